Source: an optimization exercise on an open RTL-to-GDS flow (aim: small area, a short achievable clock period and few clock cycles per item). Production flows keep margins and buffers that such runs may drop. At most, simulation tests tie the RTL to the original design; equivalence was not proved. The runs stand in the order in which they began. Some may have run side by side, so a run need not build on the results above it, and the first need not be the original design. The series may have gaps, and a smaller design here may also do less where the tests do not look. Function not checked in runs 2 and 3: the RTL went through the layout flow alone. No activity file was given, so power comes from the tool's default toggle rates.

==> design.v <==
`default_nettype none
package decodePkg;
    localparam logic [5:0] rType = 6'h00;
    localparam logic [5:0] bltz  = 6'h01;
    localparam logic [5:0] j     = 6'h02;
    localparam logic [5:0] jal   = 6'h03;
    localparam logic [5:0] beq   = 6'h04;
    localparam logic [5:0] bne   = 6'h05;
    localparam logic [5:0] bgtz  = 6'h07;
    localparam logic [5:0] addi  = 6'h08;
    localparam logic [5:0] andi  = 6'h0c;
    localparam logic [5:0] ori   = 6'h0d;
    localparam logic [5:0] xori  = 6'h0e;
    localparam logic [5:0] lui   = 6'h0f;
    localparam logic [5:0] fSll = 6'h00;
    localparam logic [5:0] fSrl = 6'h02;
    localparam logic [5:0] fSra = 6'h03;
    localparam logic [5:0] fJr  = 6'h08;
    localparam logic [5:0] fAdd = 6'h20;
    localparam logic [5:0] fSub = 6'h22;
    localparam logic [5:0] fAnd = 6'h24;
    localparam logic [5:0] fOr  = 6'h25;
    localparam logic [5:0] fXor = 6'h26;
    localparam logic [5:0] fSlt = 6'h2a;
    localparam logic [3:0] opNop  = 4'd0;
    localparam logic [3:0] opAdd  = 4'd1;
    localparam logic [3:0] opSub  = 4'd2;
    localparam logic [3:0] opAnd  = 4'd3;
    localparam logic [3:0] opOr   = 4'd4;
    localparam logic [3:0] opXor  = 4'd5;
    localparam logic [3:0] opSlt  = 4'd6;
    localparam logic [3:0] opSll  = 4'd7;
    localparam logic [3:0] opSrl  = 4'd8;
    localparam logic [3:0] opSra  = 4'd9;
    localparam logic [3:0] opPass = 4'd10;
    localparam int BundleW = 4 + 5 + 1 + 4 * 32 + 1;
endpackage
`default_nettype wire
`timescale 1ns/1ps
`default_nettype none
module regFile (
    input  wire logic                   clk,
    input  wire logic                   rstN,
    input  wire logic                   we,
    input  wire logic [5-1:0] wAddr,
    input  wire logic [32-1:0] wData,
    input  wire logic [5-1:0] rAddrA,
    input  wire logic [5-1:0] rAddrB,
    output logic      [32-1:0] rDataA,
    output logic      [32-1:0] rDataB
);
    localparam int NumRegs = 1 << 5;
    logic [32-1:0] regs [NumRegs];
    always_ff @(posedge clk)
    begin
        if (!rstN)
        begin
            for (int i = 0; i < NumRegs; i++)
                regs[i] <= '0;
        end
        else if (we && wAddr != '0)
        begin
            regs[wAddr] <= wData;
        end
    end
    assign rDataA = (rAddrA == '0) ? '0 : regs[rAddrA];
    assign rDataB = (rAddrB == '0) ? '0 : regs[rAddrB];
endmodule
`default_nettype wire
`timescale 1ns/1ps
`default_nettype none
module instDecoder (
    input  wire logic                          clk,
    input  wire logic                          rstN,
    input  wire logic                          wbCyc,
    input  wire logic                          wbStb,
    input  wire logic                          wbWe,
    input  wire logic [6-1:0]         wbAdr,
    input  wire logic [32-1:0]        wbDat,
    output logic                               ack,
    input  wire logic                          fifoFull,
    output logic                               push,
    output logic [decodePkg::BundleW-1:0]      bundle
);
    localparam logic [5-1:0] LinkReg = 31;
    logic [32-1:0] pc;
    logic [32-1:0] npc;
    logic [32-1:0] inst;
    logic [32-1:0] imm;
    logic [32-1:0] rDataA;
    logic [32-1:0] rDataB;
    logic [32-1:0] branchAddr;
    logic [32-1:0] jumpTarget;
    logic [5-1:0] rs;
    logic [5-1:0] rt;
    logic [5-1:0] rd;
    logic                   regARead;
    logic                   regBRead;
    logic                   sel;
    logic                   isInst;
    logic                   regWe;
    logic [3:0]             bOp;
    logic [5-1:0] bRegcAddr;
    logic                   bRegcWrite;
    logic [32-1:0] bOperandA;
    logic [32-1:0] bOperandB;
    logic [32-1:0] bJumpAddr;
    logic                   bJumpTaken;
    function automatic logic [3:0] opFor(input logic [5:0] opcode,
                                         input logic [5:0] funct);
        opFor = decodePkg::opNop;
        case (opcode)
            decodePkg::addi: opFor = decodePkg::opAdd;
            decodePkg::andi: opFor = decodePkg::opAnd;
            decodePkg::ori:  opFor = decodePkg::opOr;
            decodePkg::xori: opFor = decodePkg::opXor;
            decodePkg::lui:  opFor = decodePkg::opPass;
            decodePkg::jal:  opFor = decodePkg::opPass;
            decodePkg::rType:
            begin
                case (funct)
                    decodePkg::fAdd: opFor = decodePkg::opAdd;
                    decodePkg::fSub: opFor = decodePkg::opSub;
                    decodePkg::fAnd: opFor = decodePkg::opAnd;
                    decodePkg::fOr:  opFor = decodePkg::opOr;
                    decodePkg::fXor: opFor = decodePkg::opXor;
                    decodePkg::fSlt: opFor = decodePkg::opSlt;
                    decodePkg::fSll: opFor = decodePkg::opSll;
                    decodePkg::fSrl: opFor = decodePkg::opSrl;
                    decodePkg::fSra: opFor = decodePkg::opSra;
                    default:         opFor = decodePkg::opNop;
                endcase
            end
            default: opFor = decodePkg::opNop;
        endcase
    endfunction
    assign inst = wbDat;
    assign rs   = inst[25:21];
    assign rt   = inst[20:16];
    assign rd   = inst[15:11];
    assign npc        = pc + 32'(4);
    assign branchAddr = npc + {{(32-18){inst[15]}}, inst[15:0], 2'b00};
    assign jumpTarget = {npc[32-1 -: 4], inst[25:0], 2'b00};
    assign sel    = wbCyc && wbStb;
    assign isInst = wbAdr == 32;
    assign regWe  = ack && wbWe && (wbAdr < 32);
    assign push   = ack && wbWe && isInst;
    regFile u_regFile (
        .clk    (clk),
        .rstN   (rstN),
        .we     (regWe),
        .wAddr  (wbAdr[5-1:0]),
        .wData  (wbDat),
        .rAddrA (rs),
        .rAddrB (rt),
        .rDataA (rDataA),
        .rDataB (rDataB)
    );
    always_comb
    begin
        bOp        = opFor(inst[31:26], inst[5:0]);
        bRegcAddr  = '0;
        bRegcWrite = 1'b0;
        bJumpAddr  = '0;
        bJumpTaken = 1'b0;
        regARead   = 1'b0;
        regBRead   = 1'b0;
        imm        = '0;
        case (inst[31:26])
            decodePkg::rType:
            begin
                case (inst[5:0])
                    decodePkg::fAdd, decodePkg::fSub, decodePkg::fAnd,
                    decodePkg::fOr, decodePkg::fXor, decodePkg::fSlt:
                    begin
                        regARead   = 1'b1;
                        regBRead   = 1'b1;
                        bRegcWrite = 1'b1;
                        bRegcAddr  = rd;
                    end
                    decodePkg::fSll, decodePkg::fSrl, decodePkg::fSra:
                    begin
                        regBRead   = 1'b1;
                        imm        = {{(32-5){1'b0}}, inst[10:6]};
                        bRegcWrite = 1'b1;
                        bRegcAddr  = rd;
                    end
                    decodePkg::fJr:
                    begin
                        regARead   = 1'b1;
                        bJumpTaken = 1'b1;
                        bJumpAddr  = rDataA;
                    end
                    default:
                    begin
                        regARead = 1'b0;
                    end
                endcase
            end
            decodePkg::addi, decodePkg::andi, decodePkg::ori, decodePkg::xori:
            begin
                regARead   = 1'b1;
                imm        = {{(32-16){1'b0}}, inst[15:0]};
                bRegcWrite = 1'b1;
                bRegcAddr  = rt;
            end
            decodePkg::lui:
            begin
                imm        = {inst[15:0], {(32-16){1'b0}}};
                bRegcWrite = 1'b1;
                bRegcAddr  = rt;
            end
            decodePkg::beq, decodePkg::bne:
            begin
                regARead   = 1'b1;
                regBRead   = 1'b1;
                bJumpAddr  = branchAddr;
                bJumpTaken = (inst[31:26] == decodePkg::beq) ? (rDataA == rDataB)
                                                             : (rDataA != rDataB);
            end
            decodePkg::bgtz, decodePkg::bltz:
            begin
                regARead   = 1'b1;
                bJumpAddr  = branchAddr;
                bJumpTaken = (inst[31:26] == decodePkg::bgtz) ? ($signed(rDataA) > 0)
                                                              : ($signed(rDataA) < 0);
            end
            decodePkg::j:
            begin
                bJumpTaken = 1'b1;
                bJumpAddr  = jumpTarget;
            end
            decodePkg::jal:
            begin
                imm        = npc;
                bRegcWrite = 1'b1;
                bRegcAddr  = LinkReg;
                bJumpTaken = 1'b1;
                bJumpAddr  = jumpTarget;
            end
            default:
            begin
                imm = '0;
            end
        endcase
        bOperandA = regARead ? rDataA : imm;
        bOperandB = regBRead ? rDataB : imm;
    end
    assign bundle = {bOp, bRegcAddr, bRegcWrite, bOperandA, bOperandB, bJumpAddr, bJumpTaken,
                     pc};
    always_ff @(posedge clk)
    begin
        if (!rstN)
        begin
            ack <= 1'b0;
            pc  <= '0;
        end
        else
        begin
            ack <= sel && !ack && (!isInst || !fifoFull);
            if (push)
                pc <= bJumpTaken ? bJumpAddr : npc;
        end
    end
endmodule
`default_nettype wire
`timescale 1ns/1ps
`default_nettype none
module decodeFifo (
    input  wire logic                  clk,
    input  wire logic                  rstN,
    input  wire logic                  push,
    input  wire logic [decodePkg::BundleW-1:0] pushData,
    input  wire logic                  pop,
    output logic [decodePkg::BundleW-1:0] popData,
    output logic                       full,
    output logic                       empty
);
    localparam int Depth = 4;
    localparam int PtrW  = (Depth > 1) ? $clog2(Depth) : 1;
    localparam int CntW  = $clog2(Depth + 1);
    logic [decodePkg::BundleW-1:0] mem [Depth];
    logic [PtrW-1:0] wrPtr;
    logic [PtrW-1:0] rdPtr;
    logic [CntW-1:0] count;
    logic            doPush;
    logic            doPop;
    assign doPush = push && !full;
    assign doPop  = pop && !empty;
    always_ff @(posedge clk)
    begin
        if (doPush)
            mem[wrPtr] <= pushData;
    end
    always_ff @(posedge clk)
    begin
        if (!rstN)
        begin
            wrPtr <= '0;
            rdPtr <= '0;
            count <= '0;
        end
        else
        begin
            if (doPush)
                wrPtr <= (wrPtr == PtrW'(Depth - 1)) ? '0 : wrPtr + 1'b1;
            if (doPop)
                rdPtr <= (rdPtr == PtrW'(Depth - 1)) ? '0 : rdPtr + 1'b1;
            if (doPush && !doPop)
                count <= count + 1'b1;
            else if (doPop && !doPush)
                count <= count - 1'b1;
        end
    end
    assign popData = mem[rdPtr];
    assign full    = count == CntW'(Depth);
    assign empty   = count == '0;
endmodule
`default_nettype wire
`timescale 1ns/1ps
`default_nettype none
module wbIssueMaster (
    input  wire logic                          clk,
    input  wire logic                          rstN,
    input  wire logic                          empty,
    input  wire logic [decodePkg::BundleW-1:0] headData,
    output logic                               pop,
    output logic                               wbCyc,
    output logic                               wbStb,
    output logic                               wbWe,
    output logic [decodePkg::BundleW-1:0]      wbDat,
    input  wire logic                          ack
);
    localparam logic StIdle = 1'b0;
    localparam logic StBusy = 1'b1;
    logic                          state;
    logic [decodePkg::BundleW-1:0] datQ;
    always_ff @(posedge clk)
    begin
        if (!rstN)
        begin
            state <= StIdle;
        end
        else
        begin
            case (state)
                StIdle:
                    if (!empty)
                        state <= StBusy;
                StBusy:
                    if (ack)
                        state <= StIdle;
                default:
                    state <= StIdle;
            endcase
        end
    end
    always_ff @(posedge clk)
    begin
        if (state == StIdle && !empty)
            datQ <= headData;
    end
    assign pop = (state == StBusy) && ack;
    assign wbCyc = state == StBusy;
    assign wbStb = state == StBusy;
    assign wbWe  = 1'b1;
    assign wbDat = datQ;
endmodule
`default_nettype wire
`timescale 1ns/1ps
`default_nettype none
module decodeTop (
    input  wire logic                   clk,
    input  wire logic                   rstN,
    input  wire logic                   wbInCyc,
    input  wire logic                   wbInStb,
    input  wire logic                   wbInWe,
    input  wire logic [6-1:0]  wbInAdr,
    input  wire logic [32-1:0] wbInDat,
    output logic                        wbInAck,
    output logic                        wbOutCyc,
    output logic                        wbOutStb,
    output logic                        wbOutWe,
    output logic [3:0]                  wbOutOp,
    output logic [5-1:0]      wbOutRegcAddr,
    output logic                        wbOutRegcWrite,
    output logic [32-1:0]      wbOutOperandA,
    output logic [32-1:0]      wbOutOperandB,
    output logic [32-1:0]      wbOutJumpAddr,
    output logic                        wbOutJumpTaken,
    output logic [32-1:0]      wbOutPc,
    input  wire logic                   wbOutAck
);
    logic [decodePkg::BundleW-1:0] pushData;
    logic [decodePkg::BundleW-1:0] headData;
    logic                          push;
    logic                          pop;
    logic                          fifoFull;
    logic                          fifoEmpty;
    instDecoder u_instDecoder (
        .clk      (clk),
        .rstN     (rstN),
        .wbCyc    (wbInCyc),
        .wbStb    (wbInStb),
        .wbWe     (wbInWe),
        .wbAdr    (wbInAdr),
        .wbDat    (wbInDat),
        .ack      (wbInAck),
        .fifoFull (fifoFull),
        .push     (push),
        .bundle   (pushData)
    );
    decodeFifo u_decodeFifo (
        .clk      (clk),
        .rstN     (rstN),
        .push     (push),
        .pushData (pushData),
        .pop      (pop),
        .popData  (headData),
        .full     (fifoFull),
        .empty    (fifoEmpty)
    );
    wbIssueMaster u_wbIssueMaster (
        .clk      (clk),
        .rstN     (rstN),
        .empty    (fifoEmpty),
        .headData (headData),
        .pop      (pop),
        .wbCyc    (wbOutCyc),
        .wbStb    (wbOutStb),
        .wbWe     (wbOutWe),
        .wbDat    ({wbOutOp, wbOutRegcAddr, wbOutRegcWrite, wbOutOperandA, wbOutOperandB,
                    wbOutJumpAddr, wbOutJumpTaken, wbOutPc}),
        .ack      (wbOutAck)
    );
endmodule
`default_nettype wire
==> run.sh <==
#!/bin/bash
# synth_recipe.tcl (not shown) runs the flow's synth.tcl, then flattens the netlist and writes it again
# the make line also repeats each setting of config.mk as NAME=value (left out here)
make -C /OpenROAD-flow-scripts/flow DESIGN_CONFIG=/design/flow/config.mk WORK_HOME=/design/flow/orfs CLKGATE_MAP_FILE= SYNTH_SCRIPT=/design/flow/synth_recipe.tcl finish
==> config.mk <==
export PLATFORM = sky130hd
export DESIGN_NAME = decodeTop
export DESIGN_NICKNAME = decodeTop
export VERILOG_FILES = /design/flow/design.v
export SDC_FILE = /design/flow/constraint.sdc
export NUM_CORES = 4
export LEC_CHECK = 0
export CAP_MARGIN = 20
export CORE_MARGIN = 2
export CORE_UTILIZATION = 40
export SLEW_MARGIN = 20
==> constraint.sdc <==
create_clock -name core_clock -period 10.0 [get_ports {clk}]
set_input_delay 2.0000 -clock core_clock [delete_from_list [all_inputs] [get_ports {clk}]]
set_output_delay 2.0000 -clock core_clock [all_outputs]
set_load 0.01 [all_outputs]
==> results of run 1 <==
## stage by stage
step / util / total power, uW / setup WS (ns) / cell area, um2 / std cells
floorplan: - / 9160 / 2.53 / 84800 / 5446
global placement: 0.428 / 9690 / 1.53 / 89800 / 8100
detailed placement: 0.428 / 9710 / 1.80 / 90000 / 8111
CTS: 0.457 / 16400 / 2.73 / 95900 / 8453
global route: 0.457 / 16800 / 2.51 / 96100 / 8460
finish: 0.457 / 16400 / 2.50 / 96100 / 8465
## synth_stat cells, drive strengths merged, types with 5 or more instances
| cell | number |
|---|---|
| o221ai | 47 |
| a31o | 10 |
| clkbuf | 338 |
| nand4 | 26 |
| a31oi | 29 |
| nor4b | 8 |
| a21oi | 77 |
| and3 | 16 |
| or4 | 7 |
| a221oi | 7 |
| nand3 | 78 |
| buf | 162 |
| mux4 | 569 |
| a211oi | 72 |
| nor2b | 22 |
| o22ai | 51 |
| nand2 | 169 |
| o311ai | 13 |
| a2111oi | 7 |
| o211ai | 44 |
| nand3b | 7 |
| and2 | 847 |
| edfxtp | 1719 |
| xnor2 | 61 |
| dfxtp | 41 |
| a22oi | 107 |
| a21o | 17 |
| ha | 41 |
| nand2b | 9 |
| mux2 | 14 |
| a22o | 29 |
| nor2 | 118 |
| mux2i | 213 |
| o21ai | 131 |
| xor2 | 26 |
| inv | 30 |
| nor4 | 21 |
| nor3 | 164 |
| a211o | 7 |
| o21bai | 5 |
| or3 | 5 |
| o31ai | 6 |
## logic make-up after synthesis
| group | count (synthesis) |
|---|---|
| DFF | 1760 |
| and+or+nand+nor | 1512 |
| muxes | 796 |
| AOI/OAI and AO/OA | 681 |
| buffers and inverters | 534 |
| xor gates and xnor gates | 87 |
| adders and majority gates | 43 |
| other | 2 |
## sequential cells by signal, indices dropped and copies added, names as in the netlist
register and flops:
u_instDecoder.u_regFile.regs 1024, u_decodeFifo.mem 556, u_wbIssueMaster.datQ 139, u_instDecoder.pc 32, u_decodeFifo.count 3, u_decodeFifo.rdPtr 2, u_decodeFifo.wrPtr 2, u_instDecoder.ack 1
u_wbIssueMaster.state 1
## worst max-delay path by stage
| stage | from | depth (start not counted) | to |
|---|---|---|---|
| after floorplan | wbInAdr[3] | 7 | u_decodeFifo.mem[0][0] |
| after CTS | wbInDat[23] | 15 | u_instDecoder.pc[14] |
| after global placement | wbInDat[23] | 14 | u_instDecoder.pc[14] |
| final | wbInDat[23] | 15 | u_instDecoder.pc[9] |
| after detailed placement | wbInDat[23] | 15 | u_instDecoder.pc[14] |
| after global routing | wbInDat[21] | 15 | u_instDecoder.pc[14] |
## cells in the final DEF, fill, tap and decap left out, types with 24 or more instances in the layout
cell             count
a211oi_1            72
a21oi_1             77
a22o_1              29
a22oi_1            107
a31oi_1             29
and2_1             841
buf_4              156
clkbuf_1            47
clkbuf_16          186
clkdlybuf4s50_1    171
clkinv_1            43
clkinv_2            27
conb_1              33
dfxtp_1             39
edfxtp_1          1719
ha_1                41
inv_1               28
mux2i_1            213
mux4_2             569
nand2_1            168
nand3_1             77
nand4_1             26
nor2_1              81
nor2_4              32
nor3_1             163
o211ai_1            42
o21ai_0             74
o21ai_1             24
o21ai_4             31
o221ai_1            47
o22ai_1             51
xnor2_1             61
xor2_1              26
## power by group through the flow
stage                     combinational (uW)  clock, uW  sequential [uW]
after floorplan                          760          0             8400
after global placement                  1280          0             8410
after global routing                    1360       7160             8280
after CTS                               1300       6880             8260
after detailed placement                1290          0             8420
final                                   1330       6800             8270
## critical path, cell delays in order
cell	delay [ns]
buf_4	0.53
inv_2	0.30
buf_4	0.48
nand2_1	0.99
o22ai_1	0.29
a211oi_1	0.69
o21ai_1	0.38
xor2_1	0.25
nor4_1	0.28
and3_1	0.27
a21boi_1	0.15
o31a_2	0.53
nor2_4	0.42
inv_2	0.25
o311ai_1	0.33
## cell type report
cell class / count / area [um2] / share of cell area
inverter: 34 / 128 / 0.00133
timing repair buffer: 366 / 3520 / 0.0366
multi-input combinational: 3152 / 30500 / 0.317
clock buffer: 235 / 4860 / 0.0506
clock inverter: 107 / 1110 / 0.0115
antenna: 6 / 15.0 / 0.000156
tap: 2805 / 3510 / 0.0365
sequential: 1760 / 52400 / 0.546
## per-layer routing
layer / track usage / share of wire / vias up
li1: - / - / 21488
met1: 0.345 / 0.39 / 27495
met4: 0.120 / 0.052 / 10
met5: 0 / 0.00020 / -
met3: 0.0595 / 0.10 / 677
met2: 0.395 / 0.46 / 3161
==> flow_summary.json, run 1 <==
{
  "drt_wl_total_um": 281000,
  "cts-root-buf": "clkbuf_16",
  "power_switching_share": 0.243,
  "relSlewSlack": 0.0977,
  "synth-seq-cells": 1760,
  "ff2ff_path_depth": 18,
  "ys_seq_area_frac": 0.620,
  "cellLeakagePower_uw": 0.0327,
  "intPower_uw": 12400,
  "async_reset_ff_frac": 0,
  "die_w_um": 464,
  "syn_to_final_growth_pct": 13.5,
  "post_cts_buffers": 0,
  "ant_nets": 0,
  "worst-path-max-fanout": 32,
  "fillCellCount": 18104,
  "dp_hpwl_um": 170000,
  "synthFlopType": "edfxtp_1",
  "finalCritPeriodShare": 0.750,
  "power.switching_uw": 3980,
  "synth.avg_cell_area_um2": 15.6,
  "comb_power_share": 0.081,
  "min_from": "u_decodeFifo.count[2]",
  "vdd_ir_drop_max_mv": 0.190,
  "timing.rr.end": "u_decodeFifo.mem[0][64]",
  "clkTransAtPathRegs_ns": 0.06,
  "cts_hold_buf": 0,
  "synth-compound-area-share": 0.0558,
  "clock_path_buffers": 3,
  "overflow": 0,
  "p_seq_frac": 0.504,
  "clock_sink_count": 1760,
  "crit_type": "input pin to flip-flop",
  "rsz0062_at_grt": "false",
  "synth_xor_area_frac": 0.00900,
  "synth_comb_area_leader": "multiplexers",
  "drv_cap": 0,
  "clock_power_share": 0.415,
  "postCtsResizedCells": 0,
  "dieArea_mm2": 0.215,
  "crit_arrival_ns": 8.27,
  "hold_path_end": "u_instDecoder.ack",
  "route.detailed.drc": 0,
  "pin_count": 187,
  "port_buffers": 185,
  "htreeDepth": 4,
  "reg2reg_from": "u_instDecoder.pc[4]",
  "synth_top_cell_area_share": 0.610,
  "yosys-top-cells-area": "edfxtp_1 (61%), mux4_2 (15%), and2_1 (6.3%), mux2i_1 (2.5%), clkbuf_1 (1.5%)",
  "firstDrtPassIters": 6,
  "tns_ns": 0,
  "viasPerCell": 6.24,
  "setup_viol_count_final": 0,
  "whs_path_depth": 1,
  "nNetsFinal": 5586,
  "coreArea_mm2": 0.210,
  "drive_gt1_frac": 0.203,
  "synth-simple-area-share": 0.101,
  "grt_pass1_wl_um": 394000,
  "max_freq_mhz": 133,
  "fp.dieH_um": 464,
  "yosys_warnings": 4,
  "first_global_vias": 52493,
  "yosysUniqueCellTypes": 83,
  "cellPowerDensity_mw_per_mm2": 171,
  "worstMarginPinSlew_ns": 1.34,
  "vias": 52831,
  "first_iter_violations": 6981,
  "grt_antenna_before_repair": 22,
  "grt_max_degree": 129,
  "synth_fa_ha_area_frac": 0.00653,
  "synth_edf_count": 1719,
  "crit_path_start_kind": "input pin",
  "r2r_setup_slack_ns": 4.17,
  "clk_latency_ns": 0.87,
  "globalplace.congestion": 0.944,
  "required_ns": 10.77,
  "num_rows": 168,
  "grt_usage": 0.257,
  "netlist_area_mm2": 0.0846,
  "start_util": 0.403,
  "final_max_slew_viol_count": 0,
  "endpoint_kind": "flip-flop",
  "fin_skew_ns": 0.0596,
  "muxShareOfSynthArea": 0.178,
  "hold_ws_ns": 0.496,
  "cts_tree": "built",
  "syn_inst": 5415,
  "final-hold-violation-count": 0,
  "yosysTopAreaCell": "edfxtp_1",
  "min_path_type": "flip-flop to flip-flop",
  "fin_crit_ns": 7.50,
  "cts_buffers": 185,
  "wl_per_cell_um": 33.2,
  "run_status": "complete, no violations"
}
Testbench counts, summed over its fixed seeds: cycles 11,054, items 4,800.
==> inputs of run 2 (changes only) <==
--- a/design.v
+++ b/design.v
@@ -34,6 +34,7 @@
     localparam logic [3:0] opSra  = 4'd9;
     localparam logic [3:0] opPass = 4'd10;
     localparam int BundleW = 4 + 5 + 1 + 4 * 32 + 1;
+    localparam int EntryW = 3 * 32;
 endpackage
 `default_nettype wire
 `timescale 1ns/1ps
@@ -44,27 +45,25 @@
     input  wire logic                   we,
     input  wire logic [5-1:0] wAddr,
     input  wire logic [32-1:0] wData,
-    input  wire logic [5-1:0] rAddrA,
-    input  wire logic [5-1:0] rAddrB,
-    output logic      [32-1:0] rDataA,
-    output logic      [32-1:0] rDataB
+    input  wire logic [5-1:0] rAddr,
+    output logic      [32-1:0] rData
 );
     localparam int NumRegs = 1 << 5;
-    logic [32-1:0] regs [NumRegs];
-    always_ff @(posedge clk)
-    begin
-        if (!rstN)
+    logic [32-1:0] rv [NumRegs];
+    logic [32-1:0] wDataR;
+    assign wDataR = rstN ? wData : '0;
+    assign rv[0]  = '0;
+    for (genvar i = 1; i < NumRegs; i++)
+    begin : g_reg
+        logic [32-1:0] q;
+        always_ff @(posedge clk)
         begin
-            for (int i = 0; i < NumRegs; i++)
-                regs[i] <= '0;
-        end
-        else if (we && wAddr != '0)
-        begin
-            regs[wAddr] <= wData;
+            if (!rstN || (we && wAddr == 5'(i)))
+                q <= wDataR;
         end
+        assign rv[i] = q;
     end
-    assign rDataA = (rAddrA == '0) ? '0 : regs[rAddrA];
-    assign rDataB = (rAddrB == '0) ? '0 : regs[rAddrB];
+    assign rData = rv[rAddr];
 endmodule
 `default_nettype wire
 `timescale 1ns/1ps
@@ -78,9 +77,157 @@
     input  wire logic [6-1:0]         wbAdr,
     input  wire logic [32-1:0]        wbDat,
     output logic                               ack,
-    input  wire logic                          fifoFull,
+    input  wire logic                          done,
     output logic                               push,
-    output logic [decodePkg::BundleW-1:0]      bundle
+    output logic [decodePkg::EntryW-1:0]       entry
+);
+    localparam int Depth = 3 + 1;
+    localparam int CntW  = $clog2(Depth + 1);
+    logic                   ackEn;
+    logic                   isInst;
+    logic                   take;
+    logic                   usesRt;
+    logic [CntW-1:0]        credit;
+    logic [CntW-1:0]        creditD;
+    logic                   rtPhase;
+    logic [5-1:0] rAddr;
+    logic [32-1:0] rData;
+    logic                   regWe;
+    logic [32-1:0] instQ;
+    logic [32-1:0] rsV;
+    assign ack    = wbCyc && wbStb && ackEn;
+    assign isInst = wbWe && (wbAdr == 6'(32));
+    assign take   = ack && isInst;
+    always_comb
+    begin
+        usesRt = 1'b0;
+        case (wbDat[31:26])
+            decodePkg::rType:
+                case (wbDat[5:0])
+                    decodePkg::fAdd, decodePkg::fSub, decodePkg::fAnd, decodePkg::fOr,
+                    decodePkg::fXor, decodePkg::fSlt, decodePkg::fSll, decodePkg::fSrl,
+                    decodePkg::fSra:
+                        usesRt = 1'b1;
+                    default:
+                        usesRt = 1'b0;
+                endcase
+            decodePkg::beq, decodePkg::bne:
+                usesRt = 1'b1;
+            default:
+                usesRt = 1'b0;
+        endcase
+    end
+    always_comb
+    begin
+        creditD = credit;
+        if (take && !done)
+            creditD = credit + 1'b1;
+        else if (done && !take)
+            creditD = credit - 1'b1;
+    end
+    always_ff @(posedge clk)
+    begin
+        if (!rstN)
+        begin
+            ackEn   <= 1'b1;
+            credit  <= '0;
+            push    <= 1'b0;
+            rtPhase <= 1'b0;
+        end
+        else
+        begin
+            ackEn   <= !(take && usesRt) && (creditD != CntW'(Depth));
+            credit  <= creditD;
+            push    <= take;
+            rtPhase <= take && usesRt;
+        end
+    end
+    always_ff @(posedge clk)
+    begin
+        if (take)
+        begin
+            instQ <= wbDat;
+            rsV   <= rData;
+        end
+    end
+    assign regWe = ack && wbWe && !wbAdr[6-1];
+    assign rAddr = rtPhase ? instQ[20:16] : wbDat[25:21];
+    regFile u_regFile (
+        .clk    (clk),
+        .rstN   (rstN),
+        .we     (regWe),
+        .wAddr  (wbAdr[5-1:0]),
+        .wData  (wbDat),
+        .rAddr  (rAddr),
+        .rData  (rData)
+    );
+    assign entry = {instQ, rsV, rData};
+endmodule
+`default_nettype wire
+`timescale 1ns/1ps
+`default_nettype none
+module decodeFifo (
+    input  wire logic                  clk,
+    input  wire logic                  rstN,
+    input  wire logic                  push,
+    input  wire logic [decodePkg::EntryW-1:0] pushData,
+    input  wire logic                  pop,
+    output logic [decodePkg::EntryW-1:0] popData,
+    output logic                       empty
+);
+    localparam int Depth = 3;
+    localparam int PtrW  = (Depth > 1) ? $clog2(Depth) : 1;
+    localparam int CntW  = $clog2(Depth + 1);
+    logic [decodePkg::EntryW-1:0] mem [Depth];
+    logic [PtrW-1:0] wrPtr;
+    logic [PtrW-1:0] rdPtr;
+    logic [CntW-1:0] count;
+    always_ff @(posedge clk)
+    begin
+        if (push)
+            mem[wrPtr] <= pushData;
+    end
+    always_ff @(posedge clk)
+    begin
+        if (!rstN)
+        begin
+            wrPtr <= '0;
+            rdPtr <= '0;
+            count <= '0;
+        end
+        else
+        begin
+            if (push)
+                wrPtr <= (wrPtr == PtrW'(Depth - 1)) ? '0 : wrPtr + 1'b1;
+            if (pop)
+                rdPtr <= (rdPtr == PtrW'(Depth - 1)) ? '0 : rdPtr + 1'b1;
+            if (push && !pop)
+                count <= count + 1'b1;
+            else if (pop && !push)
+                count <= count - 1'b1;
+        end
+    end
+    assign popData = mem[rdPtr];
+    assign empty   = count == '0;
+endmodule
+`default_nettype wire
+`timescale 1ns/1ps
+`default_nettype none
+module wbIssueMaster (
+    input  wire logic                          clk,
+    input  wire logic                          rstN,
+    input  wire logic                          empty,
+    input  wire logic [decodePkg::EntryW-1:0]  headData,
+    input  wire logic                          push,
+    input  wire logic [decodePkg::EntryW-1:0]  pushData,
+    output logic                               pop,
+    output logic                               bypass,
+    output logic                               done,
+    output logic                               wbCyc,
+    output logic                               wbStb,
+    output logic                               wbWe,
+    output logic [decodePkg::BundleW-1:0]      wbDat,
+    input  wire logic                          ack
 );
     localparam logic [5-1:0] LinkReg = 31;
     logic [32-1:0] pc;
@@ -96,9 +243,6 @@
     logic [5-1:0] rd;
     logic                   regARead;
     logic                   regBRead;
-    logic                   sel;
-    logic                   isInst;
-    logic                   regWe;
     logic [3:0]             bOp;
     logic [5-1:0] bRegcAddr;
     logic                   bRegcWrite;
@@ -106,6 +250,9 @@
     logic [32-1:0] bOperandB;
     logic [32-1:0] bJumpAddr;
     logic                   bJumpTaken;
+    logic                   valid;
+    logic                   load;
+    logic [decodePkg::BundleW-1:0] datQ;
     function automatic logic [3:0] opFor(input logic [5:0] opcode,
                                          input logic [5:0] funct);
         opFor = decodePkg::opNop;
@@ -134,28 +281,13 @@
             default: opFor = decodePkg::opNop;
         endcase
     endfunction
-    assign inst = wbDat;
+    assign {inst, rDataA, rDataB} = empty ? pushData : headData;
     assign rs   = inst[25:21];
     assign rt   = inst[20:16];
     assign rd   = inst[15:11];
     assign npc        = pc + 32'(4);
     assign branchAddr = npc + {{(32-18){inst[15]}}, inst[15:0], 2'b00};
     assign jumpTarget = {npc[32-1 -: 4], inst[25:0], 2'b00};
-    assign sel    = wbCyc && wbStb;
-    assign isInst = wbAdr == 32;
-    assign regWe  = ack && wbWe && (wbAdr < 32);
-    assign push   = ack && wbWe && isInst;
-    regFile u_regFile (
-        .clk    (clk),
-        .rstN   (rstN),
-        .we     (regWe),
-        .wAddr  (wbAdr[5-1:0]),
-        .wData  (wbDat),
-        .rAddrA (rs),
-        .rAddrB (rt),
-        .rDataA (rDataA),
-        .rDataB (rDataB)
-    );
     always_comb
     begin
         bOp        = opFor(inst[31:26], inst[5:0]);
@@ -246,123 +378,36 @@
         bOperandA = regARead ? rDataA : imm;
         bOperandB = regBRead ? rDataB : imm;
     end
-    assign bundle = {bOp, bRegcAddr, bRegcWrite, bOperandA, bOperandB, bJumpAddr, bJumpTaken,
-                     pc};
-    always_ff @(posedge clk)
-    begin
-        if (!rstN)
-        begin
-            ack <= 1'b0;
-            pc  <= '0;
-        end
-        else
-        begin
-            ack <= sel && !ack && (!isInst || !fifoFull);
-            if (push)
-                pc <= bJumpTaken ? bJumpAddr : npc;
-        end
-    end
-endmodule
-`default_nettype wire
-`timescale 1ns/1ps
-`default_nettype none
-module decodeFifo (
-    input  wire logic                  clk,
-    input  wire logic                  rstN,
-    input  wire logic                  push,
-    input  wire logic [decodePkg::BundleW-1:0] pushData,
-    input  wire logic                  pop,
-    output logic [decodePkg::BundleW-1:0] popData,
-    output logic                       full,
-    output logic                       empty
-);
-    localparam int Depth = 4;
-    localparam int PtrW  = (Depth > 1) ? $clog2(Depth) : 1;
-    localparam int CntW  = $clog2(Depth + 1);
-    logic [decodePkg::BundleW-1:0] mem [Depth];
-    logic [PtrW-1:0] wrPtr;
-    logic [PtrW-1:0] rdPtr;
-    logic [CntW-1:0] count;
-    logic            doPush;
-    logic            doPop;
-    assign doPush = push && !full;
-    assign doPop  = pop && !empty;
-    always_ff @(posedge clk)
-    begin
-        if (doPush)
-            mem[wrPtr] <= pushData;
-    end
-    always_ff @(posedge clk)
-    begin
-        if (!rstN)
-        begin
-            wrPtr <= '0;
-            rdPtr <= '0;
-            count <= '0;
-        end
-        else
-        begin
-            if (doPush)
-                wrPtr <= (wrPtr == PtrW'(Depth - 1)) ? '0 : wrPtr + 1'b1;
-            if (doPop)
-                rdPtr <= (rdPtr == PtrW'(Depth - 1)) ? '0 : rdPtr + 1'b1;
-            if (doPush && !doPop)
-                count <= count + 1'b1;
-            else if (doPop && !doPush)
-                count <= count - 1'b1;
-        end
-    end
-    assign popData = mem[rdPtr];
-    assign full    = count == CntW'(Depth);
-    assign empty   = count == '0;
-endmodule
-`default_nettype wire
-`timescale 1ns/1ps
-`default_nettype none
-module wbIssueMaster (
-    input  wire logic                          clk,
-    input  wire logic                          rstN,
-    input  wire logic                          empty,
-    input  wire logic [decodePkg::BundleW-1:0] headData,
-    output logic                               pop,
-    output logic                               wbCyc,
-    output logic                               wbStb,
-    output logic                               wbWe,
-    output logic [decodePkg::BundleW-1:0]      wbDat,
-    input  wire logic                          ack
-);
-    localparam logic StIdle = 1'b0;
-    localparam logic StBusy = 1'b1;
-    logic                          state;
-    logic [decodePkg::BundleW-1:0] datQ;
+    assign done   = valid && ack;
+    assign load   = (!empty || push) && (!valid || ack);
+    assign pop    = load && !empty;
+    assign bypass = load && empty;
     always_ff @(posedge clk)
     begin
         if (!rstN)
         begin
-            state <= StIdle;
+            valid <= 1'b0;
+            pc    <= '0;
         end
         else
         begin
-            case (state)
-                StIdle:
-                    if (!empty)
-                        state <= StBusy;
-                StBusy:
-                    if (ack)
-                        state <= StIdle;
-                default:
-                    state <= StIdle;
-            endcase
+            if (load)
+            begin
+                valid <= 1'b1;
+                pc    <= bJumpTaken ? bJumpAddr : npc;
+            end
+            else if (ack)
+                valid <= 1'b0;
         end
     end
     always_ff @(posedge clk)
     begin
-        if (state == StIdle && !empty)
-            datQ <= headData;
+        if (load)
+            datQ <= {bOp, bRegcAddr, bRegcWrite, bOperandA, bOperandB, bJumpAddr, bJumpTaken,
+                     pc};
     end
-    assign pop = (state == StBusy) && ack;
-    assign wbCyc = state == StBusy;
-    assign wbStb = state == StBusy;
+    assign wbCyc = valid;
+    assign wbStb = valid;
     assign wbWe  = 1'b1;
     assign wbDat = datQ;
 endmodule
@@ -391,12 +436,13 @@
     output logic [32-1:0]      wbOutPc,
     input  wire logic                   wbOutAck
 );
-    logic [decodePkg::BundleW-1:0] pushData;
-    logic [decodePkg::BundleW-1:0] headData;
-    logic                          push;
-    logic                          pop;
-    logic                          fifoFull;
-    logic                          fifoEmpty;
+    logic [decodePkg::EntryW-1:0] pushData;
+    logic [decodePkg::EntryW-1:0] headData;
+    logic                         push;
+    logic                         pop;
+    logic                         done;
+    logic                         fifoEmpty;
+    logic                         bypass;
     instDecoder u_instDecoder (
         .clk      (clk),
         .rstN     (rstN),
@@ -406,18 +452,17 @@
         .wbAdr    (wbInAdr),
         .wbDat    (wbInDat),
         .ack      (wbInAck),
-        .fifoFull (fifoFull),
+        .done     (done),
         .push     (push),
-        .bundle   (pushData)
+        .entry    (pushData)
     );
     decodeFifo u_decodeFifo (
         .clk      (clk),
         .rstN     (rstN),
-        .push     (push),
+        .push     (push && !bypass),
         .pushData (pushData),
         .pop      (pop),
         .popData  (headData),
-        .full     (fifoFull),
         .empty    (fifoEmpty)
     );
     wbIssueMaster u_wbIssueMaster (
@@ -425,7 +470,11 @@
         .rstN     (rstN),
         .empty    (fifoEmpty),
         .headData (headData),
+        .push     (push),
+        .pushData (pushData),
         .pop      (pop),
+        .bypass   (bypass),
+        .done     (done),
         .wbCyc    (wbOutCyc),
         .wbStb    (wbOutStb),
         .wbWe     (wbOutWe),
==> run 2 against run 1 <==
  * Power up 3.2%
  * Via count down 16%
  * Sequential cell count down 230
  * Setup slack worse by 0.63 ns
  * Critical path depth down 1
  * Synthesized cell count down 18%
  * Hold slack worse by 0.010 ns
  * Register-to-register slack worse by 1.4 ns
  * Sequential share of layout area up 6.6 points
  * Die area down 24%
  * Cell area down 23%
  * Sequential power down 4.6%
  * Highest routed layer unchanged
==> flow_summary.json, run 2 <==
{
  "setup_viol_count_final": 0,
  "max_freq_mhz": 123,
  "endpoint_kind": "flip-flop",
  "yosysTopAreaCell": "edfxtp_1",
  "whs_path_depth": 2,
  "clk_latency_ns": 0.84,
  "cts_tree": "built",
  "cts_buffers": 158,
  "drive_gt1_frac": 0.121,
  "clock_sink_count": 1530,
  "fp.dieH_um": 404,
  "ff2ff_path_depth": 14,
  "required_ns": 10.74,
  "worst-path-max-fanout": 16,
  "crit_family": "simple AND/OR/NAND/NOR gates",
  "synth_edf_count": 1483,
  "cp_slowest_cell": "nor4b_1",
  "num_rows": 146,
  "ant_nets": 0,
  "globalplace.congestion": 0.965,
  "slowest_delay_ns": 1.11,
  "final_common_cell": "edfxtp_1",
  "crit_type": "input pin to flip-flop",
  "drt_wl_total_um": 236000,
  "synth.avg_cell_area_um2": 14.4,
  "postCtsResizedCells": 0,
  "reg2reg_from": "u_instDecoder.rtPhase",
  "timing.critical_path.buf_inv": 2,
  "post_cts_buffers": 0,
  "syn_to_final_growth_pct": 16.5,
  "final-hold-violation-count": 0,
  "drv_cap": 0,
  "design_area_mm2": 0.0744,
  "pin_count": 187,
  "placed_area_mm2": 0.0694,
  "grt_pass1_wl_um": 326000,
  "power_uw": 16900,
  "start_util": 0.403,
  "port_buffers": 185,
  "grt_antenna_before_repair": 10,
  "grt_max_degree": 131,
  "fin_crit_ns": 8.12,
  "netlist_area_mm2": 0.0638,
  "largestRegisters": "u_instDecoder.u_regFile.g.q x992, u_decodeFifo.mem x288, u_wbIssueMaster.datQ x139",
  "yosys-top-cells-area": "edfxtp_1 (70%), o21ai_0 (3.1%), mux2i_1 (2.6%), a21oi_1 (1.9%), a22oi_1 (1.8%)",
  "viasPerCell": 6.40,
  "rsz0062_at_grt": "false",
  "worstMarginPinSlew_ns": 1.28,
  "ys_seq_area_frac": 0.712,
  "timing.rr.end": "u_wbIssueMaster.pc[1]",
  "finalCritPeriodShare": 0.812,
  "first_global_vias": 41788,
  "hold_path_end": "u_instDecoder.credit[2]",
  "vdd_ir_drop_max_mv": 0.176,
  "vias": 44126,
  "route.detailed.drc": 0,
  "synthFlopType": "edfxtp_1",
  "tns_ns": 0,
  "cts_hold_buf": 0,
  "clkTransAtPathRegs_ns": 0.06,
  "yosys_warnings": 5,
  "clock_path_buffers": 3,
  "first_iter_violations": 6527,
  "place_inst": 6608,
  "final_max_slew_viol_count": 0,
  "largest_reg_flops": 992,
  "dp_hpwl_um": 149000,
  "grt_usage": 0.284,
  "run_status": "complete, no violations",
  "dieArea_mm2": 0.163,
  "yosysUniqueCellTypes": 100,
  "wl_per_cell_um": 34.2,
  "relSlewSlack": 0.147,
  "instances_no_fill": 6900,
  "cellLeakagePower_uw": 0.0251,
  "die_w_um": 404,
  "syn_inst": 4432,
  "htreeDepth": 4,
  "cts-root-buf": "clkbuf_16",
  "overflow": 0,
  "nNetsFinal": 4776,
  "final_cell_mix": "edfxtp_1 (1483), o21ai_0 (361), nand2_1 (251)",
  "synth_top_cell_area_share": 0.698,
  "synth-seq-cells": 1530,
  "synth.most_common_cell": "edfxtp_1",
  "post-route-util": 0.470,
  "coreArea_mm2": 0.158,
  "min_from": "u_instDecoder.credit[2]",
  "cellPowerDensity_mw_per_mm2": 228,
  "min_path_type": "flip-flop to flip-flop",
  "fin_skew_ns": 0.0700,
  "r2r_setup_slack_ns": 2.73,
  "crit_path_start_kind": "input pin",
  "crit_arrival_ns": 8.86,
  "crit_chain": "clkdlybuf4s50_1 > nor4b_1 > a2bb2oi_4 > buf_4 > o2bb2ai_1 > a2111oi_0 > nand4_1 > xnor2_1 > nand2_1 > or4_4 > a2111oi_4 > nand3_1 > a31oi_1 > mux2i_1",
  "synth_common_cells": "edfxtp_1 (1483), o21ai_0 (393), nand2_1 (255)",
  "largest_register": "u_instDecoder.u_regFile.g.q",
  "firstDrtPassIters": 6,
  "async_reset_ff_frac": 0
}
run 2: changes by cell type in the layout (fill, tap and decap cells not counted), moves of 55 or more:
cell	previous run	this run
a21oi_1	77	238
nand2_1	168	251
a211oi_1	72	17
edfxtp_1	1719	1483
nor3_1	163	39
nor2_1	81	151
and2_1	841	44
mux4_2	569	0
o21ai_0	74	361
a22o_1	29	84
run 2: cell type report:
| class | count | area [um2] |
|---|---|---|
| fill | 13730 | 84000 |
| sequential | 1530 | 45500 |
| antenna | 2 | 5.00 |
| inverter | 68 | 260 |
| timing repair buffer | 393 | 3510 |
| tap | 2072 | 2590 |
| clock inverter | 90 | 746 |
| multi-input combinational | 2547 | 17600 |
| clock buffer | 198 | 4220 |
run 2: worst max path at each step:
stage                      from                     end  slack [ns]  cells after the start
floorplan              wbOutAck  u_decodeFifo.mem[0][0]        0.39                      4
global placement    wbInDat[21]   u_wbIssueMaster.pc[0]        1.39                     14
detailed placement  wbInDat[21]   u_wbIssueMaster.pc[0]        1.35                     15
CTS                 wbInDat[21]   u_wbIssueMaster.pc[0]        2.21                     15
global route        wbInDat[21]   u_wbIssueMaster.pc[1]        1.84                     15
finish              wbInDat[25]   u_wbIssueMaster.pc[1]        1.88                     14
run 2: metrics by stage:
step	hold WS, ns	setup WS, ns
6_report	0.486	1.88
5_1_grt	0.495	1.84
4_1_cts	0.477	2.21
3_5_place_dp	0.469	1.35
3_3_place_gp	0.446	1.39
2_1_floorplan	0.406	0.386
run 2: kinds of logic after synthesis:
kind of cell	Yosys count	synth area share
AO/OA/AOI/OAI	1382	0.146
XOR/XNOR	87	0.0119
adder cells (fa/ha/maj)	34	0.00678
buffers and inverters	355	0.0228
flip-flops	1530	0.712
multiplexers	191	0.0306
other	1	0.0000587
AND/OR/NAND/NOR	852	0.0692
run 2: layer usage:
metal  up-vias  GRT usage  part of all wire
met1     22184      0.368              0.37
met3       614     0.0609              0.11
met4         4      0.153             0.061
met2      3034      0.447              0.46
li1      18290          -                 -
met5         -          0           0.00012
run 2: tightest hold or removal path, stage by stage, from the launching register on:
cell and delay [ns]:
dfxtp_1 0.31, nand2_1 0.05, a21oi_1 0.07
run 2: power by group:
group / switching (uW) / internal (uW)
Sequential: 195 / 7690
Combinational: 2200 / 1120
Clock: 2570 / 3150
==> inputs of run 3 (changes only) <==
--- a/design.v
+++ b/design.v
@@ -45,8 +45,10 @@
     input  wire logic                   we,
     input  wire logic [5-1:0] wAddr,
     input  wire logic [32-1:0] wData,
-    input  wire logic [5-1:0] rAddr,
-    output logic      [32-1:0] rData
+    input  wire logic [5-1:0] rAddrA,
+    input  wire logic [5-1:0] rAddrB,
+    output logic      [32-1:0] rDataA,
+    output logic      [32-1:0] rDataB
 );
     localparam int NumRegs = 1 << 5;
     logic [32-1:0] rv [NumRegs];
@@ -63,7 +65,8 @@
         end
         assign rv[i] = q;
     end
-    assign rData = rv[rAddr];
+    assign rDataA = rv[rAddrA];
+    assign rDataB = rv[rAddrB];
 endmodule
 `default_nettype wire
 `timescale 1ns/1ps
@@ -81,87 +84,52 @@
     output logic                               push,
     output logic [decodePkg::EntryW-1:0]       entry
 );
-    localparam int Depth = 3 + 1;
+    localparam int Depth = 2 + 1;
     localparam int CntW  = $clog2(Depth + 1);
     logic                   ackEn;
     logic                   isInst;
-    logic                   take;
-    logic                   usesRt;
     logic [CntW-1:0]        credit;
     logic [CntW-1:0]        creditD;
-    logic                   rtPhase;
-    logic [5-1:0] rAddr;
-    logic [32-1:0] rData;
+    logic [32-1:0] rDataA;
+    logic [32-1:0] rDataB;
     logic                   regWe;
-    logic [32-1:0] instQ;
-    logic [32-1:0] rsV;
     assign ack    = wbCyc && wbStb && ackEn;
     assign isInst = wbWe && (wbAdr == 6'(32));
-    assign take   = ack && isInst;
-    always_comb
-    begin
-        usesRt = 1'b0;
-        case (wbDat[31:26])
-            decodePkg::rType:
-                case (wbDat[5:0])
-                    decodePkg::fAdd, decodePkg::fSub, decodePkg::fAnd, decodePkg::fOr,
-                    decodePkg::fXor, decodePkg::fSlt, decodePkg::fSll, decodePkg::fSrl,
-                    decodePkg::fSra:
-                        usesRt = 1'b1;
-                    default:
-                        usesRt = 1'b0;
-                endcase
-            decodePkg::beq, decodePkg::bne:
-                usesRt = 1'b1;
-            default:
-                usesRt = 1'b0;
-        endcase
-    end
+    assign push   = ack && isInst;
     always_comb
     begin
         creditD = credit;
-        if (take && !done)
+        if (push && !done)
             creditD = credit + 1'b1;
-        else if (done && !take)
+        else if (done && !push)
             creditD = credit - 1'b1;
     end
     always_ff @(posedge clk)
     begin
         if (!rstN)
         begin
-            ackEn   <= 1'b1;
-            credit  <= '0;
-            push    <= 1'b0;
-            rtPhase <= 1'b0;
+            ackEn  <= 1'b1;
+            credit <= '0;
         end
         else
         begin
-            ackEn   <= !(take && usesRt) && (creditD != CntW'(Depth));
-            credit  <= creditD;
-            push    <= take;
-            rtPhase <= take && usesRt;
-        end
-    end
-    always_ff @(posedge clk)
-    begin
-        if (take)
-        begin
-            instQ <= wbDat;
-            rsV   <= rData;
+            ackEn  <= creditD != CntW'(Depth);
+            credit <= creditD;
         end
     end
     assign regWe = ack && wbWe && !wbAdr[6-1];
-    assign rAddr = rtPhase ? instQ[20:16] : wbDat[25:21];
     regFile u_regFile (
         .clk    (clk),
         .rstN   (rstN),
         .we     (regWe),
         .wAddr  (wbAdr[5-1:0]),
         .wData  (wbDat),
-        .rAddr  (rAddr),
-        .rData  (rData)
+        .rAddrA (wbDat[25:21]),
+        .rAddrB (wbDat[20:16]),
+        .rDataA (rDataA),
+        .rDataB (rDataB)
     );
-    assign entry = {instQ, rsV, rData};
+    assign entry = {wbDat, rDataA, rDataB};
 endmodule
 `default_nettype wire
 `timescale 1ns/1ps
@@ -175,7 +143,7 @@
     output logic [decodePkg::EntryW-1:0] popData,
     output logic                       empty
 );
-    localparam int Depth = 3;
+    localparam int Depth = 2;
     localparam int PtrW  = (Depth > 1) ? $clog2(Depth) : 1;
     localparam int CntW  = $clog2(Depth + 1);
     logic [decodePkg::EntryW-1:0] mem [Depth];
@@ -218,10 +186,7 @@
     input  wire logic                          rstN,
     input  wire logic                          empty,
     input  wire logic [decodePkg::EntryW-1:0]  headData,
-    input  wire logic                          push,
-    input  wire logic [decodePkg::EntryW-1:0]  pushData,
     output logic                               pop,
-    output logic                               bypass,
     output logic                               done,
     output logic                               wbCyc,
     output logic                               wbStb,
@@ -251,7 +216,6 @@
     logic [32-1:0] bJumpAddr;
     logic                   bJumpTaken;
     logic                   valid;
-    logic                   load;
     logic [decodePkg::BundleW-1:0] datQ;
     function automatic logic [3:0] opFor(input logic [5:0] opcode,
                                          input logic [5:0] funct);
@@ -281,7 +245,7 @@
             default: opFor = decodePkg::opNop;
         endcase
     endfunction
-    assign {inst, rDataA, rDataB} = empty ? pushData : headData;
+    assign {inst, rDataA, rDataB} = headData;
     assign rs   = inst[25:21];
     assign rt   = inst[20:16];
     assign rd   = inst[15:11];
@@ -378,10 +342,8 @@
         bOperandA = regARead ? rDataA : imm;
         bOperandB = regBRead ? rDataB : imm;
     end
-    assign done   = valid && ack;
-    assign load   = (!empty || push) && (!valid || ack);
-    assign pop    = load && !empty;
-    assign bypass = load && empty;
+    assign done = valid && ack;
+    assign pop  = !empty && (!valid || ack);
     always_ff @(posedge clk)
     begin
         if (!rstN)
@@ -391,7 +353,7 @@
         end
         else
         begin
-            if (load)
+            if (pop)
             begin
                 valid <= 1'b1;
                 pc    <= bJumpTaken ? bJumpAddr : npc;
@@ -402,7 +364,7 @@
     end
     always_ff @(posedge clk)
     begin
-        if (load)
+        if (pop)
             datQ <= {bOp, bRegcAddr, bRegcWrite, bOperandA, bOperandB, bJumpAddr, bJumpTaken,
                      pc};
     end
@@ -442,7 +404,6 @@
     logic                         pop;
     logic                         done;
     logic                         fifoEmpty;
-    logic                         bypass;
     instDecoder u_instDecoder (
         .clk      (clk),
         .rstN     (rstN),
@@ -459,7 +420,7 @@
     decodeFifo u_decodeFifo (
         .clk      (clk),
         .rstN     (rstN),
-        .push     (push && !bypass),
+        .push     (push),
         .pushData (pushData),
         .pop      (pop),
         .popData  (headData),
@@ -470,10 +431,7 @@
         .rstN     (rstN),
         .empty    (fifoEmpty),
         .headData (headData),
-        .push     (push),
-        .pushData (pushData),
         .pop      (pop),
-        .bypass   (bypass),
         .done     (done),
         .wbCyc    (wbOutCyc),
         .wbStb    (wbOutStb),
==> run 3 against run 2 <==
  * Via count rose by 5.3%
  * Largest power group unchanged
  * Non-clock buffer count shrank 83
  * Routed wire length is 15% higher
==> flow_summary.json, run 3 <==
{
  "multi_input_area_mm2": 0.0176,
  "crit_path_start_kind": "flip-flop",
  "clock_path_buffers": 3,
  "fp.dieH_um": 386,
  "fin_skew_ns": 0.0318,
  "cellPowerDensity_mw_per_mm2": 219,
  "instances_no_fill": 6226,
  "dieArea_mm2": 0.149,
  "overflow": 0,
  "largest_reg_flops": 992,
  "postCtsResizedCells": 0,
  "final_cell_mix": "edfxtp_1 (1323), a22oi_1 (593), nand3_1 (204)",
  "async_reset_ff_frac": 0,
  "grt_max_degree": 79,
  "yosysTopAreaCell": "edfxtp_1",
  "synth.avg_cell_area_um2": 14.6,
  "clkTransAtPathRegs_ns": 0.06,
  "max_freq_mhz": 178,
  "finalCritPeriodShare": 0.561,
  "intPower_uw": 10800,
  "synth-seq-cells": 1364,
  "yosys-top-cells-area": "edfxtp_1 (68%), a22oi_1 (7.6%), a221oi_1 (2.4%), a22o_1 (2.4%), mux2i_1 (1.9%)",
  "power_uw": 14900,
  "largest_register": "u_instDecoder.u_regFile.g.q",
  "final_max_slew_viol_count": 0,
  "vias": 46452,
  "grt_pass1_wl_um": 358000,
  "relSlewSlack": 0.228,
  "synthFlopType": "edfxtp_1",
  "first_iter_violations": 10649,
  "port_buffers": 185,
  "setup_viol_count_final": 0,
  "place_inst": 5965,
  "viasPerCell": 7.46,
  "required_ns": 10.67,
  "synth_top_cell_area_share": 0.680,
  "drive_gt1_frac": 0.106,
  "drt_wl_total_um": 270000,
  "power_switching_share": 0.278,
  "yosys_warnings": 5,
  "pin_count": 187,
  "syn_to_final_growth_pct": 16.7,
  "rsz0062_at_grt": "false",
  "cellLeakagePower_uw": 0.0229,
  "tns_ns": 0,
  "fin_crit_ns": 5.61,
  "grt_usage": 0.353,
  "coreArea_mm2": 0.145,
  "yosysUniqueCellTypes": 73,
  "crit_type": "flip-flop to flip-flop",
  "route.detailed.drc": 0,
  "run_status": "complete, no violations",
  "htreeDepth": 4,
  "worst-path-max-fanout": 50,
  "synth.most_common_cell": "edfxtp_1",
  "wl_per_cell_um": 43.4,
  "start_util": 0.402,
  "cts_hold_buf": 0,
  "netlist_area_mm2": 0.0584,
  "first_global_vias": 42901,
  "synth_common_cells": "edfxtp_1 (1323), a22oi_1 (593), clkbuf_1 (230)",
  "min_path_type": "flip-flop to flip-flop",
  "final-seq-area_mm2": 0.0406,
  "grt_antenna_before_repair": 15,
  "nNetsFinal": 4268,
  "power.switching_uw": 4150,
  "largestRegisters": "u_instDecoder.u_regFile.g.q x992, u_decodeFifo.mem x192, u_wbIssueMaster.datQ x139",
  "p_seq_frac": 0.482,
  "die_w_um": 386,
  "clk_latency_ns": 0.81,
  "syn_inst": 4002,
  "cts_tree": "built",
  "clock_sink_count": 1364,
  "synth_edf_count": 1323,
  "ant_nets": 0,
  "num_rows": 140,
  "vdd_ir_drop_max_mv": 0.202,
  "drv_cap": 0,
  "worstMarginPinSlew_ns": 1.16,
  "comb_power_share": 0.155,
  "endpoint_kind": "flip-flop",
  "firstDrtPassIters": 20,
  "final_common_cell": "edfxtp_1",
  "crit_arrival_ns": 6.29,
  "cts-root-buf": "clkbuf_16",
  "dp_hpwl_um": 154000,
  "final-hold-violation-count": 0,
  "globalplace.congestion": 1.01,
  "clock_power_share": 0.363,
  "ys_seq_area_frac": 0.694,
  "fillCellCount": 12466,
  "cts_buffers": 140,
  "post_cts_buffers": 0
}
==> run 3: cell types whose count changed in the layout (fill, tap and decap cells not counted), sizes merged, moves of 148 or more <==
cell    change
a21oi     -186
a221oi    +148
a22oi     +441
nand2     -153
edfxtp    -160
o21ai     -277
==> run 3: worst max-delay path: stages, from the launching register on <==
cell and delay (ns):
dfxtp_4 0.48, buf_4 0.70, mux2i_1 0.58, inv_1 0.38, ha_1 0.46, and3_1 0.24, nor2b_1 0.13, a21oi_1 0.65
nand2_1 0.25, or2_1 0.28, a21oi_1 0.25, o21ai_1 0.15, xor2_1 0.15, a221o_1 0.38, a221o_1 0.32
==> run 3: logic make-up (layout without fill, tap and decap cells) <==
family | Yosys count | count (layout) | share of synthesized area
AO/OA/AOI/OAI | 1297 | 1297 | 0.170
XOR/XNOR | 122 | 122 | 0.0183
adder cells (fa/ha/maj) | 34 | 34 | 0.00741
buffers and inverters | 295 | 590 | 0.0196
flip-flops | 1364 | 1364 | 0.694
multiplexers | 117 | 117 | 0.0203
other | 1 | 13 | 0.0000642
AND/OR/NAND/NOR | 772 | 772 | 0.0702
==> run 3: final cells by class <==
type | instances | share of cell area
sequential | 1364 | 0.595
multi-input combinational | 2343 | 0.258
clock buffer | 154 | 0.0534
timing repair buffer | 310 | 0.0409
tap | 1917 | 0.0352
clock inverter | 95 | 0.0157
inverter | 31 | 0.00178
antenna | 12 | 0.000441
==> run 3: per-stage QoR <==
step / hold WS (ns) / setup slack, ns / utilization / cell area, um2
2_1_floorplan: 0.406 / 1.98 / - / 58400
3_3_place_gp: 0.475 / 4.14 / 0.436 / 63400
3_5_place_dp: 0.496 / 4.20 / 0.436 / 63400
4_1_cts: 0.507 / 4.56 / 0.469 / 68100
5_1_grt: 0.521 / 4.25 / 0.469 / 68100
6_report: 0.516 / 4.39 / 0.469 / 68200
==> run 3: metal layers <==
layer  vias to the layer above  routed length (um)  GRT usage
met4                        14               25200      0.247
met5                         -                 162    0.00292
met1                     22299               88100      0.420
met3                      1655               43400      0.144
met2                      5276              113000      0.521
li1                      17208                   -          -
==> run 3: power groups by stage <==
stage | Clock (uW) | Combinational, uW | Sequential [uW]
CTS | 5430 | 2240 | 7190
detailed placement | 0 | 2240 | 7310
finish | 5430 | 2310 | 7210
global route | 5660 | 2380 | 7230
floorplan | 0 | 966 | 7380
global placement | 0 | 2230 | 7310
==> run 3: path summary, 6_finish.rpt <==
path / slack (ns) / startpoint / to / cells after the start
worst max register to register: 4.39 / flip-flop / u_wbIssueMaster.pc[17] / 14
worst max-delay path: 4.39 / flip-flop / u_wbIssueMaster.pc[17] / 14
worst min register to register: 0.52 / u_wbIssueMaster.pc[31] / u_wbIssueMaster.datQ[31] / 0
worst min-delay path: 0.52 / u_wbIssueMaster.pc[31] / u_wbIssueMaster.datQ[31] / 0
==> inputs of run 4 (changes only) <==
--- a/design.v
+++ b/design.v
@@ -144,38 +144,47 @@
     output logic                       empty
 );
     localparam int Depth = 2;
-    localparam int PtrW  = (Depth > 1) ? $clog2(Depth) : 1;
     localparam int CntW  = $clog2(Depth + 1);
     logic [decodePkg::EntryW-1:0] mem [Depth];
-    logic [PtrW-1:0] wrPtr;
-    logic [PtrW-1:0] rdPtr;
-    logic [CntW-1:0] count;
-    always_ff @(posedge clk)
-    begin
-        if (push)
-            mem[wrPtr] <= pushData;
+    logic [CntW-1:0]              count;
+    if (Depth == 2)
+    begin : g_two
+        always_ff @(posedge clk)
+        begin
+            if (pop || count == '0)
+                mem[0] <= (count == CntW'(2)) ? mem[1] : pushData;
+            if (push)
+                mem[1] <= pushData;
+        end
+    end
+    else
+    begin : g_any
+        for (genvar i = 0; i < Depth; i++)
+        begin : g_ent
+            always_ff @(posedge clk)
+            begin
+                if (pop)
+                begin
+                    if (push && count == CntW'(i + 1))
+                        mem[i] <= pushData;
+                    else if (i + 1 < Depth)
+                        mem[i] <= mem[(i + 1 < Depth) ? i + 1 : i];
+                end
+                else if (push && count == CntW'(i))
+                    mem[i] <= pushData;
+            end
+        end
     end
     always_ff @(posedge clk)
     begin
         if (!rstN)
-        begin
-            wrPtr <= '0;
-            rdPtr <= '0;
             count <= '0;
-        end
-        else
-        begin
-            if (push)
-                wrPtr <= (wrPtr == PtrW'(Depth - 1)) ? '0 : wrPtr + 1'b1;
-            if (pop)
-                rdPtr <= (rdPtr == PtrW'(Depth - 1)) ? '0 : rdPtr + 1'b1;
-            if (push && !pop)
-                count <= count + 1'b1;
-            else if (pop && !push)
-                count <= count - 1'b1;
-        end
+        else if (push && !pop)
+            count <= count + 1'b1;
+        else if (pop && !push)
+            count <= count - 1'b1;
     end
-    assign popData = mem[rdPtr];
+    assign popData = mem[0];
     assign empty   = count == '0;
 endmodule
 `default_nettype wire
==> flow/run.sh (new file) <==
#!/bin/bash
set -euo pipefail
bash standard.sh SETUP_SLACK_MARGIN=5.6 \
    "BUFFER_PORTS_ARGS=-buffer_cell sky130_fd_sc_hd__buf_1" finish > standard.log 2>&1
==> standard.sh (new file) <==
#!/bin/bash
# synth_recipe.tcl (not shown) runs the flow's synth.tcl, then flattens the netlist and writes it again
# the make line also repeats each setting of config.mk as NAME=value (left out here)
make -C /OpenROAD-flow-scripts/flow DESIGN_CONFIG=/design/flow/config.mk WORK_HOME=/design/flow/orfs CLKGATE_MAP_FILE= SYNTH_SCRIPT=/design/flow/synth_recipe.tcl "${@:-finish}"
--- a/config.mk
+++ b/config.mk
@@ -8,4 +8,5 @@
 export CAP_MARGIN = 20
 export CORE_MARGIN = 2
 export CORE_UTILIZATION = 40
+export CTS_BUF_LIST = sky130_fd_sc_hd__clkbuf_8
 export SLEW_MARGIN = 20
removed: run.sh
==> run 4 against run 3 <==
  * Register-to-register slack better by 1.4 ns
  * Still clean on timing, DRC and antenna
  * Sequential power up 7.6%
  * Non-clock buffer count up 7
  * Global-route usage down 0.82 points
  * Via count up 0.12%
==> flow_summary.json, run 4 <==
{
  "run_status": "complete, no violations",
  "max_freq_mhz": 219,
  "worst-path-max-fanout": 19,
  "clk_latency_ns": 0.99,
  "netlist_area_mm2": 0.0585,
  "synth.avg_cell_area_um2": 14.5,
  "die_w_um": 386,
  "synth_edf_count": 1323,
  "synth_common_cells": "edfxtp_1 (1323), a22oi_1 (594), nand3_1 (233)",
  "rsz0062_at_grt": "true",
  "num_rows": 140,
  "finalCritPeriodShare": 0.456,
  "final_max_slew_viol_count": 0,
  "cts_buffers": 209,
  "relSlewSlack": 0.130,
  "fin_skew_ns": 0.0697,
  "dieArea_mm2": 0.149,
  "viasPerCell": 7.29,
  "synth-seq-cells": 1361,
  "vias": 46507,
  "critPathLaunch": "wbInDat[19]",
  "crit_arrival_ns": 5.37,
  "synthFlopType": "edfxtp_1",
  "firstDrtPassIters": 13,
  "largest_reg_flops": 992,
  "async_reset_ff_frac": 0,
  "min_from": "u_wbIssueMaster.pc[13]",
  "cellLeakagePower_uw": 0.0233,
  "crit_path_start_kind": "input pin",
  "pin_count": 187,
  "cts_hold_buf": 0,
  "ant_nets": 0,
  "syn_to_final_growth_pct": 14.0,
  "cts_tree": "built",
  "synth_top_cell_area_share": 0.679,
  "timing.rr.end": "u_wbIssueMaster.pc[31]",
  "cellPowerDensity_mw_per_mm2": 221,
  "yosysTopAreaCell": "edfxtp_1",
  "wl_per_cell_um": 41.6,
  "coreArea_mm2": 0.145,
  "endpoint_kind": "flip-flop",
  "drt_wl_total_um": 265000,
  "min_path_type": "flip-flop to flip-flop",
  "drive_gt1_frac": 0.149,
  "worstSetupEndpoint": "u_decodeFifo.mem[0][8]",
  "drv_cap": 0,
  "grt_antenna_before_repair": 13,
  "route.detailed.drc": 0,
  "grt_pass1_wl_um": 358000,
  "ys_seq_area_frac": 0.692,
  "crit_chain": "buf_2 > or3b_2 > nor2_4 > buf_4 > a22o_1 > a221oi_1 > nand4_1 > or3_1 > mux2_2",
  "r2r_setup_slack_ns": 5.78,
  "grt_max_degree": 64,
  "yosysUniqueCellTypes": 79,
  "yosys_warnings": 6,
  "setup_viol_count_final": 0,
  "crit_type": "input pin to flip-flop",
  "nNetsFinal": 4356,
  "ff2ff_path_depth": 18,
  "largest_register": "u_instDecoder.u_regFile.g.q",
  "reg2reg_from": "u_wbIssueMaster.pc[7]",
  "power_uw": 14700,
  "vdd_ir_drop_max_mv": 0.155,
  "clock_path_buffers": 3,
  "slowest_delay_ns": 0.91,
  "globalplace.congestion": 0.966,
  "cp_slowest_cell": "nor2_4",
  "first_iter_violations": 11728,
  "grt_usage": 0.345,
  "fin_crit_ns": 4.56,
  "overflow": 0,
  "final_cell_mix": "edfxtp_1 (1323), a22oi_1 (594), nand3_1 (232)",
  "yosys-top-cells-area": "edfxtp_1 (68%), a22oi_1 (7.6%), a221oi_1 (2.6%), a22o_1 (2.6%), nand3_1 (2.0%)",
  "cts-root-buf": "clkbuf_8",
  "clock_sink_count": 1361,
  "first_global_vias": 43314,
  "synth.most_common_cell": "edfxtp_1",
  "htreeDepth": 4,
  "final_common_cell": "edfxtp_1",
  "worstMarginPinSlew_ns": 1.30,
  "syn_inst": 4029,
  "required_ns": 10.80,
  "final-hold-violation-count": 0,
  "start_util": 0.402,
  "fillCellCount": 12688,
  "port_buffers": 185,
  "largestRegisters": "u_instDecoder.u_regFile.g.q x992, u_decodeFifo.mem x192, u_wbIssueMaster.datQ x139",
  "tns_ns": 0,
  "clkTransAtPathRegs_ns": 0.06,
  "dp_hpwl_um": 149000,
  "fp.dieH_um": 386
}
[run 4: cell types whose count changed in the layout (fill, tap and decap cells not counted), moves of 34 or more]
cell	previous run	this run
xnor2_1	73	33
clkbuf_8	0	212
clkdlybuf4s50_1	184	0
mux2i_1	109	7
o221ai_1	34	0
nand2_1	102	154
buf_1	0	179
nand4_1	115	64
inv_1	29	77
clkbuf_16	144	0
mux2_2	7	96
[run 4: cells by family (layout without fill, tap and decap cells)]
| group | count (synthesis) | after routing | synth area share |
|---|---|---|---|
| flip-flops | 1361 | 1361 | 0.692 |
| AND/OR/NAND/NOR | 827 | 827 | 0.0736 |
| AO/OA/AOI/OAI | 1301 | 1301 | 0.172 |
| buffers and inverters | 306 | 729 | 0.0207 |
| multiplexers | 103 | 103 | 0.0197 |
| XOR/XNOR | 92 | 92 | 0.0138 |
| adder cells (fa/ha/maj) | 38 | 38 | 0.00821 |
| other | 1 | 12 | 0.0000641 |
[run 4: critical path, delay by kind of cell]
kind / cells / cell delay, ns
AO/OA/AOI/OAI: 2 / 0.25
buffers and inverters: 2 / 0.83
multiplexers: 1 / 0.24
AND/OR/NAND/NOR: 4 / 2.01
[run 4: how the worst min path moves through the flow]
stage               depth (start not counted)                       end  slack (ns)
floorplan                                   0  u_wbIssueMaster.datQ[19]        0.41
detailed placement                          2    u_wbIssueMaster.pc[13]        0.49
global route                                0  u_wbIssueMaster.datQ[13]        0.52
CTS                                         2    u_wbIssueMaster.pc[13]        0.50
global placement                            2    u_wbIssueMaster.pc[13]        0.49
finish                                      2    u_wbIssueMaster.pc[13]        0.50
[run 4: layer usage]
layer	track usage	part of all wire	vias up
li1	-	-	17350
met1	0.428	0.33	22199
met2	0.501	0.42	5387
met3	0.134	0.16	1565
met4	0.223	0.085	6
met5	0.00227	0.00026	-
[run 4: what timing repair did]
| action | in CTS | in global routing |
|---|---|---|
| pin swaps | 1 | 3 |
| setup buffers | 1 | 6 |
| gates resized for setup | 22 | 24 |
| setup endpoints to repair | 77 | 46 |
[run 4: cell type report]
| class | instances | area [um2] | share of cell area |
|---|---|---|---|
| Sequential cell | 1361 | 40500 | 0.607 |
| Multi-Input combinational cell | 2362 | 17800 | 0.267 |
| Clock buffer | 212 | 2920 | 0.0437 |
| Tap cell | 1917 | 2400 | 0.0360 |
| Timing Repair Buffer | 317 | 1740 | 0.0261 |
| Clock inverter | 176 | 1210 | 0.0181 |
| Inverter | 24 | 98.8 | 0.00148 |
| Antenna cell | 11 | 27.5 | 0.000413 |
[run 4: power breakdown]
part	internal [uW]	switching (uW)
Clock	2380	2290
Combinational	663	1640
Sequential	7130	630
Total	10200	4560
[run 4: through the flow]
step	cell area (um2)	setup slack (ns)	hold WS, ns	util	cells
final	66700	5.44	0.504	0.459	6380
after global routing	66700	5.45	0.518	0.459	6370
after CTS	66600	5.46	0.499	0.458	6363
after detailed placement	62300	4.25	0.494	0.429	5974
after global placement	62300	4.26	0.488	0.428	5972
after floorplan	58600	4.64	0.406	-	4029
Testbench counts for the RTL of run 4, summed over its fixed seeds: cycles 7,526, items 4,800.
==> inputs of run 5 (changes only) <==
--- a/design.v
+++ b/design.v
@@ -93,7 +93,7 @@
     logic [32-1:0] rDataA;
     logic [32-1:0] rDataB;
     logic                   regWe;
-    assign ack    = wbCyc && wbStb && ackEn;
+    assign ack    = wbCyc && wbStb && (ackEn || !wbAdr[6-1]);
     assign isInst = wbWe && (wbAdr == 6'(32));
     assign push   = ack && isInst;
     always_comb
@@ -259,7 +259,8 @@
     assign rt   = inst[20:16];
     assign rd   = inst[15:11];
     assign npc        = pc + 32'(4);
-    assign branchAddr = npc + {{(32-18){inst[15]}}, inst[15:0], 2'b00};
+    assign branchAddr = {pc[32-1:2] + {{(32-18){inst[15]}}, inst[15:0]} +
+                         (32-2)'(1), pc[1:0]};
     assign jumpTarget = {npc[32-1 -: 4], inst[25:0], 2'b00};
     always_comb
     begin
==> run 5 against run 4 <==
  * Clock skew is 0.0035 ns lower
  * Sequential share of layout area about the same
  * Critical path depth decreased by 1
  * Power is 2.4% higher
  * First-iteration DRC count hardly changed
  * Critical endpoint is now u_decodeFifo.mem[0][56]
==> flow_summary.json, run 5 <==
{
  "final_common_cell": "edfxtp_1",
  "yosysTopAreaCell": "edfxtp_1",
  "fp.dieH_um": 387,
  "clock_sink_count": 1361,
  "setup_ws_ns": 5.51,
  "globalplace.congestion": 0.972,
  "coreArea_mm2": 0.146,
  "min_from": "u_decodeFifo.mem[1][10]",
  "fin_crit_ns": 4.49,
  "cts_tree": "built",
  "final_max_slew_viol_count": 0,
  "yosys_warnings": 6,
  "rsz0062_at_grt": "true",
  "firstDrtPassIters": 12,
  "drt_wl_total_um": 265000,
  "largest_reg_flops": 992,
  "grt_usage": 0.343,
  "yosysUniqueCellTypes": 82,
  "syn_inst": 4033,
  "post-route-util": 0.458,
  "nNetsFinal": 4357,
  "max_freq_mhz": 223,
  "required_ns": 10.70,
  "cts_buffers": 214,
  "synthFlopType": "edfxtp_1",
  "grt_max_degree": 90,
  "syn_to_final_growth_pct": 13.9,
  "timing.rr.end": "u_wbIssueMaster.pc[26]",
  "port_buffers": 185,
  "dieArea_mm2": 0.150,
  "synth_edf_count": 1323,
  "clk_latency_ns": 1.01,
  "finalCritPeriodShare": 0.449,
  "fillCellCount": 12751,
  "setup_viol_count_final": 0,
  "ant_nets": 0,
  "ys_seq_area_frac": 0.691,
  "synth_top_cell_area_share": 0.678,
  "worstMarginPinSlew_ns": 1.22,
  "netlist_area_mm2": 0.0586,
  "cts-root-buf": "clkbuf_8",
  "endpoint_kind": "flip-flop",
  "route.detailed.drc": 0,
  "first_iter_violations": 11730,
  "crit_type": "input pin to flip-flop",
  "ff2ff_path_depth": 10,
  "r2r_setup_slack_ns": 5.71,
  "synth-seq-cells": 1361,
  "critPathLaunch": "wbInDat[25]",
  "cellPowerDensity_mw_per_mm2": 226,
  "drv_cap": 0,
  "min_path_type": "flip-flop to flip-flop",
  "fin_skew_ns": 0.0663,
  "largest_register": "u_instDecoder.u_regFile.g.q",
  "cellLeakagePower_uw": 0.0224,
  "crit_arrival_ns": 5.19,
  "worstSetupEndpoint": "u_decodeFifo.mem[0][56]",
  "worst-path-max-fanout": 17,
  "final_cell_mix": "edfxtp_1 (1323), a22oi_1 (547), clkbuf_8 (223)",
  "synth.most_common_cell": "edfxtp_1",
  "clkTransAtPathRegs_ns": 0.06,
  "viasPerCell": 7.32,
  "vias": 46798,
  "cts_hold_buf": 0,
  "pin_count": 187,
  "first_global_vias": 43677,
  "synth_common_cells": "edfxtp_1 (1323), a22oi_1 (547), clkbuf_1 (227)",
  "dp_slack_ns": 4.31,
  "dp_hpwl_um": 144000,
  "multi_input_area_mm2": 0.0177,
  "hold_ws_ns": 0.525,
  "tns_ns": 0,
  "drive_gt1_frac": 0.148,
  "final-hold-violation-count": 0,
  "synth.avg_cell_area_um2": 14.5,
  "overflow": 0,
  "final-seq-area_mm2": 0.0405,
  "yosys-top-cells-area": "edfxtp_1 (68%), a22oi_1 (7.0%), a22o_1 (2.8%), a221oi_1 (2.8%), mux2_2 (1.8%)",
  "reg2reg_from": "u_decodeFifo.mem[0][61]",
  "grt_pass1_wl_um": 357000,
  "largestRegisters": "u_instDecoder.u_regFile.g.q x992, u_decodeFifo.mem x192, u_wbIssueMaster.datQ x139",
  "die_w_um": 387,
  "wl_per_cell_um": 41.5,
  "vdd_ir_drop_max_mv": 0.165,
  "relSlewSlack": 0.185,
  "clock_path_buffers": 3,
  "crit_path_start_kind": "input pin",
  "start_util": 0.403,
  "htreeDepth": 4,
  "num_rows": 140,
  "run_status": "complete, no violations",
  "grt_antenna_before_repair": 16,
  "async_reset_ff_frac": 0
}
-- run 5: changes by cell type after synthesis, moves of 13 or more --
| cell | previous run | this run |
|---|---|---|
| a22oi_1 | 594 | 547 |
| xor2_1 | 59 | 20 |
| xnor2_1 | 33 | 64 |
| nand3_1 | 233 | 207 |
| o21ai_0 | 92 | 117 |
| nand4_1 | 64 | 88 |
| nor2_1 | 128 | 151 |
| nand2_1 | 157 | 139 |
| buf_2 | 37 | 22 |
| and2_1 | 53 | 40 |
-- run 5: critical path, stage by stage --
cell,delay (ns)
buf_1,0.36
nand2b_2,0.51
nor2_4,0.30
buf_4,0.36
a222oi_1,0.40
nand3_1,0.15
or4_1,0.72
mux2_2,0.34
-- run 5: kinds of logic (layout without fill, tap and decap cells) --
kind of cell | after synthesis | in the layout | synth area share
adders and majority gates | 33 | 33 | 0.00713
buffers and inverters | 310 | 740 | 0.0216
AOI/OAI and AO/OA | 1316 | 1316 | 0.174
xor gates and xnor gates | 84 | 84 | 0.0126
DFF | 1361 | 1361 | 0.691
and+or+nand+nor | 827 | 827 | 0.0743
muxes | 101 | 101 | 0.0193
other | 1 | 11 | 0.0000640
-- run 5: worst min path at each step --
stage / to / slack (ns) / depth (start not counted)
floorplan: u_wbIssueMaster.datQ[21] / 0.43 / 0
global placement: u_decodeFifo.mem[0][87] / 0.53 / 1
detailed placement: u_wbIssueMaster.datQ[1] / 0.53 / 0
CTS: u_decodeFifo.mem[0][75] / 0.53 / 1
global route: u_decodeFifo.mem[0][10] / 0.55 / 1
finish: u_decodeFifo.mem[0][10] / 0.53 / 1
-- run 5: metrics by stage --
step | cell area [um2] | total power (uW) | cells
2_1_floorplan | 58700 | 9050 | 4033
3_3_place_gp | 62300 | 10300 | 5972
3_5_place_dp | 62300 | 10300 | 5972
4_1_cts | 66600 | 15000 | 6371
5_1_grt | 66700 | 15500 | 6381
6_report | 66700 | 15100 | 6390
-- run 5: area by class of cell --
| cell class | count | share of cell area |
|---|---|---|
| well taps | 1917 | 0.0359 |
| inverters | 29 | 0.00171 |
| diodes | 10 | 0.000375 |
| multi-input cells | 2362 | 0.266 |
| repair buffers | 313 | 0.0252 |
| flip-flops and latches | 1361 | 0.607 |
| clock inverters | 175 | 0.0182 |
| clock buffers | 223 | 0.0460 |
-- run 5: routing by layer --
metal,share of wire,up-vias,GRT usage
met5,0.00097,-,0.00223
met4,0.076,20,0.196
met3,0.17,1487,0.154
met2,0.41,5420,0.493
met1,0.34,22439,0.428
li1,-,17432,-
-- run 5: repair_timing --
action | in CTS | in global routing
gates resized for setup | 10 | 10
endpoints found under the hold margin | 0 | 0
setup endpoints to repair | 43 | 35
pin swaps | 2 | 4
setup buffers | 1 | 9
-- run 5: power by group --
group | internal [uW] | leakage (uW) | switching [uW]
clock | 2460 | 0.00238 | 2320
combinational | 689 | 0.00681 | 1640
sequential | 7250 | 0.0132 | 719
Testbench counts for the RTL of run 5, summed over its fixed seeds: cycles 7,374, items 4,800.
==> inputs of run 6 (changes only) <==
--- a/config.mk
+++ b/config.mk
@@ -8,5 +8,7 @@
 export CAP_MARGIN = 20
 export CORE_MARGIN = 2
 export CORE_UTILIZATION = 40
-export CTS_BUF_LIST = sky130_fd_sc_hd__clkbuf_8
+export CTS_BUF_LIST = sky130_fd_sc_hd__clkbuf_16
+export CTS_CLUSTER_DIAMETER = 60
+export CTS_CLUSTER_SIZE = 30
 export SLEW_MARGIN = 20
==> run 6 against run 5 <==
  * Register-to-register slack better by 0.11 ns
  * Die area is the same
  * Non-clock buffer count increased by 19
  * Cell count decreased by 3.0%
  * Clock-buffer cell count decreased by 127
  * First-iteration DRC count up 1.7%
  * Hold slack improved by 0.015 ns
  * Synthesized cell count did not move
  * Clock skew down 0.022 ns
  * Utilization shrank 0.30 points
  * Still clean
  * Area after synthesis is the same
==> flow_summary.json, run 6 <==
{
  "grt_antenna_before_repair": 13,
  "drt_wl_total_um": 262000,
  "fillCellCount": 12636,
  "min_path_type": "flip-flop to flip-flop",
  "first_iter_violations": 11935,
  "synth_top_cell_area_share": 0.678,
  "clock_power_share": 0.298,
  "netlist_area_mm2": 0.0586,
  "run_status": "complete, no violations",
  "largest_register": "u_instDecoder.u_regFile.g.q",
  "num_rows": 140,
  "port_buffers": 185,
  "finalCritPeriodShare": 0.453,
  "fp.dieH_um": 387,
  "ant_nets": 0,
  "viasPerCell": 7.46,
  "endpoint_kind": "flip-flop",
  "drv_cap": 0,
  "clock_path_buffers": 3,
  "yosysUniqueCellTypes": 82,
  "clk_latency_ns": 0.74,
  "dieArea_mm2": 0.150,
  "yosys_warnings": 6,
  "synth_edf_count": 1323,
  "coreArea_mm2": 0.146,
  "tns_ns": 0,
  "grt_max_degree": 90,
  "wl_per_cell_um": 42.4,
  "rsz0062_at_grt": "true",
  "start_util": 0.403,
  "max_freq_mhz": 221,
  "cts-root-buf": "clkbuf_16",
  "crit_path_start_kind": "input pin",
  "fin_skew_ns": 0.0443,
  "dp_hpwl_um": 144000,
  "nNetsFinal": 4258,
  "die_w_um": 387,
  "clkTransAtPathRegs_ns": 0.10,
  "synth.avg_cell_area_um2": 14.5,
  "crit_arrival_ns": 5.13,
  "synthFlopType": "edfxtp_1",
  "pin_count": 187,
  "firstDrtPassIters": 13,
  "syn_to_final_growth_pct": 13.1,
  "synth-seq-cells": 1361,
  "p_seq_frac": 0.542,
  "async_reset_ff_frac": 0,
  "intPower_uw": 9980,
  "overflow": 0,
  "final_common_cell": "edfxtp_1",
  "syn_inst": 4033,
  "grt_pass1_wl_um": 353000,
  "relSlewSlack": 0.176,
  "htreeDepth": 3,
  "fin_crit_ns": 4.53,
  "final_cell_mix": "edfxtp_1 (1323), a22oi_1 (547), nand3_1 (206)",
  "ys_seq_area_frac": 0.691,
  "cts_tree": "built",
  "largest_reg_flops": 992,
  "hold_ws_ns": 0.540,
  "worst-path-max-fanout": 22,
  "synth.most_common_cell": "edfxtp_1",
  "synth_common_cells": "edfxtp_1 (1323), a22oi_1 (547), clkbuf_1 (227)",
  "yosys-top-cells-area": "edfxtp_1 (68%), a22oi_1 (7.0%), a22o_1 (2.8%), a221oi_1 (2.8%), mux2_2 (1.8%)",
  "drive_gt1_frac": 0.134,
  "first_global_vias": 42420,
  "power.switching_uw": 4690,
  "final_max_slew_viol_count": 0,
  "required_ns": 10.61,
  "route.detailed.drc": 0,
  "vdd_ir_drop_max_mv": 0.154,
  "vias": 46252,
  "setup_viol_count_final": 0,
  "cts_buffers": 96,
  "clock_sink_count": 1361,
  "cellPowerDensity_mw_per_mm2": 221,
  "crit_type": "input pin to flip-flop",
  "largestRegisters": "u_instDecoder.u_regFile.g.q x992, u_decodeFifo.mem x192, u_wbIssueMaster.datQ x139",
  "comb_power_share": 0.159,
  "cts_hold_buf": 0,
  "cellLeakagePower_uw": 0.0218,
  "globalplace.congestion": 0.972,
  "worstMarginPinSlew_ns": 1.24,
  "power_switching_share": 0.319,
  "yosysTopAreaCell": "edfxtp_1",
  "final-hold-violation-count": 0,
  "grt_usage": 0.338
}
-- run 6: cell count changes in the layout (fill, tap and decap cells not counted), moves of 7 or more --
| cell | previous run | this run |
|---|---|---|
| clkinv_16 | 0 | 7 |
| clkinv_8 | 0 | 17 |
| bufinv_16 | 14 | 4 |
| buf_6 | 2 | 9 |
| clkbuf_8 | 223 | 0 |
| inv_6 | 3 | 15 |
| inv_1 | 81 | 30 |
| clkinv_2 | 32 | 7 |
| clkinv_1 | 52 | 6 |
| clkbuf_16 | 0 | 96 |
| buf_4 | 128 | 138 |
-- run 6: power by group through the flow --
stage	sequential (uW)	combinational (uW)	clock (uW)
floorplan	7800	1250	0
global placement	8040	2230	0
detailed placement	8030	2250	0
CTS	7910	2260	4390
global route	7990	2440	4590
finish	7950	2340	4370
-- run 6: final cells by class --
class | instances | area (um2) | share of cell area
repair buffers | 332 | 1880 | 0.0283
well taps | 1917 | 2400 | 0.0362
diodes | 16 | 40.0 | 0.000604
clock buffers | 96 | 2400 | 0.0362
multi-input cells | 2362 | 17800 | 0.269
flip-flops and latches | 1361 | 40500 | 0.611
clock inverters | 84 | 1160 | 0.0176
inverters | 29 | 114 | 0.00172
-- run 6: worst paths after layout --
| check | endpoint | cells past startpoint | start | slack [ns] |
|---|---|---|---|---|
| worst max-delay path | u_decodeFifo.mem[0][14] | 8 | wbInDat[18] | 5.47 |
| worst min-delay path | u_decodeFifo.mem[0][61] | 1 | u_decodeFifo.mem[1][61] | 0.54 |
| worst max register to register | u_wbIssueMaster.pc[31] | 11 | u_decodeFifo.mem[0][79] | 5.82 |
| worst min register to register | u_decodeFifo.mem[0][61] | 1 | u_decodeFifo.mem[1][61] | 0.54 |
-- run 6: cells by family (layout without fill, tap and decap cells) --
logic type,after synthesis,in the layout,share of synthesized area
buffers and inverters,310,541,0.0216
AOI/OAI and AO/OA,1316,1316,0.174
other,1,17,0.0000640
DFF,1361,1361,0.691
and+or+nand+nor,827,827,0.0743
xor gates and xnor gates,84,84,0.0126
muxes,101,101,0.0193
adders and majority gates,33,33,0.00713
-- run 6: worst max-delay path: stages --
cell and delay, ns:
buf_2 0.26, or3b_4 0.51, nor2_4 0.64, buf_4 0.69, a22oi_1 0.20, nand3_1 0.14
or4_1 0.37, mux2_2 0.24
-- run 6: metal layers --
metal	GRT usage	share of wire	routed length (um)
met1	0.427	0.34	89100
met2	0.490	0.41	108000
met3	0.145	0.17	44600
met4	0.184	0.079	20600
met5	0	0.00077	203
-- run 6: what timing repair did --
item	CTS	global route
endpoints found under the setup margin	115	71
setup buffers	6	23
hold endpoints to repair	0	0
pin swaps	3	6
gates resized for setup	21	25
-- run 6: metrics by stage --
stage,instances,setup WS (ns),util,cell area [um2],power [uW]
after floorplan,4033,3.38,-,58700,9050
after global placement,5972,4.34,0.428,62300,10300
after detailed placement,5972,4.31,0.428,62300,10300
after CTS,6158,5.61,0.453,66000,14600
after global routing,6181,5.52,0.455,66200,15000
final,6197,5.47,0.455,66300,14700
==> inputs of run 7 (changes only) <==
==> flow/run.sh (replaced) <==
#!/bin/bash
set -euo pipefail
bash standard.sh SETUP_SLACK_MARGIN=5.75 \
    "BUFFER_PORTS_ARGS=-buffer_cell sky130_fd_sc_hd__buf_1" finish > standard.log 2>&1
==> run 7 against run 6 <==
  * Highest routed layer unchanged
  * Routed wire length hardly changed
  * Die area stayed put
  * Combinational power hardly changed
  * Still clean on timing, DRC and antenna
  * Area after synthesis stayed put
  * Via count hardly changed
==> flow_summary.json, run 7 <==
{
  "vdd_ir_drop_max_mv": 0.172,
  "pin_count": 187,
  "final-seq-area_mm2": 0.0405,
  "power_switching_share": 0.326,
  "ant_nets": 0,
  "clock_sink_count": 1361,
  "final_cell_mix": "edfxtp_1 (1323), a22oi_1 (547), nand3_1 (205)",
  "worst-path-stages": 9,
  "first_iter_violations": 11845,
  "crit_path_frequent_cell": "buf_4",
  "synth_common_cells": "edfxtp_1 (1323), a22oi_1 (547), clkbuf_1 (227)",
  "grt_antenna_before_repair": 14,
  "yosysUniqueCellTypes": 82,
  "drv_cap": 0,
  "yosysTopAreaCell": "edfxtp_1",
  "fp.dieH_um": 387,
  "die_w_um": 387,
  "viasPerCell": 7.48,
  "cp_slowest_cell": "buf_4",
  "relSlewSlack": 0.203,
  "num_rows": 140,
  "yosys-top-cells-area": "edfxtp_1 (68%), a22oi_1 (7.0%), a22o_1 (2.8%), a221oi_1 (2.8%), mux2_2 (1.8%)",
  "largestRegisters": "u_instDecoder.u_regFile.g.q x992, u_decodeFifo.mem x192, u_wbIssueMaster.datQ x139",
  "first_global_vias": 42069,
  "run_status": "complete, no violations",
  "fin_skew_ns": 0.0464,
  "syn_inst": 4033,
  "port_buffers": 185,
  "clock_path_buffers": 3,
  "coreArea_mm2": 0.146,
  "multi_input_area_mm2": 0.0178,
  "largest_register": "u_instDecoder.u_regFile.g.q",
  "clk_latency_ns": 0.76,
  "synthFlopType": "edfxtp_1",
  "crit_path_start_kind": "input pin",
  "p_seq_frac": 0.538,
  "grt_pass1_wl_um": 352000,
  "worst-path-max-fanout": 24,
  "intPower_uw": 10000,
  "drt_wl_total_um": 263000,
  "grt_max_degree": 101,
  "crit_arrival_ns": 4.98,
  "finalCritPeriodShare": 0.439,
  "final-hold-violation-count": 0,
  "vias": 46210,
  "power.switching_uw": 4840,
  "timing.critical_path.buf_inv": 3,
  "synth.most_common_cell": "edfxtp_1",
  "setup_viol_count_final": 0,
  "clock_power_share": 0.304,
  "grt_usage": 0.338,
  "synth_top_cell_area_share": 0.678,
  "syn_to_final_growth_pct": 13.4,
  "htreeDepth": 3,
  "dieArea_mm2": 0.150,
  "start_util": 0.403,
  "drive_gt1_frac": 0.136,
  "rsz0062_at_grt": "true",
  "min_path_type": "flip-flop to flip-flop",
  "slowest_delay_ns": 0.71,
  "firstDrtPassIters": 12,
  "route.detailed.drc": 0,
  "cellLeakagePower_uw": 0.0219,
  "tns_ns": 0,
  "required_ns": 10.60,
  "final_max_slew_viol_count": 0,
  "synth.avg_cell_area_um2": 14.5,
  "ys_seq_area_frac": 0.691,
  "cts_tree": "built",
  "overflow": 0,
  "whs_path_depth": 1,
  "async_reset_ff_frac": 0,
  "synth-seq-cells": 1361,
  "cellPowerDensity_mw_per_mm2": 223,
  "yosys_warnings": 6,
  "synth_edf_count": 1323,
  "netlist_area_mm2": 0.0586,
  "fillCellCount": 12614,
  "nNetsFinal": 4250,
  "wl_per_cell_um": 42.5,
  "globalplace.congestion": 0.951,
  "hold_ws_ns": 0.534,
  "crit_type": "input pin to flip-flop",
  "dp_hpwl_um": 137000,
  "comb_power_share": 0.157,
  "max_freq_mhz": 228,
  "cts-root-buf": "clkbuf_16",
  "worstMarginPinSlew_ns": 1.20,
  "crit_family": "simple AND/OR/NAND/NOR gates",
  "endpoint_kind": "flip-flop",
  "ff2ff_path_depth": 11,
  "crit_chain": "buf_2 > nand3b_1 > buf_4 > nor2_4 > buf_4 > a222oi_1 > nand3_1 > or3_1 > mux2_2",
  "fin_crit_ns": 4.39,
  "cts_buffers": 96,
  "final_common_cell": "edfxtp_1",
  "clkTransAtPathRegs_ns": 0.09,
  "largest_reg_flops": 992
}
run 7: cell counts after synthesis:
Identical to the previous run, type by type.
run 7: final cells by class:
type / instances / area share
diodes: 5 / 0.000188
clock buffers: 100 / 0.0377
clock inverters: 81 / 0.0181
inverters: 29 / 0.00185
multi-input cells: 2362 / 0.268
flip-flops and latches: 1361 / 0.610
well taps: 1917 / 0.0361
repair buffers: 324 / 0.0284
run 7: worst register-to-register path, stage by stage, from the launching register on:
cell and delay (ns):
edfxtp_1 0.70, inv_1 0.21, fa_1 0.50, nor2b_1 0.18
o2111ai_1 0.15, a21oi_1 0.32, nor3_1 0.18, o311ai_0 0.53
a31oi_1 0.31, or3_1 0.40, a311oi_1 0.38, o21a_1 0.17
run 7: cell families (layout without fill, tap and decap cells):
group | after synthesis | count (layout) | share of synthesized area
mux | 101 | 101 | 0.0193
compound gates | 1316 | 1316 | 0.174
buf+inv | 310 | 534 | 0.0216
simple gates | 827 | 827 | 0.0743
fa+ha+maj | 33 | 33 | 0.00713
flops | 1361 | 1361 | 0.691
other cells | 1 | 6 | 0.0000640
xor+xnor | 84 | 84 | 0.0126
run 7: timing repair:
| action | 4_1_cts | 5_1_grt |
|---|---|---|
| gates resized for setup | 33 | 37 |
| hold buffers | 0 | 0 |
| setup buffers | 21 | 5 |
| pin swaps | 9 | 2 |
| endpoints found under the setup margin | 118 | 140 |
run 7: routing by layer:
| layer | part of all wire | up-vias | track usage |
|---|---|---|---|
| met5 | 0.0012 | - | 0.00893 |
| met4 | 0.073 | 20 | 0.175 |
| met3 | 0.18 | 1382 | 0.153 |
| met2 | 0.40 | 5350 | 0.473 |
| met1 | 0.34 | 22269 | 0.437 |
| li1 | - | 17189 | - |
run 7: power groups by stage:
| stage | Combinational [uW] | Sequential (uW) | Clock, uW |
|---|---|---|---|
| 2_1_floorplan | 1250 | 7800 | 0 |
| 3_3_place_gp | 2200 | 8070 | 0 |
| 3_5_place_dp | 2210 | 8070 | 0 |
| 4_1_cts | 2240 | 7940 | 4530 |
| 5_1_grt | 2420 | 8030 | 4730 |
| 6_report | 2330 | 7990 | 4520 |
run 7: path summary, 6_finish.rpt:
check                                             start                 endpoint  slack [ns]
worst max-delay path                        wbInDat[18]  u_decodeFifo.mem[0][22]        5.61
worst min-delay path            u_decodeFifo.mem[1][92]  u_decodeFifo.mem[0][92]        0.53
worst max register to register  u_decodeFifo.mem[0][65]   u_wbIssueMaster.pc[24]        5.90
worst min register to register  u_decodeFifo.mem[1][92]  u_decodeFifo.mem[0][92]        0.53
run 7: metrics by stage:
stage	util	cells	area [um2]	setup WS [ns]	total power, uW
after CTS	0.455	6168	66200	5.62	14700
final	0.456	6179	66400	5.61	14800
after global placement	0.428	5966	62300	4.37	10300
after global routing	0.456	6174	66400	5.58	15200
after detailed placement	0.428	5966	62300	4.42	10300
after floorplan	-	4033	58700	3.38	9050

## what the ideal ports hide
In the flow no input, the clock included, has a driving cell. The finished layouts below were timed again as built, in two steps.
Step 1 assumes that a clkbuf_16 drives the clock port and a buf_2 every other input.
Step 2, shift: input delay + t, output delay - t, t = (earliest + latest rising clock arrival at the registers) / 2. This alone moves slack from input paths to output paths.
Three values: no drivers, after step 1, after step 2; two values: the first two.
run	shift t [ns]	slack for setup (ns)	worst setup path at the end
run 1	0.938	2.503 / 2.571 / 1.634	input to register
run 2	0.879	1.878 / 1.917 / 1.038	input to register
run 3	0.876	4.386 / 4.386 / 3.748	input to register
run 4	1.037	5.435 / 5.492 / 4.455	input to register
run 5	1.060	5.509 / 5.481 / 4.421	input to register
run 6	0.810	5.473 / 5.446 / 4.636	input to register
run 7	0.820	5.613 / 5.580 / 4.761	input to register
After both steps setup and hold are still met in every run listed. The setup slack of run 5, which loses most, moves by -0.028 ns with the drivers and by -1.088 ns with both steps.
